What follows belongs to an exercise in optimizing a design on an open flow for small area, a short achievable clock period and few clock cycles per item; a production flow would make more cautious choices. Function was checked by simulation only, so behaviour that the tests miss may differ from the original. Runs are listed by start time; runs that overlapped did not see each other's results, and the first one shown may already differ from the original design. The series may have gaps, and a smaller design here may also do less where the tests do not look. In runs 4 and 5 the design's own scripts or RTL, not TritonCTS, make the clock network. The clock input has no modelled driver; a real chip could not lean on it and would need a root buffer or a full tree. Power figures rest on the tool's default switching activity, not on a simulated workload.

==> flow/config.mk <==
export PLATFORM = sky130hd
export DESIGN_NAME = im_compression_top
export DESIGN_NICKNAME = im_compression_top
export VERILOG_FILES = /design/flow/design.v
export SDC_FILE = /design/flow/constraint.sdc
export NUM_CORES = 4
export LEC_CHECK = 0
export CAP_MARGIN = 20
export CORE_MARGIN = 2
export CORE_UTILIZATION = 40
export SLEW_MARGIN = 20
==> flow/constraint.sdc <==
create_clock -name core_clock -period 4.5 [get_ports {clk}]
set_input_delay 0.9000 -clock core_clock [delete_from_list [all_inputs] [get_ports {clk}]]
set_output_delay 0.9000 -clock core_clock [all_outputs]
set_load 0.01 [all_outputs]
==> flow/design.v <==
`timescale 1ns/100ps
`default_nettype none
package im_pkg;
    localparam int IN_W     = 16;
    localparam int IN_H     = 8;
    localparam int AREA     = 4;
    localparam int OUT_W    = IN_W / AREA;
    localparam int OUT_H    = IN_H / AREA;
    localparam int AREA_PIX = AREA * AREA;
    localparam int OUT_PIX  = OUT_W * OUT_H;
    localparam int CH_W   = 8;
    localparam int PIX_W  = 3 * CH_W;
    localparam int ADDR_W = 16;
    localparam int SUM_W  = CH_W + $clog2(AREA_PIX);    
    localparam int CNT_AW = $clog2(AREA);        
    localparam int OX_W   = $clog2(OUT_W);
    localparam int OY_W   = $clog2(OUT_H);
    localparam int PIX_CW = $clog2(AREA_PIX);
    localparam int OCNT_W = $clog2(OUT_PIX);
    localparam int APB_AW = 4;
    localparam int APB_DW = 32;
    localparam logic [APB_AW-1:0] REG_SRC    = 4'h0;
    localparam logic [APB_AW-1:0] REG_DST    = 4'h4;
    localparam logic [APB_AW-1:0] REG_CTRL   = 4'h8;
    localparam logic [APB_AW-1:0] REG_STATUS = 4'hC;
    localparam int ST_BUSY_BIT = 0;
    localparam int ST_DONE_BIT = 1;
    typedef struct packed {
        logic [CH_W-1:0] r;      
        logic [CH_W-1:0] g;
        logic [CH_W-1:0] b;
    } rgb_t;
    typedef logic [PIX_W-1:0] pixel_u;
    typedef struct packed {
        logic                   valid;
        pixel_u [AREA_PIX-1:0] pix;
    } area_t;
    typedef struct packed {
        logic   valid;
        pixel_u pix;
    } mean_t;
    typedef struct packed {
        logic              en;
        logic [ADDR_W-1:0] addr;
    } rd_req_t;
    typedef struct packed {
        logic              en;
        logic [ADDR_W-1:0] addr;
        pixel_u            data;
    } wr_req_t;
    typedef struct packed {
        logic              psel;
        logic              penable;
        logic              pwrite;
        logic [APB_AW-1:0] paddr;
        logic [APB_DW-1:0] pwdata;
    } apb_req_t;
    typedef struct packed {
        logic [APB_DW-1:0] prdata;
        logic              pready;
        logic              pslverr;
    } apb_rsp_t;
endpackage
`default_nettype wire
`timescale 1ns/100ps
`default_nettype none
module im_apb_regs (
    input  logic              iclk,
    input  logic              i_rst_n,
    input  im_pkg::apb_req_t          i_apb,
    input  logic              i_frame_done,
    output im_pkg::apb_rsp_t          o_apb,
    output logic              o_start,
    output logic [im_pkg::ADDR_W-1:0] o_src_base,
    output logic [im_pkg::ADDR_W-1:0] o_dst_base
);
    logic [im_pkg::ADDR_W-1:0] src_q;
    logic [im_pkg::ADDR_W-1:0] dst_q;
    logic              busy_q;
    logic              done_q;
    logic              access;
    logic              wr_access;
    logic              start_req;
    logic              mapped;
    logic [im_pkg::APB_DW-1:0] rdata;
    assign access    = i_apb.psel & i_apb.penable;   
    assign wr_access = access & i_apb.pwrite;
    assign start_req = wr_access && (i_apb.paddr == im_pkg::REG_CTRL) && i_apb.pwdata[0];
    assign o_start = start_req & ~busy_q;
    always_comb begin
        mapped = 1'b1;
        rdata  = '0;
        case (i_apb.paddr)
            im_pkg::REG_SRC:    rdata = im_pkg::APB_DW'(src_q);
            im_pkg::REG_DST:    rdata = im_pkg::APB_DW'(dst_q);
            im_pkg::REG_CTRL:   rdata = '0;      
            im_pkg::REG_STATUS: begin
                rdata[im_pkg::ST_BUSY_BIT] = busy_q;
                rdata[im_pkg::ST_DONE_BIT] = done_q;
            end
            default:    mapped = 1'b0;
        endcase
    end
    assign o_apb = {rdata, 1'b1, access & (~mapped | (start_req & busy_q))};
    always_ff @(posedge iclk) begin
        if (!i_rst_n) begin
            src_q  <= '0;
            dst_q  <= '0;
            busy_q <= 1'b0;
            done_q <= 1'b0;
        end else begin
            if (wr_access && i_apb.paddr == im_pkg::REG_SRC) begin
                src_q <= i_apb.pwdata[im_pkg::ADDR_W-1:0];
            end
            if (wr_access && i_apb.paddr == im_pkg::REG_DST) begin
                dst_q <= i_apb.pwdata[im_pkg::ADDR_W-1:0];
            end
            if (o_start) begin
                busy_q <= 1'b1;
                done_q <= 1'b0;
            end else if (i_frame_done) begin
                busy_q <= 1'b0;
                done_q <= 1'b1;      
            end
        end
    end
    assign o_src_base = src_q;
    assign o_dst_base = dst_q;
endmodule
`default_nettype wire
`timescale 1ns/100ps
`default_nettype none
module block_fetch (
    input  logic              iclk,
    input  logic              i_rst_n,
    input  logic              i_start,
    input  logic [im_pkg::ADDR_W-1:0] i_src_base,
    input  im_pkg::pixel_u            i_rd_data,
    output im_pkg::rd_req_t           o_rd,
    output im_pkg::area_t             o_area
);
    logic [im_pkg::CNT_AW-1:0] col_q;
    logic [im_pkg::CNT_AW-1:0] row_q;
    logic [im_pkg::OX_W-1:0]   ax_q;
    logic [im_pkg::OY_W-1:0]   ay_q;
    logic [im_pkg::CNT_AW-1:0] col_n;
    logic [im_pkg::CNT_AW-1:0] row_n;
    logic [im_pkg::OX_W-1:0]   ax_n;
    logic [im_pkg::OY_W-1:0]   ay_n;
    logic              last_pix;
    logic [im_pkg::ADDR_W-1:0] base_q;
    logic [im_pkg::ADDR_W-1:0] next_x;
    logic [im_pkg::ADDR_W-1:0] next_y;
    logic [im_pkg::ADDR_W-1:0] next_addr;
    logic                   rd_en_q;
    logic [im_pkg::ADDR_W-1:0]      rd_addr_q;
    logic                   rd_en_d;     
    logic [im_pkg::PIX_CW-1:0]      got_q;
    logic                   area_vld_q;
    im_pkg::pixel_u [im_pkg::AREA_PIX-1:0] area_pix_q;
    always_comb begin
        col_n    = col_q;
        row_n    = row_q;
        ax_n     = ax_q;
        ay_n     = ay_q;
        last_pix = 1'b0;
        if (col_q != im_pkg::CNT_AW'(im_pkg::AREA - 1)) begin
            col_n = col_q + 1'b1;
        end else begin
            col_n = '0;
            if (row_q != im_pkg::CNT_AW'(im_pkg::AREA - 1)) begin
                row_n = row_q + 1'b1;
            end else begin
                row_n = '0;      
                if (ax_q != im_pkg::OX_W'(im_pkg::OUT_W - 1)) begin
                    ax_n = ax_q + 1'b1;
                end else begin
                    ax_n = '0;   
                    if (ay_q != im_pkg::OY_W'(im_pkg::OUT_H - 1)) begin
                        ay_n = ay_q + 1'b1;
                    end else begin
                        ay_n     = '0;
                        last_pix = 1'b1;
                    end
                end
            end
        end
    end
    assign next_x    = im_pkg::ADDR_W'(ax_n) * im_pkg::ADDR_W'(im_pkg::AREA) + im_pkg::ADDR_W'(col_n);
    assign next_y    = im_pkg::ADDR_W'(ay_n) * im_pkg::ADDR_W'(im_pkg::AREA) + im_pkg::ADDR_W'(row_n);
    assign next_addr = base_q + next_y * im_pkg::ADDR_W'(im_pkg::IN_W) + next_x;
    always_ff @(posedge iclk) begin
        if (!i_rst_n) begin
            rd_en_q    <= 1'b0;
            rd_en_d    <= 1'b0;
            col_q      <= '0;
            row_q      <= '0;
            ax_q       <= '0;
            ay_q       <= '0;
            got_q      <= '0;
            area_vld_q <= 1'b0;
        end else begin
            rd_en_d    <= rd_en_q;
            area_vld_q <= 1'b0;
            if (i_start) begin
                rd_en_q <= 1'b1;
                col_q   <= '0;
                row_q   <= '0;
                ax_q    <= '0;
                ay_q    <= '0;
            end else if (rd_en_q) begin
                col_q <= col_n;
                row_q <= row_n;
                ax_q  <= ax_n;
                ay_q  <= ay_n;
                if (last_pix) begin
                    rd_en_q <= 1'b0;     
                end
            end
            if (rd_en_d) begin
                if (got_q == im_pkg::PIX_CW'(im_pkg::AREA_PIX - 1)) begin
                    got_q      <= '0;
                    area_vld_q <= 1'b1;
                end else begin
                    got_q <= got_q + 1'b1;
                end
            end
        end
    end
    always_ff @(posedge iclk) begin
        if (i_start) begin
            base_q    <= i_src_base;
            rd_addr_q <= i_src_base;
        end else if (rd_en_q) begin
            rd_addr_q <= next_addr;
        end
        if (rd_en_d) begin
            area_pix_q <= {i_rd_data, area_pix_q[im_pkg::AREA_PIX-1:1]};   
        end
    end
    assign o_rd   = {rd_en_q, rd_addr_q};     
    assign o_area = {area_vld_q, area_pix_q};   
endmodule
`default_nettype wire
`timescale 1ns/100ps
`default_nettype none
module mean_tree (
    input  logic  iclk,
    input  logic  i_rst_n,
    input  im_pkg::area_t i_area,
    output im_pkg::mean_t o_mean
);
    logic [im_pkg::CH_W-1:0]  ch_in [3][im_pkg::AREA_PIX];      
    logic [im_pkg::CH_W:0]    s1_q  [3][im_pkg::AREA_PIX/2];
    logic [im_pkg::CH_W+1:0]  s2_q  [3][im_pkg::AREA_PIX/4];
    logic [im_pkg::CH_W+2:0]  s3_q  [3][im_pkg::AREA_PIX/8];
    logic [im_pkg::SUM_W-1:0] s4    [3];
    logic [3:0]       vld_q;
    im_pkg::pixel_u           mean_q;
    always_comb begin
        for (int i = 0; i < im_pkg::AREA_PIX; i++) begin
            ch_in[0][i] = i_area.pix[i][2*im_pkg::CH_W +: im_pkg::CH_W];
            ch_in[1][i] = i_area.pix[i][im_pkg::CH_W +: im_pkg::CH_W];
            ch_in[2][i] = i_area.pix[i][0 +: im_pkg::CH_W];
        end
    end
    always_comb begin
        for (int c = 0; c < 3; c++) begin
            s4[c] = {1'b0, s3_q[c][0]} + {1'b0, s3_q[c][1]};
        end
    end
    always_ff @(posedge iclk) begin
        if (!i_rst_n) begin
            vld_q <= '0;
        end else begin
            vld_q <= {vld_q[2:0], i_area.valid};
        end
    end
    always_ff @(posedge iclk) begin
        for (int c = 0; c < 3; c++) begin
            if (i_area.valid) begin
                for (int i = 0; i < im_pkg::AREA_PIX/2; i++) begin
                    s1_q[c][i] <= {1'b0, ch_in[c][2*i]} + {1'b0, ch_in[c][2*i+1]};
                end
            end
            if (vld_q[0]) begin
                for (int i = 0; i < im_pkg::AREA_PIX/4; i++) begin
                    s2_q[c][i] <= {1'b0, s1_q[c][2*i]} + {1'b0, s1_q[c][2*i+1]};
                end
            end
            if (vld_q[1]) begin
                for (int i = 0; i < im_pkg::AREA_PIX/8; i++) begin
                    s3_q[c][i] <= {1'b0, s2_q[c][2*i]} + {1'b0, s2_q[c][2*i+1]};
                end
            end
        end
        if (vld_q[2]) begin
            mean_q[2*im_pkg::CH_W +: im_pkg::CH_W] <= s4[0][im_pkg::SUM_W-1 -: im_pkg::CH_W];   
            mean_q[im_pkg::CH_W +: im_pkg::CH_W] <= s4[1][im_pkg::SUM_W-1 -: im_pkg::CH_W];
            mean_q[0 +: im_pkg::CH_W] <= s4[2][im_pkg::SUM_W-1 -: im_pkg::CH_W];
        end
    end
    assign o_mean = {vld_q[3], mean_q};    
endmodule
`default_nettype wire
`timescale 1ns/100ps
`default_nettype none
module pixel_writer (
    input  logic              iclk,
    input  logic              i_rst_n,
    input  logic              i_start,
    input  logic [im_pkg::ADDR_W-1:0] i_dst_base,
    input  im_pkg::mean_t             i_mean,
    output im_pkg::wr_req_t           o_wr,
    output logic              o_frame_done
);
    logic [im_pkg::OCNT_W-1:0] cnt_q;
    logic [im_pkg::ADDR_W-1:0] dst_q;        
    logic              wr_en_q;
    logic [im_pkg::ADDR_W-1:0] wr_addr_q;
    im_pkg::pixel_u            wr_data_q;
    logic              done_q;
    always_ff @(posedge iclk) begin
        if (!i_rst_n) begin
            cnt_q   <= '0;
            wr_en_q <= 1'b0;
            done_q  <= 1'b0;
        end else begin
            wr_en_q <= i_mean.valid;
            done_q  <= i_mean.valid && (cnt_q == im_pkg::OCNT_W'(im_pkg::OUT_PIX - 1));
            if (i_start) begin
                cnt_q <= '0;
            end else if (i_mean.valid) begin
                cnt_q <= (cnt_q == im_pkg::OCNT_W'(im_pkg::OUT_PIX - 1)) ? '0 : cnt_q + 1'b1;
            end
        end
    end
    always_ff @(posedge iclk) begin
        if (i_start) begin
            dst_q <= i_dst_base;
        end
        if (i_mean.valid) begin
            wr_addr_q <= dst_q + im_pkg::ADDR_W'(cnt_q);
            wr_data_q <= i_mean.pix;
        end
    end
    assign o_wr         = {wr_en_q, wr_addr_q, wr_data_q};   
    assign o_frame_done = done_q;    
endmodule
`default_nettype wire
`timescale 1ns/100ps
`default_nettype none
module im_compression (
    input  logic     iclk,
    input  logic     i_rst_n,
    input  im_pkg::apb_req_t i_apb,
    input  im_pkg::pixel_u   i_rd_data,
    output im_pkg::apb_rsp_t o_apb,
    output im_pkg::rd_req_t  o_rd,
    output im_pkg::wr_req_t  o_wr
);
    logic              start;
    logic              frame_done;
    logic [im_pkg::ADDR_W-1:0] src_base;
    logic [im_pkg::ADDR_W-1:0] dst_base;
    im_pkg::area_t             area;
    im_pkg::mean_t             mean;
    im_apb_regs u_regs (
        .iclk         (iclk),
        .i_rst_n      (i_rst_n),
        .i_apb        (i_apb),
        .i_frame_done (frame_done),
        .o_apb        (o_apb),
        .o_start      (start),
        .o_src_base   (src_base),
        .o_dst_base   (dst_base)
    );
    block_fetch u_fetch (
        .iclk       (iclk),
        .i_rst_n    (i_rst_n),
        .i_start    (start),
        .i_src_base (src_base),
        .i_rd_data  (i_rd_data),
        .o_rd       (o_rd),
        .o_area     (area)
    );
    mean_tree u_tree (
        .iclk    (iclk),
        .i_rst_n (i_rst_n),
        .i_area  (area),
        .o_mean  (mean)
    );
    pixel_writer u_writer (
        .iclk         (iclk),
        .i_rst_n      (i_rst_n),
        .i_start      (start),
        .i_dst_base   (dst_base),
        .i_mean       (mean),
        .o_wr         (o_wr),
        .o_frame_done (frame_done)
    );
endmodule
`default_nettype wire
`timescale 1ns/100ps
`default_nettype none
module im_compression_top (
    input  logic        clk,
    input  logic        rst_n,
    input  logic        psel,
    input  logic        penable,
    input  logic        pwrite,
    input  logic [3:0]  paddr,
    input  logic [31:0] pwdata,
    output logic [31:0] prdata,
    output logic        pready,
    output logic        pslverr,
    output logic        rd_en,
    output logic [15:0] rd_addr,
    input  logic [23:0] rd_data,
    output logic        wr_en,
    output logic [15:0] wr_addr,
    output logic [23:0] wr_data
);
    im_pkg::apb_rsp_t apb_rsp;
    im_pkg::rd_req_t  rd_req;
    im_pkg::wr_req_t  wr_req;
    im_compression u_core (
        .iclk      (clk),
        .i_rst_n   (rst_n),
        .i_apb     ({psel, penable, pwrite, paddr, pwdata}),
        .i_rd_data (rd_data),
        .o_apb     (apb_rsp),
        .o_rd      (rd_req),
        .o_wr      (wr_req)
    );
    assign {prdata, pready, pslverr}   = apb_rsp;
    assign {rd_en, rd_addr}            = rd_req;
    assign {wr_en, wr_addr, wr_data}   = wr_req;
endmodule
`default_nettype wire
==> flow/run.sh <==
#!/bin/bash
# synth_recipe.tcl (not shown) runs the flow's synth.tcl, then flattens the netlist and writes it again
# the make line also repeats each setting of config.mk as NAME=value (left out here)
make -C /OpenROAD-flow-scripts/flow DESIGN_CONFIG=/design/flow/config.mk WORK_HOME=/design/flow/orfs CLKGATE_MAP_FILE= SYNTH_SCRIPT=/design/flow/synth_recipe.tcl finish
==> flow_results.org, run 1 <==
** Final layout
- Leading cell types in the layout, fill and taps excluded :: edfxtp_1, ha_1, xnor2_1
- Total area of sequential cells :: 0.02812 mm^2
- Commonest non-fill, non-tap cell in the layout :: edfxtp_1
- Share of cells above drive strength 1 :: 5.573%
- From synthesis to final layout, the design area changed by 14.99%.
- Final Instance Count excl. Fillers :: 4987
- Area taken by multi-input logic gates :: 0.01527 mm^2
- Fill cell instance count of the final layout :: 9617
- The net count of the finished layout is 3930.
- The number of antenna diodes in the final layout is 0.

** Min path
- The path class of the tightest hold or removal check is reg -> reg.

** Worst setup path
- Crit path buffers/inverters :: 2
- The largest single stage delay on the critical path is 0.73 ns.
- In this design, the largest share of critical-path delay is due to buffers and inverters.
- Along the worst path, the maximum fanout reaches 16.
- Data on the critical path arrives at its endpoint at 3.10 ns.
- Crit-path slowest cell :: nor4b_4
- In this design, the critical path's most frequently occurring cell is clkdlybuf4s50_1.
- Cell chain of the critical path :: clkdlybuf4s50_1 > nor4b_4 > a22o_1 > clkdlybuf4s50_1
- Type of element launching the critical path :: input pin
- Worst endpoint required time :: 3.60 ns
- The worst setup path is of the in -> out kind.
- Element type at the critical path end :: primary output

** Timing
- Number of max-slew violations in the final report :: 0
- Timing would allow up to 250.2 MHz.
- Between clock sinks in the finished design, the worst skew comes to 0.03545 ns.
- Final period utilization :: 88.83%
- The final hold violation count was 0.
- Across all hold checks on the routed design, the worst slack comes to 0.4177 ns.
- For the final routed database, the setup TNS stands at 0 ns.
- Slew headroom :: 33.88%
- Number of failing setup endpoints in the final timing report :: 0
- Setup repair after global routing missed its margin :: no
- Final period demand of the worst path :: 3.997 ns
- For the pin with the worst max-slew slack, the measured transition is 0.9918 ns.

** Detailed routing
- Drt via density :: 4.805
- Drt initial violations :: 1308
- Post-detailed-routing wire length :: 76220 um
- Antenna Violating Nets Remaining :: 0
- For this run, design rule violations remaining after detail routing come to 0.
- The first detailed-routing pass ran for 5 iterations.
- Wire length per cell after detailed routing :: 15.28 um
- Via Count :: 23960

** Floorplanning
- From left edge to right edge, the die measures 337.1 um.
- Row generation in the floorplan step produced 122 rows.
- The die covers 0.1136 mm^2.
- Initial core utilization :: 40.21%
- Overall die height :: 337.1 um
- Placeable core area :: 0.1104 mm^2
- 157 I/O pins were placed.

** Clocking
- The number of clock buffers added by TritonCTS is 106.
- Total number of clock tree sinks :: 955
- Post-cts resize count :: 0
- Clock-pin slew was measured on the worst setup and hold paths at 0.06 ns.
- Clock tree from TritonCTS :: done
- Buffer cell driving the clock tree root :: clkbuf_16
- No sink is reached through more buffers than the 3 on the longest clock path.
- Number of buffers inserted to repair setup after CTS :: 0
- The clock reaches the later pin of the worst-skew pair after 0.68 ns.
- CTS H-tree depth :: 3
- Hold buffer count at cts :: 0

** Yosys
- Fraction of registers with async set/reset :: 0%
- Library cell with the largest summed area after synthesis :: edfxtp_1
- Mean cell area of the mapped netlist :: 13.91 um^2
- EDFF count, synth :: 898
- Netlist area before placement :: 0.04438 mm^2
- Synthesis handed over a netlist of 3190 instances.
- Yosys printed 9 warnings.
- Biggest area contributors in the synthesized netlist :: edfxtp_1, ha_1, xnor2_1
- Sequential fraction of the synthesis area :: 63.34%
- In the synthesized netlist the dominant register cell turns out to be edfxtp_1.
- After synthesis, the largest area contributor takes up 60.77% of total cell area.
- In this run, synthesis produced a sequential element count of 955.
- Counting distinct cell types in the post-synthesis netlist gives 52.

** Place
- Summed over all nets, the half-perimeter wirelength after detailed placement is 52620 um.
- Counting tap cells, the placed design contains a total of 4794 instances.
- Weighted congestion reported at the end of routability-driven placement :: 0.8067
- Number of buffers added on ports :: 123

** Global route
- Wire length of the first global-routing pass :: 122700 um
- The total overflow left after global routing is 0.
- GR Util All Layers :: 13.52%
- Pin count of the biggest net entering global routing :: 106
- The initial antenna violation count came to 0.
- The number of global-route vias before repair was 24420.

** Outcome
- Run status :: complete, no violations

** Flow run
- Max-capacitance violation count :: 0
## registers in the layout, summed over array words and instances, names as in the netlist, 2 cells and up
name	count
u_core.u_fetch.col_q	2
u_core.u_tree.s1_q	216
u_core.u_writer.wr_data_q	24
u_core.u_writer.wr_addr_q	16
u_core.u_writer.cnt_q	3
u_core.u_fetch.ax_q	2
u_core.u_writer.dst_q	16
u_core.u_fetch.got_q	4
u_core.u_tree.vld_q	4
u_core.u_fetch.rd_addr_q	16
u_core.u_tree.mean_q	24
u_core.u_regs.src_q	16
u_core.u_tree.s3_q	66
u_core.u_regs.dst_q	16
u_core.u_fetch.area_pix_q	384
u_core.u_fetch.row_q	2
u_core.u_fetch.base_q	16
u_core.u_tree.s2_q	120
## through the flow
step                      setup WS, ns  area [um^2]  util [%]
after floorplan                 0.7126        44440         -
after global placement          0.5767        47520     43.06
after detailed placement        0.5137        47520     43.06
after CTS                       0.5122        51030     46.24
after global routing            0.3777        51030     46.24
final                           0.5028        51030     46.24
## layout make-up
| class | count | share of cell area (%) |
|---|---|---|
| flip-flops and latches | 955 | 55.11 |
| multi-input cells | 1989 | 29.93 |
| clock buffers | 132 | 5.618 |
| well taps | 1488 | 3.649 |
| repair buffers | 138 | 2.781 |
| inverters | 224 | 1.648 |
| clock inverters | 61 | 1.255 |
## path summary, 6_finish.rpt
kind | startpoint | endpoint | slack (ns) | cells after the start
max reg2reg | u_core.u_fetch.col_q[0] | u_core.u_fetch.rd_addr_q[15] | 1.60 | 10
min | u_core.u_tree.mean_q[0] | u_core.u_writer.wr_data_q[0] | 0.42 | 0
min reg2reg | u_core.u_tree.mean_q[0] | u_core.u_writer.wr_data_q[0] | 0.42 | 0
max | paddr[2] | prdata[5] | 0.50 | 4
## worst register-to-register path: stages (launching register included)
cell and delay (ns):
dfxtp_1 0.33, ha_1 0.27, nand2_1 0.17, mux2_2 0.38
ha_1 0.21, nor3_1 0.39, inv_1 0.08, o21bai_1 0.45
nor3_1 0.14, xnor2_1 0.15, o21ai_0 0.08
## cell families after synthesis
family,after synthesis,synth area share (%)
multiplexers,13,0.3045
AND/OR/NAND/NOR,630,6.493
XOR/XNOR,298,5.882
adder cells (fa/ha/maj),451,13.46
flip-flops,955,63.34
buffers and inverters,261,2.368
AO/OA/AOI/OAI,580,8.137
other,2,0.01692
## per-layer routing
metal / up-vias / routed length (um) / global-route usage [%]
met3: 123 / 3054 / 2.393
met2: 321 / 36030 / 22.75
met1: 11430 / 35110 / 17.54
met4: 0 / 2018 / 4.740
li1: 12090 / - / -
met5: - / 0 / 0
## synth_stat cells, types with 3 or more instances
| library cell | n |
|---|---|
| a211oi_1 | 8 |
| nor2b_1 | 67 |
| o21a_1 | 23 |
| dfxtp_1 | 57 |
| ha_1 | 407 |
| or2_2 | 10 |
| a21boi_0 | 55 |
| clkbuf_1 | 14 |
| fa_1 | 44 |
| buf_2 | 4 |
| o311ai_0 | 9 |
| o211ai_1 | 8 |
| o2bb2ai_1 | 6 |
| mux2i_1 | 9 |
| nand2_1 | 241 |
| o41ai_1 | 24 |
| xnor2_1 | 242 |
| a21oi_1 | 165 |
| nand3_1 | 17 |
| a31oi_1 | 5 |
| nand2b_1 | 37 |
| nor3_1 | 60 |
| inv_1 | 224 |
| o21bai_1 | 9 |
| o22ai_1 | 3 |
| xor2_1 | 56 |
| nor2_1 | 165 |
| nand4_1 | 3 |
| buf_4 | 17 |
| and3_1 | 6 |
| edfxtp_1 | 898 |
| a22o_1 | 14 |
| o21ai_0 | 164 |
| or4_1 | 10 |
| a2111oi_0 | 5 |
| mux2_2 | 4 |
| a21o_1 | 75 |
| and2_1 | 7 |
Testbench counts, summed over its fixed seeds: cycles 13,248, frames 96.
Power of run 1 is not shown: the default activity estimate is doubtful for this run.
==> run 2, diff against run 1 <==
==> flow/design.v (replaced) <==
`timescale 1ns/100ps
`default_nettype none
module im_compression_top (
    input  logic        clk,
    input  logic        rst_n,
    input  logic        psel,
    input  logic        penable,
    input  logic        pwrite,
    input  logic [3:0]  paddr,
    input  logic [31:0] pwdata,
    output logic [31:0] prdata,
    output logic        pready,
    output logic        pslverr,
    output logic        rd_en,
    output logic [15:0] rd_addr,
    input  logic [23:0] rd_data,
    output logic        wr_en,
    output logic [15:0] wr_addr,
    output logic [23:0] wr_data
);
    logic [15:0] src_q;
    logic [15:0] dst_q;
    logic        busy_q;
    logic        done_q;
    logic [15:0] prdata_q;
    logic        pslverr_q;
    logic        wr_access;
    logic        start;
    logic        frame_done;
    logic        busy_n;
    logic        done_n;
    logic        rd_en_q;
    logic [15:0] rd_addr_q;
    logic [6:0]  cnt_q;         
    logic [15:0] step;
    logic        first_d;       
    logic        last_d;        
    logic [11:0] acc_r;
    logic [11:0] acc_g;
    logic [11:0] acc_b;
    logic        wr_en_q;
    logic [15:0] wr_addr_q;
    assign wr_access  = psel & penable & pwrite;
    assign start      = wr_access & (paddr == 4'h8) & pwdata[0] & ~busy_q;
    assign frame_done = wr_en_q & ~rd_en_q;     
    assign busy_n = busy_q & ~frame_done;
    assign done_n = done_q | frame_done;
    always_ff @(posedge clk) begin
        if (!rst_n) begin
            src_q     <= '0;
            dst_q     <= '0;
            busy_q    <= 1'b0;
            done_q    <= 1'b0;
            prdata_q  <= '0;
            pslverr_q <= 1'b0;
        end else begin
            if (wr_access && paddr == 4'h0) src_q <= pwdata[15:0];
            if (wr_access && paddr == 4'h4) dst_q <= pwdata[15:0];
            if (start) begin
                busy_q <= 1'b1;
                done_q <= 1'b0;
            end else if (frame_done) begin
                busy_q <= 1'b0;
                done_q <= 1'b1;
            end
            case (paddr)
                4'h0:    prdata_q <= src_q;
                4'h4:    prdata_q <= dst_q;
                4'hc:    prdata_q <= {14'd0, done_n, busy_n};
                default: prdata_q <= '0;
            endcase
            pslverr_q <= psel & ((paddr[1:0] != 2'b00) |
                                 (pwrite & (paddr == 4'h8) & pwdata[0] & busy_n));
        end
    end
    assign prdata  = {16'd0, prdata_q};
    assign pready  = 1'b1;
    assign pslverr = pslverr_q;
    always_comb begin
        if (cnt_q[1:0] != 2'd3 || cnt_q[5:2] == 4'hf)
            step = 16'd1;            
        else if (cnt_q[3:2] != 2'd3)
            step = 16'd13;           
        else
            step = 16'hffd1;         
    end
    always_ff @(posedge clk) begin
        if (!rst_n) begin
            rd_en_q <= 1'b0;
        end else if (start) begin
            rd_en_q <= 1'b1;
        end else if (rd_en_q && cnt_q == 7'h7f) begin
            rd_en_q <= 1'b0;
        end
    end
    always_ff @(posedge clk) begin
        if (start) begin
            cnt_q     <= '0;
            rd_addr_q <= src_q;
        end else if (rd_en_q) begin
            cnt_q     <= cnt_q + 7'd1;
            rd_addr_q <= rd_addr_q + step;
        end
    end
    assign rd_en   = rd_en_q;
    assign rd_addr = rd_addr_q;
    always_ff @(posedge clk) begin
        if (!rst_n) begin
            last_d  <= 1'b0;
            wr_en_q <= 1'b0;
        end else begin
            last_d  <= rd_en_q & (cnt_q[3:0] == 4'hf);
            wr_en_q <= last_d;
        end
    end
    always_ff @(posedge clk) begin
        first_d <= (cnt_q[3:0] == 4'h0);
        acc_r <= (acc_r & {12{~first_d}}) + {4'd0, rd_data[23:16]};
        acc_g <= (acc_g & {12{~first_d}}) + {4'd0, rd_data[15:8]};
        acc_b <= (acc_b & {12{~first_d}}) + {4'd0, rd_data[7:0]};
    end
    always_ff @(posedge clk) begin
        if (start) begin
            wr_addr_q <= dst_q;
        end else if (wr_en_q) begin
            wr_addr_q <= wr_addr_q + 16'd1;
        end
    end
    assign wr_en   = wr_en_q;
    assign wr_addr = wr_addr_q;
    assign wr_data = {acc_r[11:4], acc_g[11:4], acc_b[11:4]};
endmodule
`default_nettype wire
==> flow_results.org, run 2 <==
** Worst setup path
- The required time of the critical path came to 4.66 ns (was 3.60 ns).
- Terminus of the critical flop-to-flop path :: rd_addr_q[13] (was u_core.u_fetch.rd_addr_q[15])
- The critical setup path kind is reg -> reg (was in -> out).
- Element type at the critical path end :: flip-flop (was primary output)
- Cell chain of the critical path: ha_1 > and3_1 > nand2_1 > inv_2 > ha_1 > nand2_1 > nor4_1 > a311oi_2 > mux2i_1 > xor2_1 > o21ai_0 (was clkdlybuf4s50_1 > nor4b_4 > a22o_1 > clkdlybuf4s50_1).
- The launch point of the worst reg-to-reg path is cnt_q[0] (was u_core.u_fetch.col_q[0]).
- The cell count of the worst reg-to-reg path came to 11 (was 10).
- Crit-path slowest cell :: a311oi_2 (was nor4b_4)
- The kind of cell with the highest combined delay on the critical path is simple AND/OR/NAND/NOR gates (was buffers and inverters).
- The largest fanout of any net on the critical path is 10 (was 16).
- The kind of start point of the critical path was a flip-flop (was input pin).
- Reg-to-reg setup timing slack :: 1.45 ns (was 1.60 ns)
- The number of buffer and inverter instances along the worst setup path was 1 (was 2).
- Largest stage delay on the critical path :: 0.47 ns (was 0.73 ns)
- Worst EP arrival :: 3.21 ns (was 3.10 ns)

** Yosys
- The portion of synthesized cell area occupied by the leading cell type was 28.90% (was 60.77%).
- Mean cell area of the mapped netlist :: 8.783 um^2 (was 13.91 um^2)
- Synthesis Warnings :: 1 (was 9)
- Count of mapped cells out of synthesis :: 773 (was 3190)
- Fraction of registers with async set/reset :: 0% (unchanged)
- Sequential fraction of the synthesis area :: 43.05% (was 63.34%)
- The most frequent cell after synthesis was nand2_1 (was edfxtp_1).
- Dominant register cell in the synthesized netlist :: dfxtp_1 (was edfxtp_1)
- The number of distinct library cells after synthesis came to 55 (was 52).
- Biggest area contributors in the synthesized netlist :: dfxtp_1, edfxtp_1, nand2_1 (was edfxtp_1, ha_1, xnor2_1)
- Netlist area before placement :: 0.006789 mm^2 (was 0.04438 mm^2)
- List of most frequent post-synthesis cells: nand2_1, dfxtp_1, nor2_1 (was edfxtp_1, ha_1, xnor2_1).
- The number of enable flip-flop cells after synthesis came to 32 (was 898).
- The number of flip-flops and latches in the synthesized netlist is 130 (was 955).
- The cell type with the largest total area after synthesis is dfxtp_1 (was edfxtp_1).

** Place
- Dpl hpwl :: 12060 um (was 52620 um)
- The port buffer count came to 123 (unchanged).
- Weighted congestion reported at the end of routability-driven placement :: 0.8810 (was 0.8067)

** Outcome
- Run status: complete, no violations (unchanged).

** Power
- For this design the static power due to leakage is 3.176 nW.
- IR analysis of the VDD net gives a maximum drop of 273.4 uV.
- In this run the power density over the cells is 519.3 mW/mm^2.
- Post-layout power :: 0.004457 W

** Global route
- Pin count of the biggest net entering global routing :: 38 (was 106)
- Number of global-route vias before repair :: 5476 (was 24420)
- Wire length of the first global-routing pass :: 27030 um (was 122700 um)
- GR Util All Layers :: 18.79% (was 13.52%)
- The initial antenna violation count was 0 (unchanged).
- Total congestion overflow :: 0 (unchanged)

** Detailed routing
- The total length of routed wires is 16620 um (was 76220 um).
- Drt initial violations :: 280 (was 1308)
- DRC violations left :: 0 (unchanged)
- The vias after detailed routing is 5635 (was 23960).
- Drt via density :: 5.104 (was 4.805)
- The first-pass detailed-route iteration total is 4 (was 5).
- Wire length per cell after detailed routing :: 15.06 um (was 15.28 um)
- Antenna Violating Nets Remaining :: 0 (unchanged)

** Min path
- Hold-critical path depth :: 1 (was 0)
- Class of the most critical hold timing path :: reg -> reg (unchanged)
- The terminating pin of the worst hold path is wr_en_q (was u_core.u_writer.wr_data_q[0]).
- HP Start :: last_d (was u_core.u_tree.mean_q[0])

** Floorplanning
- Placeable core area :: 0.01658 mm^2 (was 0.1104 mm^2)
- The number of placement rows is 47 (was 122).
- Chip width :: 134.3 um (was 337.1 um)
- Overall die height :: 134.3 um (was 337.1 um)
- The top-level I/O count was 157 (unchanged).
- The initial standard-cell utilization of the core is 40.94% (was 40.21%).
- Die ar. :: 0.01803 mm^2 (was 0.1136 mm^2)

** Clocking
- CTS Buffer Depth :: 2 (was 3)
- Buffer cell driving the clock tree root :: clkbuf_16 (unchanged)
- The post-cts repair resize count is 0 (unchanged).
- The clock latency of the later-clocked register in the worst-skew pair was 0.42 ns (was 0.68 ns).
- The TritonCTS clock tree is done (unchanged).
- The clock input transition at the sequential cells of the worst setup and hold paths was 0.06 ns (about the same).
- Hold buffer count at cts :: 0 (unchanged)
- The post-CTS setup buffer count is 0 (unchanged).
- The total number of H-tree levels was 4 (was 3).
- The number of CTS-inserted buffers came to 17 (was 106).
- The number of clock sinks seen by CTS is 130 (was 955).

** Flow run
- The number of maximum-capacitance constraint violations is 0 (unchanged).

** Final layout
- Antenna Cells :: 0 (unchanged)
- Leading cell types in the layout, fill and taps excluded :: clkdlybuf4s50_1, nand2_1, dfxtp_1 (was edfxtp_1, ha_1, xnor2_1)
- Commonest non-fill, non-tap cell in the layout :: clkdlybuf4s50_1 (was edfxtp_1)
- The layout-stage area growth over the synthesis result is 26.41% (was 14.99%).
- The share of layout cells above drive strength 1 came to 5.090% (was 5.573%).
- Nets :: 970 (was 3930)

** Timing
- The max-slew headroom at the worst pin is 46.52% (was 33.88%).
- Final period demand of the worst path :: 3.047 ns (was 3.997 ns)
- Transition at the pin with the smallest max-transition slack :: 0.7999 ns (was 0.9918 ns)
- The final-report max-slew violation count is 0 (unchanged).
- Final number of hold-violating endpoints :: 0 (unchanged)
- The maximum achievable frequency is 328.2 MHz (was 250.2 MHz).
- The ratio of final minimum period to clock period is 67.71% (was 88.83%).
- Summed negative setup slack over all endpoints :: 0 ns (unchanged)
- The final-report setup violation count is 0 (unchanged).
- Setup repair after global routing missed its margin :: no (unchanged)
- Worst clock skew on the final layout :: 0.009002 ns (was 0.03545 ns)
==> run 2: cell type report <==
cell class,count,area [um^2]
Clock buffer,19,442.9
Clock inverter,13,135.1
Fill cell,1569,8001
Inverter,8,30.03
Multi-Input combinational cell,582,3477
Sequential cell,130,2923
Tap cell,220,275.3
Timing Repair Buffer,132,1299
==> run 2: worst max-delay path by stage <==
stage	start	endpoint	slack [ns]	cells past startpoint
2_1_floorplan	paddr[2]	rd_addr_q[0]	1.87	6
3_3_place_gp	paddr[3]	wr_addr_q[13]	1.12	6
3_5_place_dp	paddr[3]	wr_addr_q[11]	1.10	6
4_1_cts	cnt_q[0]	rd_addr_q[13]	1.45	11
5_1_grt	cnt_q[0]	rd_addr_q[12]	1.24	11
6_report	cnt_q[0]	rd_addr_q[13]	1.45	11
==> run 2: through the flow <==
step	cell area (um^2)	setup slack, ns	utilization [%]	std cells	hold WS (ns)
floorplan	6845	1.869	-	788	0.4118
global placement	8004	1.121	48.26	1072	0.4534
detailed placement	8004	1.105	48.26	1072	0.4418
CTS	8582	1.453	51.75	1104	0.4666
global route	8582	1.236	51.75	1104	0.4973
finish	8582	1.453	51.75	1104	0.4693
==> run 2: logic make-up after synthesis <==
kind of cell,synth area share [%]
AOI/OAI and AO/OA,14.60
xor gates and xnor gates,7.869
adders and majority gates,6.598
buffers and inverters,6.653
DFF,43.05
muxes,0.6082
other,0.1106
and+or+nand+nor,20.51
==> run 2: routing by layer <==
layer	share of wire [%]	track usage, %
met1	45	24.10
met2	47	30.75
met3	6.3	5.707
met4	0.85	5.146
met5	0	0
==> run 2: where the power goes <==
group | leakage (nW) | internal, W | switching, W
sequential | 1.09 | 0.00142 | 0.000130
clock | 0.275 | 0.000828 | 0.000523
combinational | 1.81 | 0.000799 | 0.000761
total | 3.18 | 0.00304 | 0.00141
Testbench counts for the RTL of run 2, summed over its fixed seeds: cycles 12,864, frames 96.
==> run 3, diff against run 2 <==
--- a/flow/design.v
+++ b/flow/design.v
@@ -26,3 +26,6 @@
     logic        pslverr_q;
-    logic        wr_access;
+    logic        setup_wr;
+    logic        src_wr_p;      
+    logic        dst_wr_p;      
+    logic        start_p;       
     logic        start;
@@ -35,2 +38,4 @@
     logic [15:0] step;
+    logic        step13;        
+    logic        stepm47;       
     logic        first_d;       
@@ -42,4 +47,4 @@
     logic [15:0] wr_addr_q;
-    assign wr_access  = psel & penable & pwrite;
-    assign start      = wr_access & (paddr == 4'h8) & pwdata[0] & ~busy_q;
+    assign setup_wr   = psel & ~penable & pwrite;
+    assign start      = start_p & penable;
     assign frame_done = wr_en_q & ~rd_en_q;     
@@ -55,5 +60,11 @@
             pslverr_q <= 1'b0;
+            src_wr_p  <= 1'b0;
+            dst_wr_p  <= 1'b0;
+            start_p   <= 1'b0;
         end else begin
-            if (wr_access && paddr == 4'h0) src_q <= pwdata[15:0];
-            if (wr_access && paddr == 4'h4) dst_q <= pwdata[15:0];
+            src_wr_p  <= setup_wr & (paddr == 4'h0);
+            dst_wr_p  <= setup_wr & (paddr == 4'h4);
+            start_p   <= setup_wr & (paddr == 4'h8) & pwdata[0] & ~busy_n;
+            if (src_wr_p && penable) src_q <= pwdata[15:0];
+            if (dst_wr_p && penable) dst_q <= pwdata[15:0];
             if (start) begin
@@ -78,9 +89,17 @@
     assign pslverr = pslverr_q;
-    always_comb begin
-        if (cnt_q[1:0] != 2'd3 || cnt_q[5:2] == 4'hf)
-            step = 16'd1;            
-        else if (cnt_q[3:2] != 2'd3)
-            step = 16'd13;           
-        else
-            step = 16'hffd1;         
+    always_ff @(posedge clk) begin
+        if (start) begin
+            cnt_q   <= '0;
+            step13  <= 1'b0;
+            stepm47 <= 1'b0;
+        end else begin
+            cnt_q   <= cnt_q + 7'd1;
+            step13  <= (cnt_q[1:0] == 2'd2) & (cnt_q[3:2] != 2'd3);
+            stepm47 <= (cnt_q[1:0] == 2'd2) & (cnt_q[3:2] == 2'd3) & (cnt_q[5:4] != 2'd3);
+        end
+    end
+    assign step = {{9{stepm47}}, stepm47, 1'b0, stepm47, step13, step13, 1'b0, 1'b1};
+    always_ff @(posedge clk) begin
+        if (start) rd_addr_q <= src_q;
+        else       rd_addr_q <= rd_addr_q + step;
     end
@@ -91,13 +110,4 @@
             rd_en_q <= 1'b1;
-        end else if (rd_en_q && cnt_q == 7'h7f) begin
+        end else if (cnt_q == 7'h7f) begin
             rd_en_q <= 1'b0;
-        end
-    end
-    always_ff @(posedge clk) begin
-        if (start) begin
-            cnt_q     <= '0;
-            rd_addr_q <= src_q;
-        end else if (rd_en_q) begin
-            cnt_q     <= cnt_q + 7'd1;
-            rd_addr_q <= rd_addr_q + step;
         end
@@ -122,7 +132,4 @@
     always_ff @(posedge clk) begin
-        if (start) begin
-            wr_addr_q <= dst_q;
-        end else if (wr_en_q) begin
-            wr_addr_q <= wr_addr_q + 16'd1;
-        end
+        if (start) wr_addr_q <= dst_q;
+        else       wr_addr_q <= wr_addr_q + {15'd0, wr_en_q};
     end
==> flow/flow/run.sh (new file) <==
#!/bin/bash
# The standard layout (standard.sh), with two changes:
#  - the port buffers are buf_1 cells rather than the delay buffer buffer_ports picks;
#  - CTS builds its tree from clkbuf_8 cells and adds no dummy loads.
# Synthesis is the standard one. The full output goes to standard.log here.
set -euo pipefail
bash standard.sh \
  "BUFFER_PORTS_ARGS=-buffer_cell sky130_fd_sc_hd__buf_1" \
  "CTS_ARGS=-sink_clustering_enable -repair_clock_nets -buf_list sky130_fd_sc_hd__clkbuf_8 -sink_clustering_size 20 -sink_clustering_max_diameter 60 -dont_use_dummy_load" \
  finish > standard.log 2>&1
==> flow/standard.sh (new file) <==
#!/bin/bash
# synth_recipe.tcl (not shown) runs the flow's synth.tcl, then flattens the netlist and writes it again
# the make line also repeats each setting of config.mk as NAME=value (left out here)
make -C /OpenROAD-flow-scripts/flow DESIGN_CONFIG=/design/flow/config.mk WORK_HOME=/design/flow/orfs CLKGATE_MAP_FILE= SYNTH_SCRIPT=/design/flow/synth_recipe.tcl "${@:-finish}"
--- a/flow/config.mk
+++ b/flow/config.mk
@@ -7,2 +7,3 @@
 export LEC_CHECK = 0
+export ABC_AREA = 1
 export CAP_MARGIN = 20
@@ -10,2 +11,3 @@
 export CORE_UTILIZATION = 40
+export SETUP_SLACK_MARGIN = 2.5
 export SLEW_MARGIN = 20
removed: flow/run.sh
==> flow_results.org, run 3 <==
** Outcome
- Run status: complete, no violations (unchanged).

** Worst setup path
- Reg-to-reg setup timing slack :: 2.61 ns (was 1.45 ns)
- The largest fanout of any net on the critical path came to 5 (was 10).
- The delay contributed by the slowest stage of the critical path is 0.41 ns (was 0.47 ns).
- The cell count of the worst reg-to-reg path is 10 (was 11).
- The first element of the critical path is wr_addr_q[3] (was cnt_q[0]).
- The last element of the critical path is wr_addr[3] (was rd_addr_q[13]).
- The critical-path cell with the highest stage delay is dfxtp_1 (was a311oi_2).
- Stages on the worst setup path :: 1 (was 11)
- Crit path buffers/inverters :: 1 (unchanged)
- The kind of start point of the critical path was a flip-flop (unchanged).
- Element type at the critical path end :: primary output (was flip-flop)
- Cell chain of the critical path :: buf_1 (was ha_1 > and3_1 > nand2_1 > inv_2 > ha_1 > nand2_1 > nor4_1 > a311oi_2 > mux2i_1 > xor2_1 > o21ai_0)
- The end of the worst register-to-register path is acc_g[9] (was rd_addr_q[13]).
- Worst reg2reg path startpoint :: first_d (was cnt_q[0])
- Worst EP arrival :: 1.03 ns (was 3.21 ns)
- The critical setup path kind is reg -> out (was reg -> reg).
- The kind of cell with the highest combined delay on the critical path is flip-flops (was simple AND/OR/NAND/NOR gates).
- The required time of the critical path came to 3.60 ns (was 4.66 ns).

** Clocking
- The clock input transition at the sequential cells of the worst setup and hold paths came to 0.08 ns (was 0.06 ns).
- The clock latency of the later-clocked register in the worst-skew pair was 0.44 ns (was 0.42 ns).
- Hold buffer count at cts :: 0 (unchanged)
- The root cell of the clock tree is clkbuf_8 (was clkbuf_16).
- The total number of H-tree levels is 4 (unchanged).
- CTS Buffer Depth :: 2 (unchanged)
- Total number of clock tree sinks :: 135 (was 130)
- Cts bufs inserted :: 17 (unchanged)
- Clock tree from TritonCTS :: done (unchanged)

** Yosys
- The most frequent cell after synthesis was nand2_1 (unchanged).
- The cell type with the largest total area after synthesis was dfxtp_1 (unchanged).
- Mean cell area of the mapped netlist :: 7.388 um^2 (was 8.783 um^2)
- List of most frequent post-synthesis cells: nand2_1, dfxtp_1, inv_1 (was nand2_1, dfxtp_1, nor2_1).
- The number of enable flip-flop cells after synthesis is 0 (was 32).
- The most common flop cell mapped by yosys is dfxtp_1 (unchanged).
- Count of mapped cells out of synthesis :: 955 (was 773)
- The cell area after synthesis was 0.007056 mm^2 (was 0.006789 mm^2).
- The sequential fraction of the synthesis area was 38.30% (was 43.05%).
- Fraction of registers with async set/reset :: 0% (unchanged)
- FF+latch count, synth :: 135 (was 130)
- The number of distinct library cells after synthesis is 43 (was 55).
- Portion of synthesized cell area occupied by the leading cell type :: 38.30% (was 28.90%)
- Synthesis Warnings :: 1 (unchanged)
- Biggest area contributors in the synthesized netlist :: dfxtp_1, nand2_1, ha_1 (was dfxtp_1, edfxtp_1, nand2_1)

** Timing
- Slew headroom :: 41.00% (was 46.52%)
- The setup skew after layout is 0.02460 ns (was 0.009002 ns).
- Final period demand of the worst path :: 1.926 ns (was 3.047 ns)
- Number of max-slew violations in the final report :: 0 (unchanged)
- Final number of hold-violating endpoints :: 0 (unchanged)
- Number of failing setup endpoints in the final timing report :: 0 (unchanged)
- The ratio of final minimum period to clock period is 42.80% (was 67.71%).
- The post-route setup TNS came to 0 ns (unchanged).
- Setup repair after global routing missed its margin: yes (was no).
- The maximum achievable frequency was 519.2 MHz (was 328.2 MHz).
- The slew of the pin with the lowest slew margin is 0.8829 ns (was 0.7999 ns).

** Place
- Dpl hpwl :: 11810 um (was 12060 um)
- The port buffer count came to 123 (unchanged).
- The final RePlAce weighted congestion came to 0.8130 (was 0.8810).
- Instance count after placement with tap cells included :: 1255 (was 1072)

** Global route
- Pin count of the biggest net entering global routing :: 49 (was 38)
- The total global routing track utilization was 17.59% (was 18.79%).
- The number of global-route vias before repair is 5379 (was 5476).
- Wire length of the first global-routing pass :: 25850 um (was 27030 um)
- The initial antenna violation count is 0 (unchanged).
- Total congestion overflow :: 0 (unchanged)

** Final layout
- Fill cell instance count of the final layout :: 1823 (was 1569)
- Nets :: 1161 (was 970)
- Leading cell types in the layout, fill and taps excluded :: nand2_1, inv_1, dfxtp_1 (was clkdlybuf4s50_1, nand2_1, dfxtp_1)
- The post-layout instance count excluding filler cells was 1274 (was 1104).
- Antenna Cells :: 0 (unchanged)
- The share of layout cells above drive strength 1 came to 7.150% (was 5.090%).
- Area growth syn-to-layout :: 10.45% (was 26.41%)
- Commonest non-fill, non-tap cell in the layout :: nand2_1 (was clkdlybuf4s50_1)

** Detailed routing
- The total length of routed wires came to 15840 um (was 16620 um).
- The post-route antenna net violation count is 0 (unchanged).
- Wire length per cell after detailed routing :: 12.43 um (was 15.06 um)
- Drt initial violations :: 196 (was 280)
- The DRC violation count after routing was 0 (unchanged).
- The ratio of routed vias to standard cells was 4.636 (was 5.104).
- The first-pass detailed-route iteration total is 4 (unchanged).
- The vias after detailed routing is 5906 (was 5635).

** Floorplanning
- The core outline area was 0.01730 mm^2 (was 0.01658 mm^2).
- The top-level I/O count was 157 (unchanged).
- Overall die height :: 136.8 um (was 134.3 um)
- The number of placement rows came to 48 (was 47).
- Chip width :: 136.8 um (was 134.3 um)
- Initial core utilization :: 40.79% (was 40.94%)
- The floorplan die area came to 0.01872 mm^2 (was 0.01803 mm^2).

** Power
- Total power divided by cell area :: 530.3 mW/mm^2 (was 519.3 mW/mm^2)
- Peak supply drop :: 323.7 uV (was 273.4 uV)
- The static power due to leakage came to 3.498 nW (was 3.176 nW).
- The total power came to 0.004133 W (was 0.004457 W).

** Min path
- Class of the most critical hold timing path :: reg -> reg (unchanged)

** Flow run
- The number of maximum-capacitance constraint violations was 0 (unchanged).
[run 3: what timing repair did]
item | 4_1_cts | 5_1_grt
setup buffers | 0 | 2
hold endpoints to repair | 0 | 0
gates resized for setup | 4 | 7
setup endpoints to repair | 32 | 20
[run 3: power by group]
group / switching, W / total, W / internal [W]
logic: 0.00105 / 0.00175 / 0.000698
clock network: 0.000405 / 0.000737 / 0.000332
registers: 0.000155 / 0.00165 / 0.00149
[run 3: logic make-up after synthesis]
logic type | count (synthesis) | synth area share [%]
buf+inv | 203 | 13.58
xor+xnor | 36 | 4.469
compound gates | 154 | 11.65
flops | 135 | 38.30
fa+ha+maj | 45 | 8.299
other cells | 2 | 0.1064
simple gates | 380 | 23.59
[run 3: final cells by class]
| type | instances | area (um^2) | share of cell area, % |
|---|---|---|---|
| Clock buffer | 17 | 234.0 | 3.003 |
| Tap cell | 225 | 281.5 | 3.613 |
| Multi-Input combinational cell | 632 | 3543 | 45.47 |
| Sequential cell | 135 | 2713 | 34.81 |
| Timing Repair Buffer | 128 | 500.5 | 6.423 |
| Inverter | 137 | 520.5 | 6.680 |
[run 3: metal layers]
metal	vias to the layer above	GRT usage, %	part of all wire [%]
li1	3186	-	-
met1	2576	21.96	47
met2	132	29.83	46
met3	12	5.037	5.6
met4	0	4.410	0.90
met5	-	0	0
[run 3: through the flow]
stage	area, um^2	hold slack, ns	worst slack, ns	utilization, %
after floorplan	7199	0.3905	2.473	-
after global placement	7526	0.4105	1.998	43.51
after detailed placement	7526	0.3979	1.981	43.51
after CTS	7766	0.4467	2.485	44.90
after global routing	7792	0.4624	2.415	45.05
final	7792	0.4470	2.574	45.05
[run 3: worst min-delay path by stage]
stage                       from  endpoint  slack, ns  cells after the start
final                     last_d   wr_en_q       0.45                      2
after global routing      last_d   wr_en_q       0.46                      2
after CTS                 last_d   wr_en_q       0.45                      2
after detailed placement  last_d   wr_en_q       0.40                      2
after global placement    last_d   wr_en_q       0.41                      2
after floorplan           last_d   wr_en_q       0.39                      2
Testbench counts for the RTL of run 3, summed over its fixed seeds: cycles 12,864, frames 96.
==> run 4, diff against run 3 <==
--- a/flow/design.v
+++ b/flow/design.v
@@ -40,7 +40,10 @@
     logic        stepm47;       
-    logic        first_d;       
     logic        last_d;        
-    logic [11:0] acc_r;
-    logic [11:0] acc_g;
-    logic [11:0] acc_b;
+    logic        last_q;        
+    logic        first_a;       
+    logic        first_b;       
+    logic [3:0]  lo_r, lo_g, lo_b;    
+    logic        c_r, c_g, c_b;       
+    logic [3:0]  xh_r, xh_g, xh_b;    
+    logic [7:0]  hi_r, hi_g, hi_b;    
     logic        wr_en_q;
@@ -48,3 +51,3 @@
     assign setup_wr   = psel & ~penable & pwrite;
-    assign start      = start_p & penable;
+    assign start      = start_p & penable;   
     assign frame_done = wr_en_q & ~rd_en_q;     
@@ -67,4 +70,4 @@
             start_p   <= setup_wr & (paddr == 4'h8) & pwdata[0] & ~busy_n;
-            if (src_wr_p && penable) src_q <= pwdata[15:0];
-            if (dst_wr_p && penable) dst_q <= pwdata[15:0];
+            if (src_wr_p) src_q <= pwdata[15:0];
+            if (dst_wr_p) dst_q <= pwdata[15:0];
             if (start) begin
@@ -90,3 +93,3 @@
     always_ff @(posedge clk) begin
-        if (start) begin
+        if (start_p) begin      
             cnt_q   <= '0;
@@ -102,3 +105,3 @@
     always_ff @(posedge clk) begin
-        if (start) rd_addr_q <= src_q;
+        if (start_p) rd_addr_q <= src_q;
         else       rd_addr_q <= rd_addr_q + step;
@@ -119,2 +122,3 @@
             last_d  <= 1'b0;
+            last_q  <= 1'b0;
             wr_en_q <= 1'b0;
@@ -122,13 +126,27 @@
             last_d  <= rd_en_q & (cnt_q[3:0] == 4'hf);
-            wr_en_q <= last_d;
+            last_q  <= last_d;
+            wr_en_q <= last_q;
         end
     end
+    function automatic logic [7:0] hi_add(input logic [7:0] h, input logic [3:0] x,
+                                          input logic c);
+        logic [8:0] t;
+        t = {h, 1'b1} + {4'd0, x, c};
+        hi_add = t[8:1];
+    endfunction
     always_ff @(posedge clk) begin
-        first_d <= (cnt_q[3:0] == 4'h0);
-        acc_r <= (acc_r & {12{~first_d}}) + {4'd0, rd_data[23:16]};
-        acc_g <= (acc_g & {12{~first_d}}) + {4'd0, rd_data[15:8]};
-        acc_b <= (acc_b & {12{~first_d}}) + {4'd0, rd_data[7:0]};
+        first_a <= (cnt_q[3:0] == 4'h0);
+        first_b <= first_a;
+        {c_r, lo_r} <= {1'b0, lo_r & {4{~first_a}}} + {1'b0, rd_data[19:16]};
+        {c_g, lo_g} <= {1'b0, lo_g & {4{~first_a}}} + {1'b0, rd_data[11:8]};
+        {c_b, lo_b} <= {1'b0, lo_b & {4{~first_a}}} + {1'b0, rd_data[3:0]};
+        xh_r <= rd_data[23:20];
+        xh_g <= rd_data[15:12];
+        xh_b <= rd_data[7:4];
+        hi_r <= hi_add(hi_r & {8{~first_b}}, xh_r, c_r);
+        hi_g <= hi_add(hi_g & {8{~first_b}}, xh_g, c_g);
+        hi_b <= hi_add(hi_b & {8{~first_b}}, xh_b, c_b);
     end
     always_ff @(posedge clk) begin
-        if (start) wr_addr_q <= dst_q;
+        if (start_p) wr_addr_q <= dst_q;
         else       wr_addr_q <= wr_addr_q + {15'd0, wr_en_q};
@@ -137,3 +155,3 @@
     assign wr_addr = wr_addr_q;
-    assign wr_data = {acc_r[11:4], acc_g[11:4], acc_b[11:4]};
+    assign wr_data = {hi_r, hi_g, hi_b};
 endmodule
==> flow/flow/run.sh (replaced) <==
#!/bin/bash
# The standard layout (standard.sh: the standard synthesis and ORFS flow),
# with three changes:
#  - the port buffers are buf_1 cells rather than the delay buffer that
#    buffer_ports picks by default;
#  - the clock tree is built by flow/clktree.tcl (run as ORFS's PRE_CTS_TCL
#    hook): the clock port drives four clkbuf_16 roots, each driving two
#    clkbuf_16 leaves; each leaf drives the clock pins of one eighth of the
#    flip-flops, split by position. It replaces clock_tree_synthesis; the
#    rest of the CTS step (placement legalisation, timing repair) is
#    unchanged;
#  - the constant outputs keep the one tie cell per value that synthesis
#    made (SKIP_REPAIR_TIE_FANOUT) instead of one tie cell per port.
# The whole output of the flow goes to standard.log in this folder.
set -euo pipefail
here=$(pwd)
bash standard.sh \
  "BUFFER_PORTS_ARGS=-buffer_cell sky130_fd_sc_hd__buf_1" \
  "PRE_CTS_TCL=$here/flow/clktree.tcl" \
  SKIP_REPAIR_TIE_FANOUT=1 \
  finish > standard.log 2>&1
==> flow/flow/clktree.tcl (new file) <==
# Clock tree, built in place of clock_tree_synthesis (which is made a no-op).
# The flip-flops are split by position into CLK_LEAVES groups (halving by x,
# then y, ...); one clkbuf_16 leaf drives each group's clock pins. With
# CLK_ROOTS > 0, the clock port drives that many clkbuf_16 roots, each driving
# an equal share of neighbouring leaves; with CLK_ROOTS 0 the port drives the
# leaves directly.
set nleaf 8
set nroot 4
if {[info exists ::env(CLK_LEAVES)]} { set nleaf $::env(CLK_LEAVES) }
if {[info exists ::env(CLK_ROOTS)]} { set nroot $::env(CLK_ROOTS) }
set block [ord::get_db_block]
set clknet [$block findNet clk]
set sinks {}
foreach it [$clknet getITerms] {
  set box [[$it getInst] getBBox]
  set x [expr {([$box xMin] + [$box xMax]) / 2}]
  set y [expr {([$box yMin] + [$box yMax]) / 2}]
  lappend sinks [list $it $x $y]
}
puts "clktree: [llength $sinks] sinks, $nleaf leaves, $nroot roots"
proc split2 {lst axis} {
  set s [lsort -integer -index $axis $lst]
  set h [expr {[llength $s] / 2}]
  return [list [lrange $s 0 [expr {$h - 1}]] [lrange $s $h end]]
}
set groups [list $sinks]
set axis 1
while {[llength $groups] < $nleaf} {
  set ng {}
  foreach g $groups { lappend ng {*}[split2 $g $axis] }
  set groups $ng
  set axis [expr {$axis == 1 ? 2 : 1}]
}
proc centroid {g} {
  set sx 0; set sy 0
  foreach s $g { incr sx [lindex $s 1]; incr sy [lindex $s 2] }
  return [list [expr {$sx / [llength $g]}] [expr {$sy / [llength $g]}]]
}
set master [[ord::get_db] findMaster sky130_fd_sc_hd__clkbuf_16]
proc add_buf {block master name in_net x y} {
  set inst [odb::dbInst_create $block $master $name]
  set net [odb::dbNet_create $block n_$name]
  $net setSigType CLOCK
  [$inst findITerm A] connect $in_net
  [$inst findITerm X] connect $net
  $inst setLocation $x $y
  $inst setPlacementStatus PLACED
  return $net
}
# roots: each takes a run of neighbouring leaves (the split order keeps them together)
set leaf_in {}
if {$nroot > 0} {
  set per [expr {[llength $groups] / $nroot}]
  for {set r 0} {$r < $nroot} {incr r} {
    set lg [lrange $groups [expr {$r * $per}] [expr {($r + 1) * $per - 1}]]
    set all {}
    foreach g $lg { lappend all {*}$g }
    lassign [centroid $all] cx cy
    set rnet [add_buf $block $master clkroot_$r $clknet $cx $cy]
    foreach g $lg { lappend leaf_in $rnet }
    puts "clktree: root $r drives [llength $lg] leaves at $cx $cy"
  }
} else {
  foreach g $groups { lappend leaf_in $clknet }
}
set i 0
foreach g $groups {
  lassign [centroid $g] cx cy
  set net [add_buf $block $master clkleaf_$i [lindex $leaf_in $i] $cx $cy]
  foreach s $g {
    set it [lindex $s 0]
    $it disconnect
    $it connect $net
  }
  puts "clktree: leaf $i drives [llength $g] sinks at $cx $cy"
  incr i
}
$clknet setSigType CLOCK
set_propagated_clock [all_clocks]
rename clock_tree_synthesis clock_tree_synthesis_unused
proc clock_tree_synthesis {args} { puts "clktree: clock_tree_synthesis skipped" }
--- a/flow/config.mk
+++ b/flow/config.mk
@@ -11,3 +11,3 @@
 export CORE_UTILIZATION = 40
-export SETUP_SLACK_MARGIN = 2.5
+export SETUP_SLACK_MARGIN = 2.7
 export SLEW_MARGIN = 20
==> flow_results.org, run 4 <==
** Final layout
- Fill cell instance count of the final layout :: 1757 (was 1823)
- Total area of sequential cells :: 0.003064 mm^2 (was 0.002713 mm^2)
- Area taken by multi-input logic gates :: 0.003251 mm^2 (was 0.003543 mm^2)
- Leading cell types in the layout, fill and taps excluded: nand2_1, inv_1, dfxtp_1 (unchanged).
- The final layout net count came to 1136 (was 1161).
- Post-route design area :: 0.008005 mm^2 (was 0.007792 mm^2)
- Area growth syn-to-layout :: 13.54% (was 10.45%)
- Commonest non-fill, non-tap cell in the layout :: nand2_1 (unchanged)
- Share of cells above drive strength 1 :: 6.268% (was 7.150%)
- The post-layout instance count excluding filler cells came to 1246 (was 1274).
- Antenna Cells :: 0 (unchanged)

** Power
- The cell area power density is 623.2 mW/mm^2 (was 530.3 mW/mm^2).
- The worst supply voltage drop on vdd came to 285.4 uV (was 323.7 uV).
- The total power came to 0.004989 W (was 0.004133 W).
- The static power due to leakage came to 3.698 nW (was 3.498 nW).

** Worst setup path
- Element type at the critical path end :: primary output (unchanged)
- Crit path buffers/inverters :: 1 (unchanged)
- Cell type group with the largest total delay on the critical path :: flip-flops (unchanged)
- The delay contributed by the slowest stage of the critical path came to 0.38 ns (was 0.41 ns).
- Cell chain of the critical path: buf_1 (unchanged).
- The kind of start point of the critical path is a flip-flop (unchanged).
- The required time of the critical path is 3.60 ns (about the same).
- The critical path arrival was 0.87 ns (was 1.03 ns).
- Path type of the worst setup path :: reg -> out (unchanged)
- Crit-path slowest cell :: dfxtp_1 (unchanged)
- The largest fanout of any net on the critical path is 2 (was 5).

** Clocking
- The clock latency of the later-clocked register in the worst-skew pair is 0.28 ns (was 0.44 ns).
- Hold buffer count at cts :: 0 (unchanged)
- Clock Pin Slew Worst Setup and Hold Paths :: 0.08 ns (about the same)

** Yosys
- Unique cell type count in the Yosys netlist :: 39 (was 43)
- Portion of synthesized cell area occupied by the leading cell type :: 43.16% (was 38.30%)
- Count of mapped cells out of synthesis :: 918 (was 955)
- The most frequent cell after synthesis is nand2_1 (unchanged).
- The number of flip-flops and latches in the synthesized netlist is 152 (was 135).
- The most common flop cell mapped by yosys is dfxtp_1 (unchanged).
- Synthesis Warnings :: 1 (unchanged)
- The mean area per synthesized cell is 7.680 um^2 (was 7.388 um^2).
- The sequential fraction of the synthesis area was 43.16% (was 38.30%).
- List of most frequent post-synthesis cells :: nand2_1, dfxtp_1, inv_1 (unchanged)
- The cell type with the largest total area after synthesis is dfxtp_1 (unchanged).
- The share of synthesized registers carrying an async set or reset came to 0% (unchanged).
- Biggest area contributors in the synthesized netlist :: dfxtp_1, nand2_1, inv_1 (was dfxtp_1, nand2_1, ha_1)
- EDFF count, synth :: 0 (unchanged)
- Netlist area before placement :: 0.007051 mm^2 (was 0.007056 mm^2)

** Global route
- Number of global-route vias before repair :: 5499 (was 5379)
- GR Util All Layers :: 16.52% (was 17.59%)
- The first-pass GRT wire length came to 25710 um (was 25850 um).
- Total congestion overflow :: 0 (unchanged)
- Pin count of the biggest net entering global routing :: 51 (was 49)
- The initial antenna violation count is 0 (unchanged).

** Outcome
- Run status: complete, no violations (unchanged).

** Detailed routing
- Drt via density :: 4.728 (was 4.636)
- The DRC violation count after routing came to 0 (unchanged).
- The first-pass detailed-route iteration total was 5 (was 4).
- The vias after detailed routing was 5891 (was 5906).
- Antenna Violating Nets Remaining :: 0 (unchanged)
- The average wire per standard cell was 12.63 um (was 12.43 um).
- The total length of routed wires was 15740 um (was 15840 um).
- Drt initial violations :: 298 (was 196)

** Timing
- Worst clock skew on the final layout :: 0.008183 ns (was 0.02460 ns)
- Slew headroom :: 38.37% (was 41.00%)
- The post-route setup TNS was 0 ns (unchanged).
- Worst slack on hold paths :: 0.4186 ns (was 0.4470 ns)
- The maximum achievable frequency was 563.5 MHz (was 519.2 MHz).
- Transition at the pin with the smallest max-transition slack :: 0.9234 ns (was 0.8829 ns)
- Final period demand of the worst path :: 1.775 ns (was 1.926 ns)
- The final-report setup violation count was 0 (unchanged).
- Final number of hold-violating endpoints :: 0 (unchanged)
- The ratio of final minimum period to clock period came to 39.44% (was 42.80%).
- The final-report max-slew violation count was 0 (unchanged).
- Setup repair after global routing missed its margin :: yes (unchanged)

** Floorplanning
- Overall die height :: 136.8 um (about the same)
- Chip width :: 136.8 um (about the same)
- The top-level I/O count is 157 (unchanged).
- Number of cell rows :: 48 (unchanged)
- The initial standard-cell utilization of the core came to 40.90% (was 40.79%).
- Placeable core area :: 0.01724 mm^2 (was 0.01730 mm^2)
- The floorplan die area came to 0.01870 mm^2 (was 0.01872 mm^2).

** Place
- The final RePlAce weighted congestion is 0.8511 (was 0.8130).
- Total cell area at the placement stage :: 0.007582 mm^2 (was 0.007526 mm^2)
- Number of buffers added on ports :: 123 (unchanged)
- Instance count after placement with tap cells included :: 1228 (was 1255)
- Dpl hpwl :: 11590 um (was 11810 um)

** Min path
- The kind of path behind the tightest hold check is reg -> reg (unchanged).

** Flow run
- Max-capacitance violation count :: 0 (unchanged)
run 4: cell count changes after synthesis, moves of 9 or more:
cell     delta
nand3_1    -11
buf_4      -25
nand2_1     -9
dfxtp_1    +17
nor2_1     -22
xnor2_1    -10
inv_1      +18
run 4: cell families (layout without fill, tap and decap cells):
group	count (synthesis)	in the layout	synth area share, %
xor gates and xnor gates	31	31	3.851
other	2	2	0.1065
DFF	152	152	43.16
and+or+nand+nor	340	340	20.91
AOI/OAI and AO/OA	152	152	11.43
adders and majority gates	48	48	9.157
buffers and inverters	193	296	11.39
run 4: cell type report:
class                   count  area share, %
well taps                 225          3.517
inverters                 153          7.237
plain buffers              12          3.751
flip-flops and latches    152          38.28
repair buffers            131          6.611
multi-input cells         573          40.61
run 4: worst register-to-register path, delay by kind of cell, from the launching register on:
kind	cells	cell delay [ns]
simple gates	6	0.50
flops	1	0.40
buf+inv	2	0.21
fa+ha+maj	1	0.33
compound gates	1	0.16
run 4: final timing paths:
path	start	end	slack, ns	cells after the start
max	rd_addr_q[4]	rd_addr[4]	2.73	1
min	last_q	wr_en_q	0.42	2
max reg2reg	stepm47	rd_addr_q[13]	2.79	10
min reg2reg	last_q	wr_en_q	0.42	2
run 4: per-stage QoR:
step | util, % | setup WS [ns]
floorplan | - | 2.720
global placement | 43.99 | 2.185
detailed placement | 43.99 | 2.179
CTS | 45.93 | 2.701
global route | 46.44 | 2.675
finish | 46.44 | 2.725
run 4: where the power goes:
part / switching [W] / total (W) / internal [W]
clock: 0.000414 / 0.000889 / 0.000476
combinational: 0.00133 / 0.00222 / 0.000885
sequential: 0.000194 / 0.00188 / 0.00169
total: 0.00194 / 0.00499 / 0.00305
run 4: what timing repair did:
item / CTS / global route
setup buffers: 0 / 6
resized for setup: 14 / 16
endpoints found under the setup margin: 70 / 27
pin swaps: 0 / 2
run 4: layer usage:
layer / vias up / wire, um / part of all wire [%] / global-route usage (%)
li1: 3116 / - / - / -
met1: 2630 / 7391 / 47 / 22.71
met2: 132 / 7180 / 46 / 28.47
met3: 13 / 1002 / 6.4 / 2.111
met4: 0 / 165 / 1.0 / 1.968
met5: - / 0 / 0 / 0
Testbench counts for the RTL of run 4, summed over its fixed seeds: cycles 12,864, frames 96.
==> run 5, diff against run 4 <==
--- a/flow/config.mk
+++ b/flow/config.mk
@@ -10,3 +10,3 @@
 export CORE_MARGIN = 2
-export CORE_UTILIZATION = 40
+export CORE_UTILIZATION = 55
 export SETUP_SLACK_MARGIN = 2.7
==> flow_results.org, run 5 <==
** Outcome
- Run status :: complete, no violations (unchanged)

** Global route
- Wire length of the first global-routing pass :: 23540 um (was 25710 um)
- Total congestion overflow :: 0 (unchanged)
- Number of global-route vias before repair :: 4925 (was 5499)
- The initial antenna violation count came to 0 (unchanged).
- The total global routing track utilization is 20.82% (was 16.52%).
- The maximum number of pins on one net before global-route repair is 42 (was 51).

** Worst setup path
- Cell chain of the critical path: clkbuf_2 (was buf_1).
- The kind of start point of the critical path was a flip-flop (unchanged).
- Element type at the critical path end :: primary output (unchanged)
- Cell type group with the largest total delay on the critical path :: flip-flops (unchanged)
- The number of buffer and inverter instances along the worst setup path came to 1 (unchanged).
- Path type of the worst setup path :: reg -> out (unchanged)
- Largest stage delay on the critical path :: 0.40 ns (was 0.38 ns)
- The largest fanout of any net on the critical path came to 5 (was 2).
- Crit-path slowest cell :: dfxtp_1 (unchanged)
- Worst endpoint required time :: 3.60 ns (about the same)
- The critical path arrival was 0.86 ns (was 0.87 ns).

** Floorplanning
- Initial core utilization :: 56.10% (was 40.90%)
- Die ar. :: 0.01374 mm^2 (was 0.01870 mm^2)
- Placeable core area :: 0.01257 mm^2 (was 0.01724 mm^2)
- The width of the die is 117.2 um (was 136.8 um).
- The die outline height was 117.2 um (was 136.8 um).
- The top-level I/O count was 157 (unchanged).
- Number of cell rows :: 41 (was 48)

** Power
- Post-layout power :: 0.004939 W (was 0.004989 W)
- Peak supply drop :: 274.6 uV (was 285.4 uV)
- Switching power of the nets :: 0.001907 W (was 0.001939 W)
- The portion of total power attributed to sequential cells was 38.3% (was 37.8%).
- Part of the total power dissipated in the clock network :: 17.8% (about the same)
- The static power due to leakage was 3.679 nW (was 3.698 nW).
- Int Pwr :: 0.003031 W (was 0.003050 W)
- The fraction of power consumed by combinational cells was 43.9% (was 44.4%).
- The fraction of power spent switching nets came to 38.62% (was 38.86%).
- Total power divided by cell area :: 623.9 mW/mm^2 (was 623.2 mW/mm^2)

** Detailed routing
- The first-pass detailed-route iteration total came to 5 (unchanged).
- The ratio of routed vias to standard cells came to 4.793 (was 4.728).
- Wire length per cell after detailed routing :: 12.44 um (was 12.63 um)
- Antenna Violating Nets Remaining :: 0 (unchanged)
- The DRC violation count after routing was 0 (unchanged).
- The number of DRC markers after the initial detailed-route iteration came to 342 (was 298).
- The vias after detailed routing came to 5704 (was 5891).
- The total length of routed wires came to 14800 um (was 15740 um).

** Place
- The final HPWL from detailed placement was 10980 um (was 11590 um).
- The final RePlAce weighted congestion came to 0.9060 (was 0.8511).
- The cell area reported after detailed placement is 0.007523 mm^2 (was 0.007582 mm^2).
- The port buffer count was 123 (unchanged).

** Clocking
- Clock Pin Slew Worst Setup and Hold Paths :: 0.08 ns (about the same)
- The count of hold buffers inserted by post-cts repair came to 0 (unchanged).
- Source-to-sink clock delay at the later pin of the worst-skew pair :: 0.28 ns (about the same)

** Final layout
- Fill cell instance count of the final layout :: 1203 (was 1757)
- Antenna Cells :: 0 (unchanged)
- Post-route design area :: 0.007915 mm^2 (was 0.008005 mm^2)
- Commonest non-fill, non-tap cell in the layout :: nand2_1 (unchanged)
- The final layout net count is 1133 (was 1136).
- The share of layout cells above drive strength 1 is 5.894% (was 6.268%).
- The layout-stage area growth over the synthesis result is 12.26% (was 13.54%).
- Leading cell types in the layout, fill and taps excluded: nand2_1, inv_1, dfxtp_1 (unchanged).
- The post-layout utilization of the core was 62.98% (was 46.44%).

** Timing
- Number of failing setup endpoints in the final timing report :: 0 (unchanged)
- The setup skew after layout came to 0.009365 ns (was 0.008183 ns).
- Final period utilization :: 39.11% (was 39.44%)
- The max-slew headroom at the worst pin is 43.02% (was 38.37%).
- Number of max-slew violations in the final report :: 0 (unchanged)
- The final-layout worst hold slack came to 0.4136 ns (was 0.4186 ns).
- The maximum achievable frequency is 568.1 MHz (was 563.5 MHz).
- Summed negative setup slack over all endpoints :: 0 ns (unchanged)
- Setup repair after global routing missed its margin :: yes (unchanged)
- Transition at the pin with the smallest max-transition slack :: 0.8537 ns (was 0.9234 ns)
- The final hold violation count was 0 (unchanged).
- Final period demand of the worst path :: 1.760 ns (was 1.775 ns)

** Yosys
- The cell type with the largest total area after synthesis was dfxtp_1 (unchanged).
- The most frequent cell after synthesis is nand2_1 (unchanged).
- Portion of synthesized cell area occupied by the leading cell type :: 43.16% (unchanged)
- The synthesized instance count was 918 (unchanged).
- The number of enable flip-flop cells after synthesis was 0 (unchanged).
- Synthesis Warnings :: 1 (unchanged)
- List of most frequent post-synthesis cells: nand2_1, dfxtp_1, inv_1 (unchanged).
- Unique cell type count in the Yosys netlist :: 39 (unchanged)
- Sequential fraction of the synthesis area :: 43.16% (unchanged)
- The share of synthesized registers carrying an async set or reset was 0% (unchanged).
- The simple-gate portion of the synthesized area came to 20.91% (unchanged).
- The post-synthesis share of cell area spent on xor and xnor gates was 3.851% (unchanged).
- The cell area after synthesis is 0.007051 mm^2 (unchanged).
- Mean cell area of the mapped netlist :: 7.680 um^2 (unchanged)
- The main combinational cell family by area after synthesis was simple AND/OR/NAND/NOR gates (unchanged).
- The most common flop cell mapped by yosys was dfxtp_1 (unchanged).
- Post-synthesis share of cell area spent on full adders, half adders and majority gates :: 9.157% (unchanged)
- Biggest area contributors in the synthesized netlist :: dfxtp_1, nand2_1, inv_1 (unchanged)
- Compound-cell area share of the yosys netlist :: 11.43% (unchanged)
- Multiplexer area fraction after synthesis :: 0% (unchanged)
- FF+latch count, synth :: 152 (unchanged)

** Flow run
- Max-capacitance violation count :: 0 (unchanged)

** Min path
- The kind of path behind the tightest hold check is reg -> reg (unchanged).
==> run 5: worst min-delay path, stage by stage, from the launching register on <==
cell and delay, ns:
dfxtp_1 0.30, nand2_1 0.05, inv_1 0.03
==> run 5: worst paths after layout <==
kind	endpoint	cells past startpoint	startpoint	slack, ns
min	wr_en_q	2	last_q	0.41
min reg2reg	wr_en_q	2	last_q	0.41
max reg2reg	rd_addr_q[7]	8	stepm47	2.78
max	wr_addr[4]	1	wr_addr_q[4]	2.74
==> run 5: power by group through the flow <==
| stage | Combinational [W] | Sequential [W] | Clock [W] |
|---|---|---|---|
| finish | 0.00217 | 0.00189 | 0.000879 |
| global route | 0.00253 | 0.00193 | 0.000954 |
| CTS | 0.00215 | 0.00189 | 0.000904 |
| detailed placement | 0.00214 | 0.00192 | 0 |
| global placement | 0.00211 | 0.00191 | 0 |
| floorplan | 0.00159 | 0.00196 | 0 |
==> run 5: logic make-up (layout without fill, tap and decap cells) <==
group / Yosys count / count (layout)
AND/OR/NAND/NOR: 340 / 340
buffers and inverters: 193 / 293
AO/OA/AOI/OAI: 152 / 152
flip-flops: 152 / 152
adder cells (fa/ha/maj): 48 / 48
XOR/XNOR: 31 / 31
other: 2 / 2
==> run 5: cell type report <==
type                    instances  area [um^2]  share of cell area (%)
plain buffers                  12        300.3                   3.794
inverters                     153        579.3                   7.319
multi-input cells             573         3248                   41.04
flip-flops and latches        152         3065                   38.73
well taps                     172        215.2                   2.719
repair buffers                128        506.7                   6.402
==> run 5: per-stage QoR <==
stage | setup slack [ns] | instances
after floorplan | 2.720 | 918
after global placement | 2.243 | 1176
after detailed placement | 2.209 | 1176
after CTS | 2.667 | 1188
after global routing | 2.633 | 1190
final | 2.740 | 1190
==> run 5: per-layer routing <==
metal	track usage, %	wire length [um]
met5	0	0
met4	2.431	175
met3	1.545	845
met2	32.11	6104
met1	32.81	7675
==> run 5: repair_timing <==
item | CTS | global route
setup buffers | 0 | 2
setup endpoints to repair | 47 | 39
endpoints found under the hold margin | 0 | 0
pin swaps | 0 | 2
gates cloned | 0 | 0
gates resized for setup | 7 | 23

-- static timing again, ports no longer ideal --
Ports are ideal in the flow. The routed layouts listed here were re-timed in OpenROAD. Step 1: set_driving_cell puts a clkbuf_16 on clk and a buf_2 on each other input, an assumption about the parent block. Step 2 adds t to the input delays and takes it off the output delays; t is the mean of the earliest and latest rising clock arrival at the registers after step 1. Input paths then give back, and output paths get back, about the clock's delay inside the block. Three values: ideal ports, drivers, drivers and shift; two values: the first two.
run	shift t [ns]	slack for setup (ns)	worst hold slack (ns)	worst data-port slew with drivers (ns)
run 1	0.740	0.503 / 0.474 / 0.474	0.418 / 0.418 / 0.418	0.05
run 2	0.459	1.453 / 1.453 / 1.098	0.469 / 0.469 / 0.469	0.04
run 3	0.464	2.574 / 2.538 / 2.136	0.447 / 0.447 / 0.447	0.05
run 4	0.363	2.725 / 2.636 / 2.550	0.419 / 0.419 / 0.419	0.05
run 5	0.353	2.740 / 2.657 / 2.551	0.414 / 0.414 / 0.414	0.03
After both steps every run listed still meets setup and hold. The setup slack of run 3, which loses most, moves by -0.036 ns with the drivers and by -0.438 ns with both steps.
